This is an optimization exercise on Yosys and OpenROAD, whose aim is small area, a short achievable clock period and few clock cycles, not a production implementation.
Where RTL was checked, it was by simulation tests only, not by an equivalence proof against the original.
Order is by start time. A run may have started before the one above it ended, and the first run may already hold edits.
Some runs may be left out. An edit can pass the tests and still lose a function that they never use.
No functional check of the RTL was part of run 3.

===== run.sh =====
#!/bin/bash
# synth_recipe.tcl (not shown) runs the flow's synth.tcl, then flattens the netlist and writes it again
# the make line also repeats each setting of config.mk as NAME=value (left out here)
make -C /OpenROAD-flow-scripts/flow DESIGN_CONFIG=/design/flow/config.mk WORK_HOME=/design/flow/orfs CLKGATE_MAP_FILE= SYNTH_SCRIPT=/design/flow/synth_recipe.tcl finish

===== config.mk =====
export PLATFORM = sky130hd
export DESIGN_NAME = reader_writer_request_queue_core
export DESIGN_NICKNAME = reader_writer_request_queue_core
export VERILOG_FILES = /design/flow/design.v
export SDC_FILE = /design/flow/constraint.sdc
export NUM_CORES = 4
export LEC_CHECK = 0
export CAP_MARGIN = 20
export CORE_MARGIN = 2
export CORE_UTILIZATION = 40
export SLEW_MARGIN = 20

===== constraint.sdc =====
create_clock -name core_clock -period 8.0 [get_ports {clk}]
set_input_delay 1.6000 -clock core_clock [delete_from_list [all_inputs] [get_ports {clk}]]
set_output_delay 1.6000 -clock core_clock [all_outputs]
set_load 0.01 [all_outputs]

===== design.v =====
`default_nettype none
package rwq_pkg;
    localparam int DEPTH         = 64;
    localparam int PAYLOAD_WIDTH = 32;
    localparam int MAX_BURST     = 16;
    localparam int AW      = $clog2(DEPTH);
    localparam int CW      = $clog2(DEPTH + 1);
    localparam int LW      = $clog2(MAX_BURST + 1);
    localparam int KIND_W  = 2;
    localparam int ENTRY_W = KIND_W + PAYLOAD_WIDTH;
    localparam logic [1:0] KIND_EXCL  = 2'd0;
    localparam logic [1:0] KIND_READ  = 2'd1;
    localparam logic [1:0] KIND_WRITE = 2'd2;
    localparam logic [1:0] OP_PUSH = 2'd0;
    localparam logic [1:0] OP_PULL = 2'd1;
    localparam logic [1:0] OP_SET  = 2'd2;
    localparam logic [1:0] SVC_IDLE  = 2'd0;
    localparam logic [1:0] SVC_LOCK  = 2'd1;
    localparam logic [1:0] SVC_READ  = 2'd2;
    localparam logic [1:0] SVC_WRITE = 2'd3;
    localparam logic [1:0] MODE_EXCL    = 2'd0;
    localparam logic [1:0] MODE_INORDER = 2'd1;
    localparam logic [1:0] MODE_WFIRST  = 2'd2;
    localparam logic [2:0] STAT_OK    = 3'd0;
    localparam logic [2:0] STAT_FULL  = 3'd1;
    localparam logic [2:0] STAT_NONE  = 3'd2;
    localparam logic [2:0] STAT_KIND  = 3'd3;
    localparam logic [2:0] STAT_STATE = 3'd4;
    localparam logic CFG_QUEUE_MODE = 1'b0;
    localparam logic CFG_SLOT_LIMIT = 1'b1;
    localparam int   CFG_DATA_W     = 7;
    typedef enum logic [3:0] {
        FSM_IDLE  = 4'b0001,
        FSM_EXEC  = 4'b0010,
        FSM_READ  = 4'b0100,
        FSM_CHECK = 4'b1000
    } fsm_t;
    typedef struct packed {
        logic               we;
        logic [AW-1:0]      waddr;
        logic [ENTRY_W-1:0] wdata;
        logic               re;
        logic [AW-1:0]      raddr;
    } mem_req_t;
endpackage
`default_nettype wire
`default_nettype none
module rwq_ram #(
    parameter int WIDTH = 34,
    parameter int DEPTH = 64
) (
    input  wire logic                     clk,
    input  wire logic                     we,
    input  wire logic [$clog2(DEPTH)-1:0] waddr,
    input  wire logic [WIDTH-1:0]         wdata,
    input  wire logic                     re,
    input  wire logic [$clog2(DEPTH)-1:0] raddr,
    output      logic [WIDTH-1:0]         rdata
);
    logic [WIDTH-1:0] mem [DEPTH];
    always_ff @(posedge clk)
    begin
        if (we)
        begin
            mem[waddr] <= wdata;
        end
        if (re)
        begin
            rdata <= mem[raddr];
        end
    end
endmodule
`default_nettype wire
`default_nettype none
import rwq_pkg::*;
module rwq_ctrl
(
    input  wire logic                     clk,
    input  wire logic                     rst_n,
    input  wire logic                     in_valid,
    output      logic                     in_stall,
    input  wire logic [1:0]               op,
    input  wire logic [1:0]               elem_kind,
    input  wire logic [31:0]              payload,
    input  wire logic [4:0]               max_pull,
    input  wire logic [1:0]               new_state,
    output      logic                     out_valid,
    input  wire logic                     out_stall,
    output      logic [1:0]               out_kind,
    output      logic [31:0]              out_payload,
    output      logic                     item_valid,
    output      logic [2:0]               status,
    output      logic                     last,
    input  wire logic                     cfg_we,
    input  wire logic                     cfg_index,
    input  wire logic [rwq_pkg::CFG_DATA_W-1:0]    cfg_data,
    output      rwq_pkg::mem_req_t                 main_req,
    input  wire logic [rwq_pkg::ENTRY_W-1:0]       main_rdata,
    output      rwq_pkg::mem_req_t                 wr_req,
    input  wire logic [rwq_pkg::ENTRY_W-1:0]       wr_rdata
);
    rwq_pkg::fsm_t state_reg, state_next;
    logic [1:0]    mode_reg;
    logic [6:0]    slot_reg;
    logic [1:0]    svc_reg, svc_next;
    logic [AW-1:0] main_head_reg, main_head_next;
    logic [CW-1:0] main_count_reg, main_count_next;
    logic [AW-1:0] wr_head_reg, wr_head_next;
    logic [CW-1:0] wr_count_reg, wr_count_next;
    logic [1:0]  op_reg, kind_reg, ns_reg;
    logic [31:0] pay_reg;
    logic [4:0]  maxp_reg;
    logic          src_reg, src_next;
    logic          any_reg, any_next;
    logic [LW-1:0] limit_reg, limit_next;
    logic [LW-1:0] taken_reg, taken_next;
    logic          held_valid_reg, held_valid_next;
    logic [ENTRY_W-1:0] held_reg, held_next;
    logic        out_valid_reg, out_valid_next;
    logic [1:0]  out_kind_reg, out_kind_next;
    logic [31:0] out_pay_reg, out_pay_next;
    logic        item_valid_reg, item_valid_next;
    logic [2:0]  status_reg, status_next;
    logic        last_reg, last_next;
    logic [CW-1:0]      eff_slots;
    logic [6:0]         lim_wide;
    logic [LW-1:0]      pull_limit;
    logic               out_free;
    logic [CW-1:0]      cur_count;
    logic [AW-1:0]      cur_head;
    logic [ENTRY_W-1:0] rdata;
    logic [1:0]         rd_kind;
    logic               match;
    logic               push_main, push_wr;
    logic               set_ok;
    assign in_stall    = (state_reg != FSM_IDLE);
    assign out_valid   = out_valid_reg;
    assign out_kind    = out_kind_reg;
    assign out_payload = out_pay_reg;
    assign item_valid  = item_valid_reg;
    assign status      = status_reg;
    assign last        = last_reg;
    assign out_free = !out_valid_reg || !out_stall;
    always_comb
    begin
        if (slot_reg == 7'd0)
        begin
            eff_slots = CW'(1);
        end
        else if (CW'(slot_reg) > CW'(DEPTH) || slot_reg > 7'(DEPTH))
        begin
            eff_slots = CW'(DEPTH);
        end
        else
        begin
            eff_slots = CW'(slot_reg);
        end
    end
    always_comb
    begin
        lim_wide = {2'b00, maxp_reg};
        if (lim_wide > 7'(eff_slots))
        begin
            lim_wide = 7'(eff_slots);
        end
        if (lim_wide > 7'(MAX_BURST))
        begin
            lim_wide = 7'(MAX_BURST);
        end
        pull_limit = LW'(lim_wide);
    end
    assign cur_count = src_reg ? wr_count_reg : main_count_reg;
    assign cur_head  = src_reg ? wr_head_reg : main_head_reg;
    assign rdata     = src_reg ? wr_rdata : main_rdata;
    assign rd_kind   = rdata[ENTRY_W-1 -: KIND_W];
    assign match     = any_reg || (rd_kind == (src_reg ? KIND_WRITE : KIND_READ));
    always_comb
    begin
        push_main = 1'b0;
        push_wr   = 1'b0;
        set_ok    = 1'b0;
        unique case (mode_reg)
            MODE_EXCL:
            begin
                push_main = (kind_reg == KIND_EXCL);
                set_ok    = (ns_reg == SVC_IDLE) || (ns_reg == SVC_LOCK);
            end
            MODE_INORDER:
            begin
                push_main = (kind_reg == KIND_READ) || (kind_reg == KIND_WRITE);
                set_ok    = (ns_reg != SVC_LOCK);
            end
            MODE_WFIRST:
            begin
                push_main = (kind_reg == KIND_READ);
                push_wr   = (kind_reg == KIND_WRITE);
                set_ok    = (ns_reg != SVC_LOCK);
            end
            default:
            begin
                push_main = 1'b0;
            end
        endcase
    end
    always_comb
    begin
        state_next      = state_reg;
        svc_next        = svc_reg;
        main_head_next  = main_head_reg;
        main_count_next = main_count_reg;
        wr_head_next    = wr_head_reg;
        wr_count_next   = wr_count_reg;
        src_next        = src_reg;
        any_next        = any_reg;
        limit_next      = limit_reg;
        taken_next      = taken_reg;
        held_valid_next = held_valid_reg;
        held_next       = held_reg;
        out_valid_next  = out_valid_reg && out_stall;
        out_kind_next   = out_kind_reg;
        out_pay_next    = out_pay_reg;
        item_valid_next = item_valid_reg;
        status_next     = status_reg;
        last_next       = last_reg;
        main_req = '0;
        wr_req   = '0;
        unique case (state_reg)
            FSM_IDLE:
            begin
                if (in_valid)
                begin
                    state_next = FSM_EXEC;
                end
            end
            FSM_EXEC:
            begin
                if (op_reg == OP_PULL)
                begin
                    taken_next      = '0;
                    held_valid_next = 1'b0;
                    src_next        = 1'b0;
                    any_next        = 1'b0;
                    limit_next      = pull_limit;
                    unique case (mode_reg)
                        MODE_EXCL:
                        begin
                            any_next   = 1'b1;
                            limit_next = (svc_reg != SVC_LOCK && pull_limit != '0)
                                         ? LW'(1) : '0;
                        end
                        MODE_INORDER:
                        begin
                            if (svc_reg == SVC_IDLE)
                            begin
                                any_next = 1'b1;
                            end
                            else if (svc_reg != SVC_READ)
                            begin
                                limit_next = '0;
                            end
                        end
                        MODE_WFIRST:
                        begin
                            src_next = (wr_count_reg != '0);
                        end
                        default:
                        begin
                            limit_next = '0;
                        end
                    endcase
                    state_next = FSM_READ;
                end
                else if (out_free)
                begin
                    out_valid_next  = 1'b1;
                    out_kind_next   = KIND_EXCL;
                    out_pay_next    = '0;
                    item_valid_next = 1'b0;
                    last_next       = 1'b1;
                    status_next     = STAT_OK;
                    if (op_reg == OP_PUSH)
                    begin
                        if (push_main)
                        begin
                            if (main_count_reg >= eff_slots)
                            begin
                                status_next = STAT_FULL;
                            end
                            else
                            begin
                                main_req.we     = 1'b1;
                                main_req.waddr  = main_head_reg + AW'(main_count_reg);
                                main_req.wdata  = {kind_reg, pay_reg};
                                main_count_next = main_count_reg + CW'(1);
                            end
                        end
                        else if (push_wr)
                        begin
                            if (wr_count_reg >= eff_slots)
                            begin
                                status_next = STAT_FULL;
                            end
                            else
                            begin
                                wr_req.we     = 1'b1;
                                wr_req.waddr  = wr_head_reg + AW'(wr_count_reg);
                                wr_req.wdata  = {kind_reg, pay_reg};
                                wr_count_next = wr_count_reg + CW'(1);
                            end
                        end
                        else
                        begin
                            status_next = STAT_KIND;
                        end
                    end
                    else if (op_reg == OP_SET)
                    begin
                        if (set_ok)
                        begin
                            svc_next = ns_reg;
                        end
                        else
                        begin
                            status_next = STAT_STATE;
                        end
                    end
                    else
                    begin
                        status_next = STAT_KIND;
                    end
                    state_next = FSM_IDLE;
                end
            end
            FSM_READ:
            begin
                if (taken_reg < limit_reg && cur_count != '0)
                begin
                    main_req.re    = !src_reg;
                    main_req.raddr = cur_head;
                    wr_req.re      = src_reg;
                    wr_req.raddr   = cur_head;
                    state_next     = FSM_CHECK;
                end
                else if (out_free)
                begin
                    out_valid_next  = 1'b1;
                    last_next       = 1'b1;
                    item_valid_next = held_valid_reg;
                    if (held_valid_reg)
                    begin
                        out_kind_next = held_reg[ENTRY_W-1 -: KIND_W];
                        out_pay_next  = held_reg[PAYLOAD_WIDTH-1:0];
                        status_next   = STAT_OK;
                    end
                    else
                    begin
                        out_kind_next = KIND_EXCL;
                        out_pay_next  = '0;
                        status_next   = STAT_NONE;
                    end
                    held_valid_next = 1'b0;
                    state_next      = FSM_IDLE;
                end
            end
            FSM_CHECK:
            begin
                if (match)
                begin
                    if (!held_valid_reg || out_free)
                    begin
                        if (held_valid_reg)
                        begin
                            out_valid_next  = 1'b1;
                            out_kind_next   = held_reg[ENTRY_W-1 -: KIND_W];
                            out_pay_next    = held_reg[PAYLOAD_WIDTH-1:0];
                            item_valid_next = 1'b1;
                            status_next     = STAT_OK;
                            last_next       = 1'b0;
                        end
                        held_valid_next = 1'b1;
                        held_next       = rdata;
                        taken_next      = taken_reg + LW'(1);
                        any_next        = 1'b0;
                        if (src_reg)
                        begin
                            wr_head_next  = wr_head_reg + AW'(1);
                            wr_count_next = wr_count_reg - CW'(1);
                        end
                        else
                        begin
                            main_head_next  = main_head_reg + AW'(1);
                            main_count_next = main_count_reg - CW'(1);
                        end
                        if (src_reg || (any_reg && rd_kind != KIND_READ))
                        begin
                            limit_next = taken_reg + LW'(1);
                        end
                        state_next = FSM_READ;
                    end
                end
                else
                begin
                    if (src_reg && taken_reg == '0)
                    begin
                        src_next = 1'b0;
                    end
                    else
                    begin
                        limit_next = taken_reg;
                    end
                    state_next = FSM_READ;
                end
            end
            default:
            begin
                state_next = FSM_IDLE;
            end
        endcase
    end
    always_ff @(posedge clk or negedge rst_n)
    begin
        if (!rst_n)
        begin
            state_reg      <= FSM_IDLE;
            svc_reg        <= SVC_IDLE;
            main_head_reg  <= '0;
            main_count_reg <= '0;
            wr_head_reg    <= '0;
            wr_count_reg   <= '0;
            src_reg        <= 1'b0;
            any_reg        <= 1'b0;
            limit_reg      <= '0;
            taken_reg      <= '0;
            held_valid_reg <= 1'b0;
            out_valid_reg  <= 1'b0;
        end
        else
        begin
            state_reg      <= state_next;
            svc_reg        <= svc_next;
            main_head_reg  <= main_head_next;
            main_count_reg <= main_count_next;
            wr_head_reg    <= wr_head_next;
            wr_count_reg   <= wr_count_next;
            src_reg        <= src_next;
            any_reg        <= any_next;
            limit_reg      <= limit_next;
            taken_reg      <= taken_next;
            held_valid_reg <= held_valid_next;
            out_valid_reg  <= out_valid_next;
        end
    end
    always_ff @(posedge clk or negedge rst_n)
    begin
        if (!rst_n)
        begin
            mode_reg <= MODE_EXCL;
            slot_reg <= 7'(DEPTH);
        end
        else if (cfg_we)
        begin
            unique case (cfg_index)
                CFG_QUEUE_MODE: mode_reg <= cfg_data[1:0];
                CFG_SLOT_LIMIT: slot_reg <= cfg_data[6:0];
                default:        mode_reg <= mode_reg;
            endcase
        end
    end
    always_ff @(posedge clk)
    begin
        if (state_reg == FSM_IDLE && in_valid)
        begin
            op_reg   <= op;
            kind_reg <= elem_kind;
            pay_reg  <= payload;
            maxp_reg <= max_pull;
            ns_reg   <= new_state;
        end
        held_reg       <= held_next;
        out_kind_reg   <= out_kind_next;
        out_pay_reg    <= out_pay_next;
        item_valid_reg <= item_valid_next;
        status_reg     <= status_next;
        last_reg       <= last_next;
    end
endmodule
`default_nettype wire
`default_nettype none
import rwq_pkg::*;
module reader_writer_request_queue_core
(
    input  wire logic                  clk,
    input  wire logic                  rst_n,
    input  wire logic                  in_valid,
    output      logic                  in_stall,
    input  wire logic [1:0]            op,
    input  wire logic [1:0]            elem_kind,
    input  wire logic [31:0]           payload,
    input  wire logic [4:0]            max_pull,
    input  wire logic [1:0]            new_state,
    output      logic                  out_valid,
    input  wire logic                  out_stall,
    output      logic [1:0]            out_kind,
    output      logic [31:0]           out_payload,
    output      logic                  item_valid,
    output      logic [2:0]            status,
    output      logic                  last,
    input  wire logic                  cfg_we,
    input  wire logic                  cfg_index,
    input  wire logic [rwq_pkg::CFG_DATA_W-1:0] cfg_data
);
    rwq_pkg::mem_req_t  main_req;
    rwq_pkg::mem_req_t  wr_req;
    logic [ENTRY_W-1:0] main_rdata;
    logic [ENTRY_W-1:0] wr_rdata;
    rwq_ram #(
        .WIDTH (ENTRY_W),
        .DEPTH (DEPTH)
    ) u_main_ram (
        .clk   (clk),
        .we    (main_req.we),
        .waddr (main_req.waddr),
        .wdata (main_req.wdata),
        .re    (main_req.re),
        .raddr (main_req.raddr),
        .rdata (main_rdata)
    );
    rwq_ram #(
        .WIDTH (ENTRY_W),
        .DEPTH (DEPTH)
    ) u_wr_ram (
        .clk   (clk),
        .we    (wr_req.we),
        .waddr (wr_req.waddr),
        .wdata (wr_req.wdata),
        .re    (wr_req.re),
        .raddr (wr_req.raddr),
        .rdata (wr_rdata)
    );
    rwq_ctrl u_ctrl (
        .clk         (clk),
        .rst_n       (rst_n),
        .in_valid    (in_valid),
        .in_stall    (in_stall),
        .op          (op),
        .elem_kind   (elem_kind),
        .payload     (payload),
        .max_pull    (max_pull),
        .new_state   (new_state),
        .out_valid   (out_valid),
        .out_stall   (out_stall),
        .out_kind    (out_kind),
        .out_payload (out_payload),
        .item_valid  (item_valid),
        .status      (status),
        .last        (last),
        .cfg_we      (cfg_we),
        .cfg_index   (cfg_index),
        .cfg_data    (cfg_data),
        .main_req    (main_req),
        .main_rdata  (main_rdata),
        .wr_req      (wr_req),
        .wr_rdata    (wr_rdata)
    );
endmodule
`default_nettype wire

==> results of run 1 <==
[layer usage]
layer / routed length, um / share of wire / vias up
met5: 13 / 0.000025 / -
li1: - / - / 44600
met2: 242000 / 0.46 / 5498
met3: 52100 / 0.099 / 651
met1: 218000 / 0.42 / 54100
met4: 13100 / 0.025 / 2
[logic make-up (layout without fill, tap and decap cells)]
group	Yosys count	after routing
AND/OR/NAND/NOR	4883	4883
flip-flops	4591	4591
other	0	44
AO/OA/AOI/OAI	750	750
multiplexers	586	586
XOR/XNOR	42	42
adder cells (fa/ha/maj)	58	58
buffers and inverters	727	1322
[final cells by class]
class / instances / area, um^2
clock buffers: 556 / 11800
repair buffers: 477 / 4590
flip-flops and latches: 4591 / 138000
inverters: 31 / 116
diodes: 44 / 110
clock inverters: 258 / 2080
fillers: 38500 / 244000
multi-input cells: 6319 / 40600
well taps: 5952 / 7450
[cells in the final DEF, fill, tap and decap left out, drive strengths merged, types with 145 or more instances in the layout]
| cell type | instances |
|---|---|
| a21oi | 145 |
| buf | 379 |
| clkbuf | 559 |
| clkinv | 202 |
| edfxtp | 4536 |
| mux4 | 507 |
| nand2 | 2954 |
| nand3 | 1441 |
| nor2 | 216 |
| o21ai | 176 |
[worst paths after layout]
| path | end | slack, ns | from |
|---|---|---|---|
| max | u_main_ram.mem[35][25] | 1.88 | u_ctrl.slot_reg[3] |
| min | u_ctrl.limit_reg[2] | 0.50 | u_ctrl.limit_reg[2] |
| max reg2reg | u_main_ram.mem[35][25] | 1.88 | u_ctrl.slot_reg[3] |
| min reg2reg | u_ctrl.limit_reg[2] | 0.50 | u_ctrl.limit_reg[2] |
| max in group asynchronous | u_ctrl.src_reg | 6.63 | rst_n |
| min in group asynchronous | u_ctrl.limit_reg[0] | 0.76 | rst_n |
[per-stage QoR]
| step | hold WS [ns] | area (um^2) | util |
|---|---|---|---|
| 6_report | 0.499 | 204000 | 0.456 |
| 2_1_floorplan | 0.452 | 180000 | - |
| 4_1_cts | 0.503 | 204000 | 0.455 |
| 3_5_place_dp | 0.486 | 190000 | 0.424 |
| 5_1_grt | 0.529 | 204000 | 0.456 |
| 3_3_place_gp | 0.481 | 190000 | 0.423 |
[critical path: stages, from the launching register on]
cell                       delay, ns
sky130_fd_sc_hd__dfrtp_1        0.42
sky130_fd_sc_hd__nor3_1         0.22
sky130_fd_sc_hd__a21oi_1        0.12
sky130_fd_sc_hd__nor2_1         0.23
sky130_fd_sc_hd__ha_1           0.28
sky130_fd_sc_hd__nand2b_1       0.14
sky130_fd_sc_hd__a21o_1         0.17
sky130_fd_sc_hd__a21o_1         0.17
sky130_fd_sc_hd__a21o_1         0.18
sky130_fd_sc_hd__a21oi_1        0.18
sky130_fd_sc_hd__o21bai_1       0.26
sky130_fd_sc_hd__a211oi_2       0.98
sky130_fd_sc_hd__nand3_1        0.91
sky130_fd_sc_hd__nor2_4         1.06
sky130_fd_sc_hd__buf_4          0.41
==> flow_results.xml, run 1 <==
<?xml version="1.0" encoding="UTF-8"?>
<metrics>
  <group name="clocking">
    <metric name="cts.path.max_buffers" unit="">4</metric>
    <metric name="clkLatencyLatePin" unit="ns">1.01</metric>
    <metric name="cts-buffers-inserted" unit="">446</metric>
    <metric name="cts.repair.resized" unit="">0</metric>
    <metric name="cts.sink_count" unit="">4591</metric>
    <metric name="clk_root_buffer_cell" unit="">sky130_fd_sc_hd__clkbuf_16</metric>
    <metric name="cts.reportedPaths.clkPinSlew" unit="ns">0.07</metric>
    <metric name="h_tree_depth_reported_by_cts" unit="">5</metric>
    <metric name="tritoncts" unit="">built</metric>
    <metric name="cts_post_setup_buffers_inserted" unit="">0</metric>
    <metric name="postCtsHoldBufs" unit="">0</metric>
  </group>
  <group name="floorplan">
    <metric name="fp.dieH" unit="um">675</metric>
    <metric name="rows" unit="">246</metric>
    <metric name="pin_count" unit="">97</metric>
    <metric name="initial_utilization" unit="">0.401</metric>
    <metric name="core_area" unit="um^2">448000</metric>
    <metric name="die_area" unit="um^2">455000</metric>
    <metric name="dieWidth" unit="um">675</metric>
  </group>
  <group name="min_path">
    <metric name="worst_hold_path_type" unit="">flip-flop to flip-flop</metric>
    <metric name="hold_path_depth" unit="">1</metric>
  </group>
  <group name="place">
    <metric name="detailed_place_hpwl" unit="um">313000</metric>
    <metric name="post-place-ws" unit="ns">1.30</metric>
    <metric name="placed_cells" unit="">17400</metric>
    <metric name="port_buffers" unit="">96</metric>
    <metric name="gp_congestion" unit="">0.874</metric>
  </group>
  <group name="yosys">
    <metric name="yosys.area.top_type" unit="">sky130_fd_sc_hd__edfxtp_1</metric>
    <metric name="synthAdderAreaFrac" unit="">0.00420</metric>
    <metric name="synthTopCellsByCount" unit="">sky130_fd_sc_hd__edfxtp_1, sky130_fd_sc_hd__nand2_1, sky130_fd_sc_hd__nand3_1</metric>
    <metric name="post_synth_edffs" unit="">4536</metric>
    <metric name="synth_cell_type_count" unit="">76</metric>
    <metric name="muxShareOfSynthArea" unit="">0.0682</metric>
    <metric name="ys.warnings.count" unit="">2</metric>
    <metric name="ys_top_cells_by_area" unit="">sky130_fd_sc_hd__edfxtp_1, sky130_fd_sc_hd__mux4_2, sky130_fd_sc_hd__nand2_1, sky130_fd_sc_hd__nand3_1, sky130_fd_sc_hd__clkbuf_1</metric>
    <metric name="postSynthNetCount" unit="">11800</metric>
    <metric name="ys_async_sr_fraction" unit="">0.0120</metric>
    <metric name="ys_seq_elements" unit="">4591</metric>
    <metric name="synthMostInstantiatedCell" unit="">sky130_fd_sc_hd__edfxtp_1</metric>
    <metric name="netlist_instances" unit="">11600</metric>
    <metric name="post_synth_top_area_share" unit="">0.757</metric>
    <metric name="synthXorXnorAreaFrac" unit="">0.00204</metric>
    <metric name="synth_seq_area_share" unit="">0.764</metric>
    <metric name="synth_comb_area_leader" unit="">simple AND/OR/NAND/NOR gates</metric>
    <metric name="compound_cell_area_share_of_the_yosys_netlist" unit="">0.0280</metric>
    <metric name="yosys_most_used_dff" unit="">sky130_fd_sc_hd__edfxtp_1</metric>
    <metric name="postSynthAreaPerCell" unit="um^2">15.5</metric>
    <metric name="mappedNetlistArea" unit="um^2">180000</metric>
    <metric name="post_synth_and_or_nand_nor_area_fraction" unit="">0.116</metric>
  </group>
  <group name="sta">
    <metric name="clock_skew" unit="ns">0.0580</metric>
    <metric name="report.final.hold_viol_count" unit="">0</metric>
    <metric name="fmax" unit="MHz">163</metric>
    <metric name="setup_viol_count_final" unit="">0</metric>
    <metric name="fin_crit" unit="ns">6.12</metric>
    <metric name="rsz_0062_raised_after_global_routing" unit="">false</metric>
    <metric name="maxSlewHeadroom" unit="">0.179</metric>
    <metric name="layout_worst_path_cycle_share" unit="">0.766</metric>
    <metric name="slew_viol_final" unit="">0</metric>
    <metric name="final_critical_path_setup_slack" unit="ns">1.88</metric>
    <metric name="worst_tran_pin_value" unit="ns">1.23</metric>
    <metric name="setup_total_negative_slack" unit="ns">0</metric>
  </group>
  <group name="drt">
    <metric name="detail-route-antenna-nets" unit="">0</metric>
    <metric name="detailedRoute.firstIterationViolations" unit="">15100</metric>
    <metric name="vias_per_cell" unit="">5.75</metric>
    <metric name="drt-total-wl" unit="um">525000</metric>
    <metric name="wire_per_inst" unit="um">28.8</metric>
    <metric name="drc" unit="">0</metric>
    <metric name="total_number_of_vias" unit="">105000</metric>
    <metric name="drt_pass1_iterations" unit="">10</metric>
  </group>
  <group name="setup_path">
    <metric name="required_time_of_the_critical_path" unit="ns">8.64</metric>
    <metric name="worstRegToRegCells" unit="">14</metric>
    <metric name="timing.setup.critical_path_class" unit="">flip-flop to flip-flop</metric>
    <metric name="worstPathArrival" unit="ns">6.77</metric>
    <metric name="worstPathMaxFanout" unit="">21</metric>
    <metric name="endpoint_kind" unit="">flip-flop</metric>
    <metric name="setup.worst_path.start_class" unit="">flip-flop</metric>
  </group>
  <group name="cells_and_area">
    <metric name="nets" unit="">12000</metric>
    <metric name="flow.area_growth_from_synthesis" unit="%">13.5</metric>
    <metric name="drive_gt1_frac" unit="">0.146</metric>
    <metric name="stdcell_count" unit="">18200</metric>
    <metric name="leading_registers_by_flop_count" unit="">u_main_ram.mem (2176), u_wr_ram.mem (2176)</metric>
  </group>
  <group name="global_routing">
    <metric name="grt_util_met2" unit="">0.348</metric>
    <metric name="grt_max_degree" unit="">144</metric>
    <metric name="gr_util_met3" unit="">0.0427</metric>
    <metric name="grt_use_total" unit="">0.225</metric>
    <metric name="gr-total-overflow" unit="">0</metric>
    <metric name="global_route.usage.met1" unit="">0.329</metric>
    <metric name="grt_pass1_vias" unit="">99200</metric>
    <metric name="antenna_violations_before_repair" unit="">26</metric>
    <metric name="first_pass_grt_wire_length" unit="um">744000</metric>
    <metric name="grt.busiest_layer" unit="">met2</metric>
  </group>
  <group name="status">
    <metric name="run_status" unit="">finished clean</metric>
  </group>
  <group name="job">
    <metric name="maxCapViolCount" unit="">0</metric>
  </group>
</metrics>
Testbench counts, summed over its fixed seeds: cycles 13,407.
Power of run 1 is not shown: the default activity estimate is doubtful for this run.
==> run 2, diff against run 1 <==
==> design.v (replaced) <==
`default_nettype none
package rwq_pkg;
    localparam int DEPTH         = 64;
    localparam int PAYLOAD_WIDTH = 32;
    localparam int MAX_BURST     = 16;
    localparam int AW      = $clog2(DEPTH);
    localparam int CW      = $clog2(DEPTH + 1);
    localparam int LW      = $clog2(MAX_BURST + 1);
    localparam int KIND_W  = 2;
    localparam int ENTRY_W = KIND_W + PAYLOAD_WIDTH;
    localparam logic [1:0] KIND_EXCL  = 2'd0;
    localparam logic [1:0] KIND_READ  = 2'd1;
    localparam logic [1:0] KIND_WRITE = 2'd2;
    localparam logic [1:0] OP_PUSH = 2'd0;
    localparam logic [1:0] OP_PULL = 2'd1;
    localparam logic [1:0] OP_SET  = 2'd2;
    localparam logic [1:0] SVC_IDLE  = 2'd0;
    localparam logic [1:0] SVC_LOCK  = 2'd1;
    localparam logic [1:0] SVC_READ  = 2'd2;
    localparam logic [1:0] SVC_WRITE = 2'd3;
    localparam logic [1:0] MODE_EXCL    = 2'd0;
    localparam logic [1:0] MODE_INORDER = 2'd1;
    localparam logic [1:0] MODE_WFIRST  = 2'd2;
    localparam logic [2:0] STAT_OK    = 3'd0;
    localparam logic [2:0] STAT_FULL  = 3'd1;
    localparam logic [2:0] STAT_NONE  = 3'd2;
    localparam logic [2:0] STAT_KIND  = 3'd3;
    localparam logic [2:0] STAT_STATE = 3'd4;
    localparam logic CFG_QUEUE_MODE = 1'b0;
    localparam logic CFG_SLOT_LIMIT = 1'b1;
    localparam int   CFG_DATA_W     = 7;
    typedef enum logic [3:0] {
        FSM_IDLE  = 4'b0001,
        FSM_EXEC  = 4'b0010,
        FSM_READ  = 4'b0100,
        FSM_CHECK = 4'b1000
    } fsm_t;
    typedef struct packed {
        logic               we;
        logic [AW-1:0]      waddr;
        logic [ENTRY_W-1:0] wdata;
        logic               re;
        logic [AW-1:0]      raddr;
    } mem_req_t;
endpackage
`default_nettype wire
`default_nettype none
module rwq_ram #(
    parameter int WIDTH = 34,
    parameter int DEPTH = 64
) (
    input  wire logic                     clk,
    input  wire logic                     we,
    input  wire logic [$clog2(DEPTH)-1:0] waddr,
    input  wire logic [WIDTH-1:0]         wdata,
    input  wire logic [$clog2(DEPTH)-1:0] raddr,
    output      logic [WIDTH-1:0]         rdata,
    input  wire logic [$clog2(DEPTH)-1:0] raddr1,
    output      logic [WIDTH-1:0]         rdata1
);
    logic [WIDTH-1:0] mem [DEPTH];
    always_ff @(posedge clk)
    begin
        for (int i = 0; i < DEPTH; i++)
        begin
            if (we && waddr == i)
            begin
                mem[i] <= wdata;
            end
        end
    end
    always_comb
    begin
        rdata  = '0;
        rdata1 = '0;
        for (int i = 0; i < DEPTH; i++)
        begin
            rdata  = rdata  | (mem[i] & {WIDTH{raddr  == i}});
            rdata1 = rdata1 | (mem[i] & {WIDTH{raddr1 == i}});
        end
    end
endmodule
`default_nettype wire
`default_nettype none
import rwq_pkg::*;
module rwq_ctrl
(
    input  wire logic                     clk,
    input  wire logic                     rst_n,
    input  wire logic                     in_valid,
    output      logic                     in_stall,
    input  wire logic [1:0]               op,
    input  wire logic [1:0]               elem_kind,
    input  wire logic [31:0]              payload,
    input  wire logic [4:0]               max_pull,
    input  wire logic [1:0]               new_state,
    output      logic                     out_valid,
    input  wire logic                     out_stall,
    output      logic [1:0]               out_kind,
    output      logic [31:0]              out_payload,
    output      logic                     item_valid,
    output      logic [2:0]               status,
    output      logic                     last,
    input  wire logic                     cfg_we,
    input  wire logic                     cfg_index,
    input  wire logic [rwq_pkg::CFG_DATA_W-1:0] cfg_data,
    output      logic                     m_we,
    output      logic [AW-1:0]            m_waddr,
    output      logic [ENTRY_W-1:0]       m_wdata,
    output      logic [AW-1:0]            m_raddr,
    input  wire logic [ENTRY_W-1:0]       m_rdata,
    output      logic [AW-1:0]            m_raddr1,
    input  wire logic [ENTRY_W-1:0]       m_rdata1,
    output      logic                     w_we,
    output      logic [AW-1:0]            w_waddr,
    output      logic [PAYLOAD_WIDTH-1:0] w_wdata,
    output      logic [AW-1:0]            w_raddr,
    input  wire logic [PAYLOAD_WIDTH-1:0] w_rdata
);
    logic [1:0]    mode_reg;
    logic [CW-1:0] slots_reg;
    logic [LW-1:0] cap_reg;
    logic [1:0]    svc_reg;
    logic [AW-1:0] mh_reg, mh1_reg, mt_reg;
    logic [CW-1:0] mc_reg;
    logic [AW-1:0] wh_reg, wt_reg;
    logic [CW-1:0] wc_reg;
    logic        r_valid, s_valid;
    logic [1:0]  r_op, r_kind, r_ns, s_op, s_kind, s_ns;
    logic [31:0] r_pay, s_pay;
    logic [4:0]  r_maxp, s_maxp;
    logic          pb_reg;
    logic [LW-1:0] prem_reg;
    logic        out_valid_reg;
    logic [1:0]  out_kind_reg;
    logic [31:0] out_pay_reg;
    logic        item_reg;
    logic [2:0]  status_reg;
    logic        last_reg;
    assign in_stall    = s_valid;
    assign out_valid   = out_valid_reg;
    assign out_kind    = out_kind_reg;
    assign out_payload = out_pay_reg;
    assign item_valid  = item_reg;
    assign status      = status_reg;
    assign last        = last_reg;
    logic out_free;
    logic take;
    logic step;
    assign out_free = !out_valid_reg || !out_stall;
    assign take     = r_valid && !pb_reg && out_free;
    assign step     = out_free && (pb_reg || r_valid);
    logic m_mode0, m_mode1, m_mode2;
    assign m_mode0 = (mode_reg == MODE_EXCL);
    assign m_mode1 = (mode_reg == MODE_INORDER);
    assign m_mode2 = (mode_reg == MODE_WFIRST);
    logic is_push, is_pull, is_set;
    assign is_push = (r_op == OP_PUSH);
    assign is_pull = (r_op == OP_PULL);
    assign is_set  = (r_op == OP_SET);
    logic push_main, push_wr, set_ok;
    always_comb
    begin
        push_main = 1'b0;
        push_wr   = 1'b0;
        set_ok    = 1'b0;
        case (mode_reg)
            MODE_EXCL:
            begin
                push_main = (r_kind == KIND_EXCL);
                set_ok    = (r_ns == SVC_IDLE) || (r_ns == SVC_LOCK);
            end
            MODE_INORDER:
            begin
                push_main = (r_kind == KIND_READ) || (r_kind == KIND_WRITE);
                set_ok    = (r_ns != SVC_LOCK);
            end
            MODE_WFIRST:
            begin
                push_main = (r_kind == KIND_READ);
                push_wr   = (r_kind == KIND_WRITE);
                set_ok    = (r_ns != SVC_LOCK);
            end
            default:
            begin
                push_main = 1'b0;
            end
        endcase
    end
    logic m_full, w_full;
    assign m_full = (mc_reg >= slots_reg);
    assign w_full = (wc_reg >= slots_reg);
    assign m_we    = r_valid && is_push && push_main && !m_full;
    assign m_waddr = mt_reg;
    assign m_wdata = {r_kind, r_pay};
    assign w_we    = r_valid && is_push && push_wr && !w_full;
    assign w_waddr = wt_reg;
    assign w_wdata = r_pay;
    assign m_raddr  = mh_reg;
    assign m_raddr1 = mh1_reg;
    assign w_raddr  = wh_reg;
    logic [LW-1:0] lim;
    always_comb
    begin
        if ({1'b0, r_maxp} > {1'b0, cap_reg})
        begin
            lim = cap_reg;
        end
        else
        begin
            lim = LW'(r_maxp);
        end
    end
    logic          lim_one;
    logic          pull_en;
    logic          pull_any;
    logic          src_wr;
    logic [1:0]    hk;
    logic          hk_read;
    logic          nk_read;
    logic          p_item;
    logic          p_last;
    assign lim_one  = (r_maxp == 5'd1) || (cap_reg == LW'(1));
    assign pull_en  = (r_maxp != 5'd0) &&
                      ((m_mode0 && svc_reg != SVC_LOCK) ||
                       (m_mode1 && (svc_reg == SVC_IDLE || svc_reg == SVC_READ)) ||
                       m_mode2);
    assign pull_any = m_mode0 || (m_mode1 && svc_reg == SVC_IDLE);
    assign src_wr   = m_mode2 && (wc_reg != '0);
    assign hk       = m_rdata[ENTRY_W-1 -: KIND_W];
    assign hk_read  = (hk == KIND_READ);
    assign nk_read  = (m_rdata1[ENTRY_W-1 -: KIND_W] == KIND_READ);
    assign p_item = pull_en && !src_wr && (mc_reg != '0) && (pull_any || hk_read);
    assign p_last = m_mode0 || lim_one || (mc_reg == CW'(1)) || !hk_read || !nk_read;
    logic c_last;
    assign c_last = (prem_reg == LW'(1)) || (mc_reg == CW'(1)) || !nk_read;
    logic m_pop, w_pop, m_push, w_push;
    assign m_pop  = out_free && (pb_reg || (r_valid && is_pull && p_item));
    assign w_pop  = take && is_pull && pull_en && src_wr;
    assign m_push = take && m_we;
    assign w_push = take && w_we;
    logic [1:0]  res_kind;
    logic [31:0] res_pay;
    logic        res_item;
    logic [2:0]  res_status;
    logic        res_last;
    logic        pb_next;
    always_comb
    begin
        res_kind   = KIND_EXCL;
        res_pay    = '0;
        res_item   = 1'b0;
        res_status = STAT_OK;
        res_last   = 1'b1;
        pb_next    = 1'b0;
        if (pb_reg)
        begin
            res_kind = hk;
            res_pay  = m_rdata[PAYLOAD_WIDTH-1:0];
            res_item = 1'b1;
            res_last = c_last;
            pb_next  = !c_last;
        end
        else if (is_pull)
        begin
            if (pull_en && src_wr)
            begin
                res_kind = KIND_WRITE;
                res_pay  = w_rdata;
                res_item = 1'b1;
            end
            else if (p_item)
            begin
                res_kind = hk;
                res_pay  = m_rdata[PAYLOAD_WIDTH-1:0];
                res_item = 1'b1;
                res_last = p_last;
                pb_next  = !p_last;
            end
            else
            begin
                res_status = STAT_NONE;
            end
        end
        else if (is_push)
        begin
            if (push_main)
            begin
                res_status = m_full ? STAT_FULL : STAT_OK;
            end
            else if (push_wr)
            begin
                res_status = w_full ? STAT_FULL : STAT_OK;
            end
            else
            begin
                res_status = STAT_KIND;
            end
        end
        else if (is_set)
        begin
            res_status = set_ok ? STAT_OK : STAT_STATE;
        end
        else
        begin
            res_status = STAT_KIND;
        end
    end
    always_ff @(posedge clk or negedge rst_n)
    begin
        if (!rst_n)
        begin
            mode_reg  <= MODE_EXCL;
            slots_reg <= CW'(DEPTH);
            cap_reg   <= LW'(MAX_BURST);
        end
        else if (cfg_we)
        begin
            if (cfg_index == CFG_QUEUE_MODE)
            begin
                mode_reg <= cfg_data[1:0];
            end
            else
            begin
                if (cfg_data == 7'd0)
                begin
                    slots_reg <= CW'(1);
                    cap_reg   <= LW'(1);
                end
                else if (cfg_data > 7'(DEPTH))
                begin
                    slots_reg <= CW'(DEPTH);
                    cap_reg   <= LW'(MAX_BURST);
                end
                else
                begin
                    slots_reg <= CW'(cfg_data);
                    cap_reg   <= (cfg_data > 7'(MAX_BURST)) ? LW'(MAX_BURST) : LW'(cfg_data);
                end
            end
        end
    end
    always_ff @(posedge clk or negedge rst_n)
    begin
        if (!rst_n)
        begin
            svc_reg       <= SVC_IDLE;
            mh_reg        <= '0;
            mh1_reg       <= AW'(1);
            mt_reg        <= '0;
            mc_reg        <= '0;
            wh_reg        <= '0;
            wt_reg        <= '0;
            wc_reg        <= '0;
            r_valid       <= 1'b0;
            s_valid       <= 1'b0;
            pb_reg        <= 1'b0;
            prem_reg      <= '0;
            out_valid_reg <= 1'b0;
        end
        else
        begin
            if (take && is_set && set_ok)
            begin
                svc_reg <= r_ns;
            end
            if (m_pop)
            begin
                mh_reg  <= mh_reg + AW'(1);
                mh1_reg <= mh1_reg + AW'(1);
            end
            if (m_push)
            begin
                mt_reg <= mt_reg + AW'(1);
            end
            if (m_pop)
            begin
                mc_reg <= mc_reg - CW'(1);
            end
            else if (m_push)
            begin
                mc_reg <= mc_reg + CW'(1);
            end
            if (w_pop)
            begin
                wh_reg <= wh_reg + AW'(1);
                wc_reg <= wc_reg - CW'(1);
            end
            else if (w_push)
            begin
                wt_reg <= wt_reg + AW'(1);
                wc_reg <= wc_reg + CW'(1);
            end
            if (step)
            begin
                pb_reg   <= pb_next;
                prem_reg <= pb_reg ? prem_reg - LW'(1) : lim - LW'(1);
            end
            if (!r_valid || take)
            begin
                r_valid <= s_valid || in_valid;
                s_valid <= 1'b0;
            end
            else if (!s_valid)
            begin
                s_valid <= in_valid;
            end
            out_valid_reg <= step || (out_valid_reg && out_stall);
        end
    end
    always_ff @(posedge clk)
    begin
        if (!r_valid || take)
        begin
            r_op   <= s_valid ? s_op   : op;
            r_kind <= s_valid ? s_kind : elem_kind;
            r_pay  <= s_valid ? s_pay  : payload;
            r_maxp <= s_valid ? s_maxp : max_pull;
            r_ns   <= s_valid ? s_ns   : new_state;
        end
        if (!s_valid)
        begin
            s_op   <= op;
            s_kind <= elem_kind;
            s_pay  <= payload;
            s_maxp <= max_pull;
            s_ns   <= new_state;
        end
        if (step)
        begin
            out_kind_reg <= res_kind;
            out_pay_reg  <= res_pay;
            item_reg     <= res_item;
            status_reg   <= res_status;
            last_reg     <= res_last;
        end
    end
endmodule
`default_nettype wire
`default_nettype none
import rwq_pkg::*;
module reader_writer_request_queue_core
(
    input  wire logic                  clk,
    input  wire logic                  rst_n,
    input  wire logic                  in_valid,
    output      logic                  in_stall,
    input  wire logic [1:0]            op,
    input  wire logic [1:0]            elem_kind,
    input  wire logic [31:0]           payload,
    input  wire logic [4:0]            max_pull,
    input  wire logic [1:0]            new_state,
    output      logic                  out_valid,
    input  wire logic                  out_stall,
    output      logic [1:0]            out_kind,
    output      logic [31:0]           out_payload,
    output      logic                  item_valid,
    output      logic [2:0]            status,
    output      logic                  last,
    input  wire logic                  cfg_we,
    input  wire logic                  cfg_index,
    input  wire logic [rwq_pkg::CFG_DATA_W-1:0] cfg_data
);
    logic                     m_we, w_we;
    logic [AW-1:0]            m_waddr, m_raddr, m_raddr1, w_waddr, w_raddr;
    logic [ENTRY_W-1:0]       m_wdata, m_rdata, m_rdata1;
    logic [PAYLOAD_WIDTH-1:0] w_wdata, w_rdata, w_rdata1;
    rwq_ram #(
        .WIDTH (ENTRY_W),
        .DEPTH (DEPTH)
    ) u_main_ram (
        .clk    (clk),
        .we     (m_we),
        .waddr  (m_waddr),
        .wdata  (m_wdata),
        .raddr  (m_raddr),
        .rdata  (m_rdata),
        .raddr1 (m_raddr1),
        .rdata1 (m_rdata1)
    );
    rwq_ram #(
        .WIDTH (PAYLOAD_WIDTH),
        .DEPTH (DEPTH)
    ) u_wr_ram (
        .clk    (clk),
        .we     (w_we),
        .waddr  (w_waddr),
        .wdata  (w_wdata),
        .raddr  (w_raddr),
        .rdata  (w_rdata),
        .raddr1 (w_raddr),
        .rdata1 (w_rdata1)
    );
    rwq_ctrl u_ctrl (
        .clk         (clk),
        .rst_n       (rst_n),
        .in_valid    (in_valid),
        .in_stall    (in_stall),
        .op          (op),
        .elem_kind   (elem_kind),
        .payload     (payload),
        .max_pull    (max_pull),
        .new_state   (new_state),
        .out_valid   (out_valid),
        .out_stall   (out_stall),
        .out_kind    (out_kind),
        .out_payload (out_payload),
        .item_valid  (item_valid),
        .status      (status),
        .last        (last),
        .cfg_we      (cfg_we),
        .cfg_index   (cfg_index),
        .cfg_data    (cfg_data),
        .m_we        (m_we),
        .m_waddr     (m_waddr),
        .m_wdata     (m_wdata),
        .m_raddr     (m_raddr),
        .m_rdata     (m_rdata),
        .m_raddr1    (m_raddr1),
        .m_rdata1    (m_rdata1),
        .w_we        (w_we),
        .w_waddr     (w_waddr),
        .w_wdata     (w_wdata),
        .w_raddr     (w_raddr),
        .w_rdata     (w_rdata)
    );
endmodule
`default_nettype wire
==> flow_results.xml, run 2 <==
<?xml version="1.0" encoding="UTF-8"?>
<metrics>
  <group name="setup_path">
    <metric name="worstPathMaxFanout" unit="">17</metric>
    <metric name="slowest_delay" unit="ns">1.12</metric>
    <metric name="timing.setup.critical_path_class" unit="">flip-flop to flip-flop</metric>
    <metric name="regToRegSetupSlack" unit="ns">2.51</metric>
    <metric name="crit_path_frequent_cell" unit="">sky130_fd_sc_hd__a21o_1</metric>
    <metric name="setup.worst_path.start_class" unit="">flip-flop</metric>
    <metric name="cp_cell_sequence" unit="">inv_1, ha_1, nand2b_1, a21o_1, a21o_1, a21o_1, a21o_1, a21oi_1, o21a_1, nand2_2, nor2_4, buf_4</metric>
    <metric name="critical_path.slowest_cell" unit="">sky130_fd_sc_hd__nor2_4</metric>
    <metric name="endpoint_kind" unit="">flip-flop</metric>
    <metric name="worstPathArrival" unit="ns">6.14</metric>
    <metric name="worstRegToRegCells" unit="">12</metric>
    <metric name="required_time_of_the_critical_path" unit="ns">8.64</metric>
  </group>
  <group name="clocking">
    <metric name="cts.sink_count" unit="">4418</metric>
    <metric name="cts_post_setup_buffers_inserted" unit="">0</metric>
    <metric name="cts-buffers-inserted" unit="">427</metric>
    <metric name="h_tree_depth_reported_by_cts" unit="">5</metric>
    <metric name="cts.repair.resized" unit="">0</metric>
    <metric name="clkLatencyLatePin" unit="ns">1.05</metric>
    <metric name="cts.path.max_buffers" unit="">4</metric>
    <metric name="clk_root_buffer_cell" unit="">sky130_fd_sc_hd__clkbuf_16</metric>
    <metric name="tritoncts" unit="">built</metric>
    <metric name="cts.reportedPaths.clkPinSlew" unit="ns">0.06</metric>
    <metric name="postCtsHoldBufs" unit="">0</metric>
  </group>
  <group name="yosys">
    <metric name="ys.warnings.count" unit="">5</metric>
    <metric name="netlist_instances" unit="">8844</metric>
    <metric name="postSynthNetCount" unit="">8958</metric>
    <metric name="post_synth_top_area_share" unit="">0.803</metric>
    <metric name="ys_async_sr_fraction" unit="">0.0156</metric>
    <metric name="ys_seq_elements" unit="">4418</metric>
    <metric name="yosys_most_used_dff" unit="">sky130_fd_sc_hd__edfxtp_1</metric>
    <metric name="mappedNetlistArea" unit="um^2">161000</metric>
    <metric name="synth_seq_area_share" unit="">0.819</metric>
    <metric name="synthTopCellsByCount" unit="">sky130_fd_sc_hd__edfxtp_1, sky130_fd_sc_hd__a22oi_1, sky130_fd_sc_hd__clkbuf_1</metric>
    <metric name="postSynthAreaPerCell" unit="um^2">18.2</metric>
    <metric name="yosys.area.top_type" unit="">sky130_fd_sc_hd__edfxtp_1</metric>
    <metric name="ys_top_cells_by_area" unit="">sky130_fd_sc_hd__edfxtp_1, sky130_fd_sc_hd__a22oi_1, sky130_fd_sc_hd__nand4_1, sky130_fd_sc_hd__a22o_1, sky130_fd_sc_hd__a221oi_1</metric>
    <metric name="synthMostInstantiatedCell" unit="">sky130_fd_sc_hd__edfxtp_1</metric>
    <metric name="post_synth_edffs" unit="">4306</metric>
    <metric name="synth_cell_type_count" unit="">79</metric>
  </group>
  <group name="status">
    <metric name="run_status" unit="">finished clean</metric>
  </group>
  <group name="floorplan">
    <metric name="core_area" unit="um^2">400000</metric>
    <metric name="die_area" unit="um^2">408000</metric>
    <metric name="dieWidth" unit="um">638</metric>
    <metric name="initial_utilization" unit="">0.402</metric>
    <metric name="fp.dieH" unit="um">638</metric>
    <metric name="pin_count" unit="">97</metric>
    <metric name="rows" unit="">232</metric>
  </group>
  <group name="sta">
    <metric name="layout_worst_path_cycle_share" unit="">0.687</metric>
    <metric name="clock_skew" unit="ns">0.0693</metric>
    <metric name="setup_viol_count_final" unit="">0</metric>
    <metric name="setup_total_negative_slack" unit="ns">0</metric>
    <metric name="fmax" unit="MHz">182</metric>
    <metric name="slew_viol_final" unit="">0</metric>
    <metric name="fin_crit" unit="ns">5.49</metric>
    <metric name="worst_tran_pin_value" unit="ns">1.34</metric>
    <metric name="rsz_0062_raised_after_global_routing" unit="">false</metric>
    <metric name="report.final.hold_viol_count" unit="">0</metric>
    <metric name="maxSlewHeadroom" unit="">0.101</metric>
  </group>
  <group name="cells_and_area">
    <metric name="largest_register_ffs" unit="">2176</metric>
    <metric name="flow.area_growth_from_synthesis" unit="%">16.3</metric>
    <metric name="leading_registers_by_flop_count" unit="">u_main_ram.mem (2176), u_wr_ram.mem (2048)</metric>
    <metric name="nets" unit="">9513</metric>
    <metric name="drive_gt1_frac" unit="">0.152</metric>
    <metric name="mostFrequentLayoutCells" unit="">sky130_fd_sc_hd__edfxtp_1, sky130_fd_sc_hd__a22oi_1, sky130_fd_sc_hd__buf_4</metric>
    <metric name="layout.cells.most_common" unit="">sky130_fd_sc_hd__edfxtp_1</metric>
    <metric name="registers.top_by_ff_count" unit="">u_main_ram.mem</metric>
  </group>
  <group name="drt">
    <metric name="detail-route-antenna-nets" unit="">0</metric>
    <metric name="wire_per_inst" unit="um">48.1</metric>
    <metric name="drt_pass1_iterations" unit="">9</metric>
    <metric name="total_number_of_vias" unit="">107000</metric>
    <metric name="drc" unit="">0</metric>
    <metric name="detailedRoute.firstIterationViolations" unit="">25400</metric>
    <metric name="drt-total-wl" unit="um">725000</metric>
    <metric name="vias_per_cell" unit="">7.11</metric>
  </group>
  <group name="global_routing">
    <metric name="first_pass_grt_wire_length" unit="um">936000</metric>
    <metric name="antenna_violations_before_repair" unit="">50</metric>
    <metric name="gr-total-overflow" unit="">0</metric>
    <metric name="grt_use_total" unit="">0.345</metric>
    <metric name="grt_pass1_vias" unit="">98400</metric>
    <metric name="grt_max_degree" unit="">92</metric>
  </group>
  <group name="place">
    <metric name="gp_congestion" unit="">0.944</metric>
    <metric name="port_buffers" unit="">96</metric>
    <metric name="detailed_place_hpwl" unit="um">422000</metric>
  </group>
  <group name="min_path">
    <metric name="hold_path_depth" unit="">1</metric>
    <metric name="worst_hold_path_type" unit="">flip-flop to flip-flop</metric>
  </group>
  <group name="job">
    <metric name="maxCapViolCount" unit="">0</metric>
  </group>
</metrics>
==> run 2: cell count changes in the layout (fill, tap and decap cells not counted), sizes merged, moves of 142 or more <==
cell    previous run  this run
a22oi              2      1689
o21ai            176        34
a221oi             0       198
nand2           2954       249
edfxtp          4536      4306
a22o              28       207
mux4             507         2
nand4             42       331
nand3           1441       171
==> run 2: worst paths after layout <==
path | from | endpoint
worst min-delay path | u_ctrl.s_pay[11] | u_ctrl.s_pay[11]
worst max-delay path | u_ctrl.wc_reg[0] | u_wr_ram.mem[22][18]
worst min register to register | u_ctrl.s_pay[11] | u_ctrl.s_pay[11]
max in group asynchronous | rst_n | u_ctrl.wh_reg[3]
worst max register to register | u_ctrl.wc_reg[0] | u_wr_ram.mem[22][18]
min in group asynchronous | rst_n | u_ctrl.mh1_reg[3]
==> run 2: layer usage <==
metal	wire length, um	global-route usage	vias up
li1	-	-	38300
met1	236000	0.431	54100
met2	311000	0.506	11900
met3	115000	0.114	2754
met4	62500	0.245	34
met5	396	0.00260	-
==> run 2: cell families after synthesis <==
family                     Yosys count  synth area share
DFF                               4418             0.819
adders and majority gates           58           0.00455
xor gates and xnor gates            41           0.00223
AOI/OAI and AO/OA                 2295             0.110
buffers and inverters              539            0.0131
and+or+nand+nor                   1406            0.0451
muxes                               87           0.00607
==> run 2: cell type report <==
cell class,instances,area (um^2)
sequential,4418,132000
timing repair buffer,603,5630
clock inverter,254,2520
antenna,38,95.1
tap,5265,6590
clock buffer,532,11300
fill,33400,213000
inverter,62,233
multi-input combinational,3887,29100
==> run 2: worst max-delay path: cells and delay by family, from the launching register on <==
kind	cells	cell delay, ns
and+or+nand+nor	3	2.04
AOI/OAI and AO/OA	6	1.61
buffers and inverters	2	0.75
DFF	1	0.40
adders and majority gates	1	0.25
==> run 2: metrics by stage <==
stage	instance area, um^2	util	hold WS, ns	instances	worst slack [ns]
after global routing	187000	0.468	0.488	15000	2.37
after global placement	172000	0.431	0.453	14200	1.63
after floorplan	161000	-	0.446	8844	3.23
after CTS	187000	0.468	0.475	15000	2.58
final	187000	0.468	0.472	15100	2.51
after detailed placement	173000	0.433	0.460	14200	1.84
Testbench counts for the RTL of run 2, summed over its fixed seeds: cycles 4,587.
Power of run 2 is not shown: the default activity estimate is doubtful for this run.
==> run 3, diff against run 2 <==
--- a/design.v
+++ b/design.v
@@ -69,16 +69,30 @@
             end
         end
     end
-    always_comb
-    begin
-        rdata  = '0;
-        rdata1 = '0;
-        for (int i = 0; i < DEPTH; i++)
-        begin
-            rdata  = rdata  | (mem[i] & {WIDTH{raddr  == i}});
-            rdata1 = rdata1 | (mem[i] & {WIDTH{raddr1 == i}});
+    localparam int AW = $clog2(DEPTH);
+    genvar l, i;
+    generate
+        for (l = 0; l <= AW; l++)
+        begin : g_lvl
+            logic [WIDTH-1:0] t0 [DEPTH >> l];
+            logic [WIDTH-1:0] t1 [DEPTH >> l];
+            for (i = 0; i < (DEPTH >> l); i++)
+            begin : g_node
+                if (l == 0)
+                begin : g_leaf
+                    assign t0[i] = mem[i];
+                    assign t1[i] = mem[i];
+                end
+                else
+                begin : g_mux
+                    assign t0[i] = raddr[l-1]  ? g_lvl[l-1].t0[2*i+1] : g_lvl[l-1].t0[2*i];
+                    assign t1[i] = raddr1[l-1] ? g_lvl[l-1].t1[2*i+1] : g_lvl[l-1].t1[2*i];
+                end
+            end
         end
-    end
+    endgenerate
+    assign rdata  = g_lvl[AW].t0[0];
+    assign rdata1 = g_lvl[AW].t1[0];
 endmodule
 `default_nettype wire
 `default_nettype none
@@ -121,14 +135,20 @@
     logic [CW-1:0] slots_reg;
     logic [LW-1:0] cap_reg;
     logic [1:0]    svc_reg;
-    logic [AW-1:0] mh_reg, mh1_reg, mt_reg;
+    logic [AW-1:0] mh_reg, mh2_reg, mt_reg;
     logic [CW-1:0] mc_reg;
     logic [AW-1:0] wh_reg, wt_reg;
     logic [CW-1:0] wc_reg;
+    logic          m_full, w_full;
+    logic          hk_rd, nk_rd;
     logic        r_valid, s_valid;
-    logic [1:0]  r_op, r_kind, r_ns, s_op, s_kind, s_ns;
+    logic [1:0]  r_kind, r_ns, s_op, s_kind, s_ns;
     logic [31:0] r_pay, s_pay;
-    logic [4:0]  r_maxp, s_maxp;
+    logic [4:0]  s_maxp;
+    logic        r_push, r_pull, r_set;
+    logic        r_pm, r_pw;
+    logic [LW-1:0] r_lim;
+    logic        r_lim0, r_lim1;
     logic          pb_reg;
     logic [LW-1:0] prem_reg;
     logic        out_valid_reg;
@@ -147,96 +167,86 @@
     logic out_free;
     logic take;
     logic step;
+    logic load_r;
     assign out_free = !out_valid_reg || !out_stall;
     assign take     = r_valid && !pb_reg && out_free;
     assign step     = out_free && (pb_reg || r_valid);
+    assign load_r   = !r_valid || take;
     logic m_mode0, m_mode1, m_mode2;
     assign m_mode0 = (mode_reg == MODE_EXCL);
     assign m_mode1 = (mode_reg == MODE_INORDER);
     assign m_mode2 = (mode_reg == MODE_WFIRST);
-    logic is_push, is_pull, is_set;
-    assign is_push = (r_op == OP_PUSH);
-    assign is_pull = (r_op == OP_PULL);
-    assign is_set  = (r_op == OP_SET);
-    logic push_main, push_wr, set_ok;
+    logic [1:0]    n_op, n_kind, n_ns;
+    logic [31:0]   n_pay;
+    logic [4:0]    n_maxp;
+    logic          n_pm, n_pw;
+    logic [LW-1:0] n_lim;
+    assign n_op   = s_valid ? s_op   : op;
+    assign n_kind = s_valid ? s_kind : elem_kind;
+    assign n_ns   = s_valid ? s_ns   : new_state;
+    assign n_pay  = s_valid ? s_pay  : payload;
+    assign n_maxp = s_valid ? s_maxp : max_pull;
     always_comb
     begin
-        push_main = 1'b0;
-        push_wr   = 1'b0;
-        set_ok    = 1'b0;
+        n_pm = 1'b0;
+        n_pw = 1'b0;
         case (mode_reg)
-            MODE_EXCL:
-            begin
-                push_main = (r_kind == KIND_EXCL);
-                set_ok    = (r_ns == SVC_IDLE) || (r_ns == SVC_LOCK);
-            end
-            MODE_INORDER:
-            begin
-                push_main = (r_kind == KIND_READ) || (r_kind == KIND_WRITE);
-                set_ok    = (r_ns != SVC_LOCK);
-            end
+            MODE_EXCL:    n_pm = (n_kind == KIND_EXCL);
+            MODE_INORDER: n_pm = (n_kind == KIND_READ) || (n_kind == KIND_WRITE);
             MODE_WFIRST:
             begin
-                push_main = (r_kind == KIND_READ);
-                push_wr   = (r_kind == KIND_WRITE);
-                set_ok    = (r_ns != SVC_LOCK);
-            end
-            default:
-            begin
-                push_main = 1'b0;
+                n_pm = (n_kind == KIND_READ);
+                n_pw = (n_kind == KIND_WRITE);
             end
+            default:      n_pm = 1'b0;
         endcase
+        if ({1'b0, n_maxp} > {1'b0, cap_reg})
+        begin
+            n_lim = cap_reg;
+        end
+        else
+        begin
+            n_lim = LW'(n_maxp);
+        end
     end
-    logic m_full, w_full;
-    assign m_full = (mc_reg >= slots_reg);
-    assign w_full = (wc_reg >= slots_reg);
-    assign m_we    = r_valid && is_push && push_main && !m_full;
+    logic set_ok;
+    always_comb
+    begin
+        case (mode_reg)
+            MODE_EXCL:    set_ok = (r_ns == SVC_IDLE) || (r_ns == SVC_LOCK);
+            MODE_INORDER: set_ok = (r_ns != SVC_LOCK);
+            MODE_WFIRST:  set_ok = (r_ns != SVC_LOCK);
+            default:      set_ok = 1'b0;
+        endcase
+    end
+    assign m_we    = r_valid && r_pm && !m_full;
     assign m_waddr = mt_reg;
     assign m_wdata = {r_kind, r_pay};
-    assign w_we    = r_valid && is_push && push_wr && !w_full;
+    assign w_we    = r_valid && r_pw && !w_full;
     assign w_waddr = wt_reg;
     assign w_wdata = r_pay;
     assign m_raddr  = mh_reg;
-    assign m_raddr1 = mh1_reg;
+    assign m_raddr1 = mh2_reg;
     assign w_raddr  = wh_reg;
-    logic [LW-1:0] lim;
-    always_comb
-    begin
-        if ({1'b0, r_maxp} > {1'b0, cap_reg})
-        begin
-            lim = cap_reg;
-        end
-        else
-        begin
-            lim = LW'(r_maxp);
-        end
-    end
-    logic          lim_one;
-    logic          pull_en;
-    logic          pull_any;
-    logic          src_wr;
-    logic [1:0]    hk;
-    logic          hk_read;
-    logic          nk_read;
-    logic          p_item;
-    logic          p_last;
-    assign lim_one  = (r_maxp == 5'd1) || (cap_reg == LW'(1));
-    assign pull_en  = (r_maxp != 5'd0) &&
+    logic pull_en, pull_any, src_wr, m_some, m_one;
+    assign pull_en  = !r_lim0 &&
                       ((m_mode0 && svc_reg != SVC_LOCK) ||
                        (m_mode1 && (svc_reg == SVC_IDLE || svc_reg == SVC_READ)) ||
                        m_mode2);
     assign pull_any = m_mode0 || (m_mode1 && svc_reg == SVC_IDLE);
     assign src_wr   = m_mode2 && (wc_reg != '0);
-    assign hk       = m_rdata[ENTRY_W-1 -: KIND_W];
-    assign hk_read  = (hk == KIND_READ);
-    assign nk_read  = (m_rdata1[ENTRY_W-1 -: KIND_W] == KIND_READ);
-    assign p_item = pull_en && !src_wr && (mc_reg != '0) && (pull_any || hk_read);
-    assign p_last = m_mode0 || lim_one || (mc_reg == CW'(1)) || !hk_read || !nk_read;
-    logic c_last;
-    assign c_last = (prem_reg == LW'(1)) || (mc_reg == CW'(1)) || !nk_read;
+    assign m_some   = (mc_reg != '0);
+    assign m_one    = (mc_reg == CW'(1));
+    logic p_item, p_last, c_last;
+    assign p_item = pull_en && !src_wr && m_some && (pull_any || hk_rd);
+    assign p_last = m_mode0 || r_lim1 || m_one || !hk_rd || !nk_rd;
+    assign c_last = (prem_reg == LW'(1)) || m_one || !nk_rd;
+    logic sel_m, sel_w;
+    assign sel_m = pb_reg || (r_pull && p_item);
+    assign sel_w = !pb_reg && r_pull && pull_en && src_wr;
     logic m_pop, w_pop, m_push, w_push;
-    assign m_pop  = out_free && (pb_reg || (r_valid && is_pull && p_item));
-    assign w_pop  = take && is_pull && pull_en && src_wr;
+    assign m_pop  = out_free && sel_m && (pb_reg || r_valid);
+    assign w_pop  = out_free && sel_w && r_valid;
     assign m_push = take && m_we;
     assign w_push = take && w_we;
     logic [1:0]  res_kind;
@@ -245,50 +255,27 @@
     logic [2:0]  res_status;
     logic        res_last;
     logic        pb_next;
+    assign res_pay  = (m_rdata[PAYLOAD_WIDTH-1:0] & {PAYLOAD_WIDTH{sel_m}}) |
+                      (w_rdata & {PAYLOAD_WIDTH{sel_w}});
+    assign res_kind = (m_rdata[ENTRY_W-1 -: KIND_W] & {KIND_W{sel_m}}) |
+                      (KIND_WRITE & {KIND_W{sel_w}});
+    assign res_item = sel_m || sel_w;
+    assign res_last = pb_reg ? c_last : (!sel_m || p_last);
+    assign pb_next  = sel_m && !res_last;
     always_comb
     begin
-        res_kind   = KIND_EXCL;
-        res_pay    = '0;
-        res_item   = 1'b0;
         res_status = STAT_OK;
-        res_last   = 1'b1;
-        pb_next    = 1'b0;
-        if (pb_reg)
+        if (r_pull)
         begin
-            res_kind = hk;
-            res_pay  = m_rdata[PAYLOAD_WIDTH-1:0];
-            res_item = 1'b1;
-            res_last = c_last;
-            pb_next  = !c_last;
-        end
-        else if (is_pull)
-        begin
-            if (pull_en && src_wr)
-            begin
-                res_kind = KIND_WRITE;
-                res_pay  = w_rdata;
-                res_item = 1'b1;
-            end
-            else if (p_item)
-            begin
-                res_kind = hk;
-                res_pay  = m_rdata[PAYLOAD_WIDTH-1:0];
-                res_item = 1'b1;
-                res_last = p_last;
-                pb_next  = !p_last;
-            end
-            else
-            begin
-                res_status = STAT_NONE;
-            end
+            res_status = (sel_m || sel_w) ? STAT_OK : STAT_NONE;
         end
-        else if (is_push)
+        else if (r_push)
         begin
-            if (push_main)
+            if (r_pm)
             begin
                 res_status = m_full ? STAT_FULL : STAT_OK;
             end
-            else if (push_wr)
+            else if (r_pw)
             begin
                 res_status = w_full ? STAT_FULL : STAT_OK;
             end
@@ -297,7 +284,7 @@
                 res_status = STAT_KIND;
             end
         end
-        else if (is_set)
+        else if (r_set)
         begin
             res_status = set_ok ? STAT_OK : STAT_STATE;
         end
@@ -305,7 +292,18 @@
         begin
             res_status = STAT_KIND;
         end
+        if (pb_reg)
+        begin
+            res_status = STAT_OK;
+        end
     end
+    logic m_full_next, w_full_next;
+    assign m_full_next = m_push ? ({1'b0, mc_reg} + 8'd1 >= {1'b0, slots_reg}) :
+                         m_pop  ? ({1'b0, mc_reg} >= {1'b0, slots_reg} + 8'd1) :
+                                  (mc_reg >= slots_reg);
+    assign w_full_next = w_push ? ({1'b0, wc_reg} + 8'd1 >= {1'b0, slots_reg}) :
+                         w_pop  ? ({1'b0, wc_reg} >= {1'b0, slots_reg} + 8'd1) :
+                                  (wc_reg >= slots_reg);
     always_ff @(posedge clk or negedge rst_n)
     begin
         if (!rst_n)
@@ -346,12 +344,16 @@
         begin
             svc_reg       <= SVC_IDLE;
             mh_reg        <= '0;
-            mh1_reg       <= AW'(1);
+            mh2_reg       <= AW'(2);
             mt_reg        <= '0;
             mc_reg        <= '0;
             wh_reg        <= '0;
             wt_reg        <= '0;
             wc_reg        <= '0;
+            m_full        <= 1'b0;
+            w_full        <= 1'b0;
+            hk_rd         <= 1'b0;
+            nk_rd         <= 1'b0;
             r_valid       <= 1'b0;
             s_valid       <= 1'b0;
             pb_reg        <= 1'b0;
@@ -360,26 +362,30 @@
         end
         else
         begin
-            if (take && is_set && set_ok)
+            if (take && r_set && set_ok)
             begin
                 svc_reg <= r_ns;
             end
             if (m_pop)
             begin
                 mh_reg  <= mh_reg + AW'(1);
-                mh1_reg <= mh1_reg + AW'(1);
-            end
-            if (m_push)
-            begin
-                mt_reg <= mt_reg + AW'(1);
-            end
-            if (m_pop)
-            begin
-                mc_reg <= mc_reg - CW'(1);
+                mh2_reg <= mh2_reg + AW'(1);
+                mc_reg  <= mc_reg - CW'(1);
+                hk_rd   <= nk_rd;
+                nk_rd   <= (m_rdata1[ENTRY_W-1 -: KIND_W] == KIND_READ);
             end
             else if (m_push)
             begin
+                mt_reg <= mt_reg + AW'(1);
                 mc_reg <= mc_reg + CW'(1);
+                if (mc_reg == '0)
+                begin
+                    hk_rd <= (r_kind == KIND_READ);
+                end
+                if (mc_reg == CW'(1))
+                begin
+                    nk_rd <= (r_kind == KIND_READ);
+                end
             end
             if (w_pop)
             begin
@@ -391,12 +397,14 @@
                 wt_reg <= wt_reg + AW'(1);
                 wc_reg <= wc_reg + CW'(1);
             end
+            m_full <= m_full_next;
+            w_full <= w_full_next;
             if (step)
             begin
                 pb_reg   <= pb_next;
-                prem_reg <= pb_reg ? prem_reg - LW'(1) : lim - LW'(1);
+                prem_reg <= pb_reg ? prem_reg - LW'(1) : r_lim - LW'(1);
             end
-            if (!r_valid || take)
+            if (load_r)
             begin
                 r_valid <= s_valid || in_valid;
                 s_valid <= 1'b0;
@@ -410,13 +418,19 @@
     end
     always_ff @(posedge clk)
     begin
-        if (!r_valid || take)
+        if (load_r)
         begin
-            r_op   <= s_valid ? s_op   : op;
-            r_kind <= s_valid ? s_kind : elem_kind;
-            r_pay  <= s_valid ? s_pay  : payload;
-            r_maxp <= s_valid ? s_maxp : max_pull;
-            r_ns   <= s_valid ? s_ns   : new_state;
+            r_kind <= n_kind;
+            r_pay  <= n_pay;
+            r_ns   <= n_ns;
+            r_push <= (n_op == OP_PUSH);
+            r_pull <= (n_op == OP_PULL);
+            r_set  <= (n_op == OP_SET);
+            r_pm   <= (n_op == OP_PUSH) && n_pm;
+            r_pw   <= (n_op == OP_PUSH) && n_pw;
+            r_lim  <= n_lim;
+            r_lim0 <= (n_maxp == 5'd0);
+            r_lim1 <= (n_lim == LW'(1));
         end
         if (!s_valid)
         begin
--- a/config.mk
+++ b/config.mk
@@ -8,4 +8,5 @@
 export CAP_MARGIN = 20
 export CORE_MARGIN = 2
 export CORE_UTILIZATION = 40
+export SETUP_SLACK_MARGIN = 4.5
 export SLEW_MARGIN = 20
==> flow_results.xml, run 3 <==
<?xml version="1.0" encoding="UTF-8"?>
<metrics>
  <group name="yosys">
    <metric name="postSynthAreaPerCell" unit="um^2">21.7</metric>
    <metric name="synth_cell_type_count" unit="">89</metric>
    <metric name="synthTopCellsByCount" unit="">sky130_fd_sc_hd__edfxtp_1, sky130_fd_sc_hd__mux4_2, sky130_fd_sc_hd__mux2i_1</metric>
    <metric name="netlist_instances" unit="">7936</metric>
    <metric name="post_synth_top_area_share" unit="">0.752</metric>
    <metric name="ys_seq_elements" unit="">4427</metric>
    <metric name="yosys_most_used_dff" unit="">sky130_fd_sc_hd__edfxtp_1</metric>
    <metric name="post_synth_edffs" unit="">4311</metric>
    <metric name="ys.warnings.count" unit="">33</metric>
    <metric name="synthMostInstantiatedCell" unit="">sky130_fd_sc_hd__edfxtp_1</metric>
    <metric name="yosys.area.top_type" unit="">sky130_fd_sc_hd__edfxtp_1</metric>
    <metric name="ys_async_sr_fraction" unit="">0.0165</metric>
    <metric name="mappedNetlistArea" unit="um^2">172000</metric>
    <metric name="ys_top_cells_by_area" unit="">sky130_fd_sc_hd__edfxtp_1, sky130_fd_sc_hd__mux4_2, sky130_fd_sc_hd__mux2i_1, sky130_fd_sc_hd__dfrtp_1, sky130_fd_sc_hd__ha_1</metric>
    <metric name="postSynthNetCount" unit="">8072</metric>
    <metric name="synth_seq_area_share" unit="">0.768</metric>
  </group>
  <group name="floorplan">
    <metric name="pin_count" unit="">97</metric>
    <metric name="core_area" unit="um^2">428000</metric>
    <metric name="initial_utilization" unit="">0.402</metric>
    <metric name="rows" unit="">240</metric>
    <metric name="dieWidth" unit="um">660</metric>
    <metric name="fp.dieH" unit="um">660</metric>
    <metric name="die_area" unit="um^2">435000</metric>
  </group>
  <group name="cells_and_area">
    <metric name="flow.area_growth_from_synthesis" unit="%">14.8</metric>
    <metric name="layout.cells.most_common" unit="">sky130_fd_sc_hd__edfxtp_1</metric>
    <metric name="leading_registers_by_flop_count" unit="">u_main_ram.mem (2176), u_wr_ram.mem (2048)</metric>
    <metric name="utilization" unit="">0.462</metric>
    <metric name="drive_gt1_frac" unit="">0.266</metric>
    <metric name="nets" unit="">8571</metric>
    <metric name="largest_register_ffs" unit="">2176</metric>
    <metric name="registers.top_by_ff_count" unit="">u_main_ram.mem</metric>
    <metric name="mostFrequentLayoutCells" unit="">sky130_fd_sc_hd__edfxtp_1, sky130_fd_sc_hd__mux4_2, sky130_fd_sc_hd__clkbuf_16</metric>
  </group>
  <group name="place">
    <metric name="post-place-ws" unit="ns">2.61</metric>
    <metric name="gp_congestion" unit="">0.855</metric>
    <metric name="detailed_place_hpwl" unit="um">280000</metric>
    <metric name="port_buffers" unit="">96</metric>
  </group>
  <group name="sta">
    <metric name="fin_crit" unit="ns">3.62</metric>
    <metric name="setup_viol_count_final" unit="">0</metric>
    <metric name="worst_tran_pin_value" unit="ns">1.20</metric>
    <metric name="clock_skew" unit="ns">0.0407</metric>
    <metric name="slew_viol_final" unit="">0</metric>
    <metric name="final_critical_path_setup_slack" unit="ns">4.38</metric>
    <metric name="fmax" unit="MHz">276</metric>
    <metric name="report.final.hold_viol_count" unit="">0</metric>
    <metric name="rsz_0062_raised_after_global_routing" unit="">true</metric>
    <metric name="maxSlewHeadroom" unit="">0.200</metric>
    <metric name="setup_total_negative_slack" unit="ns">0</metric>
    <metric name="worst_case_hold_slack" unit="ns">0.466</metric>
    <metric name="layout_worst_path_cycle_share" unit="">0.453</metric>
  </group>
  <group name="setup_path">
    <metric name="critical_path.slowest_cell" unit="">sky130_fd_sc_hd__nor2_1</metric>
    <metric name="slowest_delay" unit="ns">0.80</metric>
    <metric name="worstSetupEndpoint" unit="">u_ctrl.out_pay_reg[19]</metric>
    <metric name="reg2reg_to" unit="">u_ctrl.out_pay_reg[19]</metric>
    <metric name="worstPathMaxFanout" unit="">21</metric>
    <metric name="worstPathArrival" unit="ns">4.28</metric>
    <metric name="setup.worst_path.start_class" unit="">flip-flop</metric>
    <metric name="r2r-start" unit="">u_ctrl.wh_reg[5]</metric>
    <metric name="endpoint_kind" unit="">flip-flop</metric>
    <metric name="regToRegSetupSlack" unit="ns">4.38</metric>
    <metric name="required_time_of_the_critical_path" unit="ns">8.66</metric>
    <metric name="worstRegToRegCells" unit="">5</metric>
    <metric name="cp_cell_sequence" unit="">buf_4, nor2_1, nand3_2, nand4_1, o21ai_0</metric>
    <metric name="startpoint" unit="">u_ctrl.wh_reg[5]</metric>
    <metric name="timing.setup.critical_path_class" unit="">flip-flop to flip-flop</metric>
  </group>
  <group name="drt">
    <metric name="drt-total-wl" unit="um">516000</metric>
    <metric name="drt_pass1_iterations" unit="">6</metric>
    <metric name="detail-route-antenna-nets" unit="">0</metric>
    <metric name="vias_per_cell" unit="">6.12</metric>
    <metric name="drc" unit="">0</metric>
    <metric name="detailedRoute.firstIterationViolations" unit="">14400</metric>
    <metric name="wire_per_inst" unit="um">35.6</metric>
    <metric name="total_number_of_vias" unit="">88800</metric>
  </group>
  <group name="clocking">
    <metric name="cts.path.max_buffers" unit="">4</metric>
    <metric name="tritoncts" unit="">built</metric>
    <metric name="clk_root_buffer_cell" unit="">sky130_fd_sc_hd__clkbuf_16</metric>
    <metric name="cts-buffers-inserted" unit="">427</metric>
    <metric name="clkLatencyLatePin" unit="ns">0.99</metric>
    <metric name="h_tree_depth_reported_by_cts" unit="">5</metric>
    <metric name="cts.sink_count" unit="">4427</metric>
    <metric name="cts.reportedPaths.clkPinSlew" unit="ns">0.06</metric>
  </group>
  <group name="global_routing">
    <metric name="grt_use_total" unit="">0.232</metric>
    <metric name="first_pass_grt_wire_length" unit="um">704000</metric>
    <metric name="gr-total-overflow" unit="">0</metric>
    <metric name="grt_max_degree" unit="">97</metric>
    <metric name="antenna_violations_before_repair" unit="">45</metric>
    <metric name="grt_pass1_vias" unit="">86600</metric>
  </group>
  <group name="min_path">
    <metric name="worstHoldStart" unit="">u_ctrl.mh2_reg[0]</metric>
    <metric name="worst_hold_path_type" unit="">flip-flop to flip-flop</metric>
  </group>
  <group name="job">
    <metric name="maxCapViolCount" unit="">0</metric>
  </group>
  <group name="status">
    <metric name="run_status" unit="">finished clean</metric>
  </group>
</metrics>
run 3: changes by cell type in the layout (fill, tap and decap cells not counted), moves of 92 or more:
cell                       previous run  this run
sky130_fd_sc_hd__a22o_1             207        42
sky130_fd_sc_hd__a22oi_1           1689       116
sky130_fd_sc_hd__a221oi_1           198        28
sky130_fd_sc_hd__o21ai_0             34       126
sky130_fd_sc_hd__nor2_4             249       135
sky130_fd_sc_hd__mux4_2               2       975
sky130_fd_sc_hd__mux2i_1             20       317
sky130_fd_sc_hd__nand4_1            331        18
sky130_fd_sc_hd__buf_4              452       308
run 3: kinds of logic after synthesis:
group | synth area share
AND/OR/NAND/NOR | 0.0201
XOR/XNOR | 0.00275
AO/OA/AOI/OAI | 0.0313
adder cells (fa/ha/maj) | 0.00592
multiplexers | 0.156
buffers and inverters | 0.0165
flip-flops | 0.768
run 3: critical path: cells and delay by family (launching register included):
kind | cells | cell delay [ns]
buf+inv | 1 | 0.43
flops | 1 | 0.71
compound gates | 1 | 0.29
simple gates | 3 | 1.83
run 3: what timing repair did:
| item | CTS | global route |
|---|---|---|
| resized for setup | 262 | 40 |
| hold buffers | 0 | 0 |
| pin swaps | 6 | 7 |
| setup buffers | 40 | 5 |
| gates cloned | 16 | 8 |
| setup endpoints to repair | 113 | 32 |
run 3: how the worst min path moves through the flow:
stage	endpoint	slack (ns)	cells after the start
final	u_ctrl.mh2_reg[0]	0.47	1
after global routing	u_ctrl.s_pay[9]	0.49	1
after CTS	u_ctrl.mh2_reg[0]	0.47	1
after detailed placement	u_ctrl.mh2_reg[0]	0.46	1
after global placement	u_ctrl.s_pay[5]	0.46	1
after floorplan	u_ctrl.s_pay[24]	0.45	1
run 3: final cells by class:
cell class              instances  area, um^2
diodes                         20        50.0
clock buffers                 540       11400
clock inverters               255        2640
fillers                     35100      230000
inverters                      46         189
multi-input cells            3040       38800
flip-flops and latches       4427      132000
well taps                    5687        7120
repair buffers                493        5160
run 3: routing by layer:
| metal | global-route usage | part of all wire | routed length (um) | up-vias |
|---|---|---|---|---|
| met4 | 0.0749 | 0.035 | 18100 | 14 |
| met5 | 0 | 0.00017 | 88 | - |
| li1 | - | - | - | 34600 |
| met1 | 0.330 | 0.40 | 204000 | 48100 |
| met2 | 0.359 | 0.46 | 238000 | 5399 |
| met3 | 0.0476 | 0.11 | 56400 | 720 |
run 3: stage by stage:
| stage | instance area [um^2] | cells |
|---|---|---|
| 2_1_floorplan | 172000 | 7936 |
| 3_3_place_gp | 181000 | 13600 |
| 3_5_place_dp | 181000 | 13600 |
| 4_1_cts | 197000 | 14500 |
| 5_1_grt | 197000 | 14500 |
| 6_report | 198000 | 14500 |
Power of run 3 is not shown: the default activity estimate is doubtful for this run.
==> run 4, diff against run 3 <==
--- a/design.v
+++ b/design.v
@@ -53,9 +53,9 @@
     input  wire logic                     we,
     input  wire logic [$clog2(DEPTH)-1:0] waddr,
     input  wire logic [WIDTH-1:0]         wdata,
-    input  wire logic [$clog2(DEPTH)-1:0] raddr,
+    input  wire logic [DEPTH-1:0]         rsel,
     output      logic [WIDTH-1:0]         rdata,
-    input  wire logic [$clog2(DEPTH)-1:0] raddr1,
+    input  wire logic [DEPTH-1:0]         rsel1,
     output      logic [WIDTH-1:0]         rdata1
 );
     logic [WIDTH-1:0] mem [DEPTH];
@@ -69,30 +69,16 @@
             end
         end
     end
-    localparam int AW = $clog2(DEPTH);
-    genvar l, i;
-    generate
-        for (l = 0; l <= AW; l++)
-        begin : g_lvl
-            logic [WIDTH-1:0] t0 [DEPTH >> l];
-            logic [WIDTH-1:0] t1 [DEPTH >> l];
-            for (i = 0; i < (DEPTH >> l); i++)
-            begin : g_node
-                if (l == 0)
-                begin : g_leaf
-                    assign t0[i] = mem[i];
-                    assign t1[i] = mem[i];
-                end
-                else
-                begin : g_mux
-                    assign t0[i] = raddr[l-1]  ? g_lvl[l-1].t0[2*i+1] : g_lvl[l-1].t0[2*i];
-                    assign t1[i] = raddr1[l-1] ? g_lvl[l-1].t1[2*i+1] : g_lvl[l-1].t1[2*i];
-                end
-            end
+    always_comb
+    begin
+        rdata  = '0;
+        rdata1 = '0;
+        for (int i = 0; i < DEPTH; i++)
+        begin
+            rdata  = rdata  | (mem[i] & {WIDTH{rsel[i]}});
+            rdata1 = rdata1 | (mem[i] & {WIDTH{rsel1[i]}});
         end
-    endgenerate
-    assign rdata  = g_lvl[AW].t0[0];
-    assign rdata1 = g_lvl[AW].t1[0];
+    end
 endmodule
 `default_nettype wire
 `default_nettype none
@@ -121,23 +107,24 @@
     output      logic                     m_we,
     output      logic [AW-1:0]            m_waddr,
     output      logic [ENTRY_W-1:0]       m_wdata,
-    output      logic [AW-1:0]            m_raddr,
+    output      logic [DEPTH-1:0]         m_rsel,
     input  wire logic [ENTRY_W-1:0]       m_rdata,
-    output      logic [AW-1:0]            m_raddr1,
+    output      logic [DEPTH-1:0]         m_rsel1,
     input  wire logic [ENTRY_W-1:0]       m_rdata1,
     output      logic                     w_we,
     output      logic [AW-1:0]            w_waddr,
     output      logic [PAYLOAD_WIDTH-1:0] w_wdata,
-    output      logic [AW-1:0]            w_raddr,
+    output      logic [DEPTH-1:0]         w_rsel,
     input  wire logic [PAYLOAD_WIDTH-1:0] w_rdata
 );
     logic [1:0]    mode_reg;
     logic [CW-1:0] slots_reg;
     logic [LW-1:0] cap_reg;
     logic [1:0]    svc_reg;
-    logic [AW-1:0] mh_reg, mh2_reg, mt_reg;
+    logic [DEPTH-1:0] mh_oh, wh_oh;
+    logic [AW-1:0] mt_reg;
     logic [CW-1:0] mc_reg;
-    logic [AW-1:0] wh_reg, wt_reg;
+    logic [AW-1:0] wt_reg;
     logic [CW-1:0] wc_reg;
     logic          m_full, w_full;
     logic          hk_rd, nk_rd;
@@ -225,9 +212,9 @@
     assign w_we    = r_valid && r_pw && !w_full;
     assign w_waddr = wt_reg;
     assign w_wdata = r_pay;
-    assign m_raddr  = mh_reg;
-    assign m_raddr1 = mh2_reg;
-    assign w_raddr  = wh_reg;
+    assign m_rsel  = mh_oh;
+    assign m_rsel1 = {mh_oh[DEPTH-3:0], mh_oh[DEPTH-1:DEPTH-2]};
+    assign w_rsel  = wh_oh;
     logic pull_en, pull_any, src_wr, m_some, m_one;
     assign pull_en  = !r_lim0 &&
                       ((m_mode0 && svc_reg != SVC_LOCK) ||
@@ -343,11 +330,10 @@
         if (!rst_n)
         begin
             svc_reg       <= SVC_IDLE;
-            mh_reg        <= '0;
-            mh2_reg       <= AW'(2);
+            mh_oh         <= DEPTH'(1);
             mt_reg        <= '0;
             mc_reg        <= '0;
-            wh_reg        <= '0;
+            wh_oh         <= DEPTH'(1);
             wt_reg        <= '0;
             wc_reg        <= '0;
             m_full        <= 1'b0;
@@ -368,8 +354,7 @@
             end
             if (m_pop)
             begin
-                mh_reg  <= mh_reg + AW'(1);
-                mh2_reg <= mh2_reg + AW'(1);
+                mh_oh   <= {mh_oh[DEPTH-2:0], mh_oh[DEPTH-1]};
                 mc_reg  <= mc_reg - CW'(1);
                 hk_rd   <= nk_rd;
                 nk_rd   <= (m_rdata1[ENTRY_W-1 -: KIND_W] == KIND_READ);
@@ -389,7 +374,7 @@
             end
             if (w_pop)
             begin
-                wh_reg <= wh_reg + AW'(1);
+                wh_oh  <= {wh_oh[DEPTH-2:0], wh_oh[DEPTH-1]};
                 wc_reg <= wc_reg - CW'(1);
             end
             else if (w_push)
@@ -416,6 +401,25 @@
             out_valid_reg <= step || (out_valid_reg && out_stall);
         end
     end
+    always_ff @(posedge clk or negedge rst_n)
+    begin
+        if (!rst_n)
+        begin
+            out_kind_reg <= KIND_EXCL;
+            out_pay_reg  <= '0;
+            item_reg     <= 1'b0;
+            status_reg   <= STAT_OK;
+            last_reg     <= 1'b0;
+        end
+        else if (step)
+        begin
+            out_kind_reg <= res_kind;
+            out_pay_reg  <= res_pay;
+            item_reg     <= res_item;
+            status_reg   <= res_status;
+            last_reg     <= res_last;
+        end
+    end
     always_ff @(posedge clk)
     begin
         if (load_r)
@@ -440,14 +444,6 @@
             s_maxp <= max_pull;
             s_ns   <= new_state;
         end
-        if (step)
-        begin
-            out_kind_reg <= res_kind;
-            out_pay_reg  <= res_pay;
-            item_reg     <= res_item;
-            status_reg   <= res_status;
-            last_reg     <= res_last;
-        end
     end
 endmodule
 `default_nettype wire
@@ -476,7 +472,8 @@
     input  wire logic [rwq_pkg::CFG_DATA_W-1:0] cfg_data
 );
     logic                     m_we, w_we;
-    logic [AW-1:0]            m_waddr, m_raddr, m_raddr1, w_waddr, w_raddr;
+    logic [AW-1:0]            m_waddr, w_waddr;
+    logic [DEPTH-1:0]         m_rsel, m_rsel1, w_rsel;
     logic [ENTRY_W-1:0]       m_wdata, m_rdata, m_rdata1;
     logic [PAYLOAD_WIDTH-1:0] w_wdata, w_rdata, w_rdata1;
     rwq_ram #(
@@ -487,9 +484,9 @@
         .we     (m_we),
         .waddr  (m_waddr),
         .wdata  (m_wdata),
-        .raddr  (m_raddr),
+        .rsel   (m_rsel),
         .rdata  (m_rdata),
-        .raddr1 (m_raddr1),
+        .rsel1  (m_rsel1),
         .rdata1 (m_rdata1)
     );
     rwq_ram #(
@@ -500,9 +497,9 @@
         .we     (w_we),
         .waddr  (w_waddr),
         .wdata  (w_wdata),
-        .raddr  (w_raddr),
+        .rsel   (w_rsel),
         .rdata  (w_rdata),
-        .raddr1 (w_raddr),
+        .rsel1  (w_rsel),
         .rdata1 (w_rdata1)
     );
     rwq_ctrl u_ctrl (
@@ -528,14 +525,14 @@
         .m_we        (m_we),
         .m_waddr     (m_waddr),
         .m_wdata     (m_wdata),
-        .m_raddr     (m_raddr),
+        .m_rsel      (m_rsel),
         .m_rdata     (m_rdata),
-        .m_raddr1    (m_raddr1),
+        .m_rsel1     (m_rsel1),
         .m_rdata1    (m_rdata1),
         .w_we        (w_we),
         .w_waddr     (w_waddr),
         .w_wdata     (w_wdata),
-        .w_raddr     (w_raddr),
+        .w_rsel      (w_rsel),
         .w_rdata     (w_rdata)
     );
 endmodule
--- a/config.mk
+++ b/config.mk
@@ -7,6 +7,7 @@
 export LEC_CHECK = 0
 export CAP_MARGIN = 20
 export CORE_MARGIN = 2
-export CORE_UTILIZATION = 40
-export SETUP_SLACK_MARGIN = 4.5
+export CORE_UTILIZATION = 35
+export SETUP_SLACK_MARGIN = 5
 export SLEW_MARGIN = 20
+export TNS_END_PERCENT = 5
==> flow_results.xml, run 4 <==
<?xml version="1.0" encoding="UTF-8"?>
<metrics>
  <group name="status">
    <metric name="run_status" unit="">finished clean</metric>
  </group>
  <group name="cells_and_area">
    <metric name="flow.area_growth_from_synthesis" unit="%">16.1</metric>
    <metric name="layout.cells.most_common" unit="">sky130_fd_sc_hd__edfxtp_1</metric>
    <metric name="largest_register_ffs" unit="">2176</metric>
    <metric name="area_taken_by_flip_flops_and_latches" unit="um^2">135000</metric>
    <metric name="registers.top_by_ff_count" unit="">u_main_ram.mem</metric>
    <metric name="drive_gt1_frac" unit="">0.160</metric>
    <metric name="area_taken_by_multi_input_logic_gates" unit="um^2">29200</metric>
    <metric name="nets" unit="">9322</metric>
    <metric name="mostFrequentLayoutCells" unit="">sky130_fd_sc_hd__edfxtp_1, sky130_fd_sc_hd__a22o_1, sky130_fd_sc_hd__a221oi_1</metric>
    <metric name="final.fill_count" unit="">40700</metric>
    <metric name="leading_registers_by_flop_count" unit="">u_main_ram.mem (2176), u_wr_ram.mem (2048)</metric>
  </group>
  <group name="yosys">
    <metric name="mappedNetlistArea" unit="um^2">164000</metric>
    <metric name="post_synth_top_area_share" unit="">0.780</metric>
    <metric name="ys_top_cells_by_area" unit="">sky130_fd_sc_hd__edfxtp_1, sky130_fd_sc_hd__a22o_1, sky130_fd_sc_hd__a221oi_1, sky130_fd_sc_hd__dfrtp_1, sky130_fd_sc_hd__nand2_1</metric>
    <metric name="yosys_most_used_dff" unit="">sky130_fd_sc_hd__edfxtp_1</metric>
    <metric name="netlist_instances" unit="">8783</metric>
    <metric name="postSynthAreaPerCell" unit="um^2">18.7</metric>
    <metric name="ys.warnings.count" unit="">5</metric>
    <metric name="synth_cell_type_count" unit="">69</metric>
    <metric name="synth_seq_area_share" unit="">0.819</metric>
    <metric name="ys_async_sr_fraction" unit="">0.0489</metric>
    <metric name="synthTopCellsByCount" unit="">sky130_fd_sc_hd__edfxtp_1, sky130_fd_sc_hd__a22o_1, sky130_fd_sc_hd__a221oi_1</metric>
    <metric name="yosys.area.top_type" unit="">sky130_fd_sc_hd__edfxtp_1</metric>
    <metric name="synthMostInstantiatedCell" unit="">sky130_fd_sc_hd__edfxtp_1</metric>
    <metric name="ys_seq_elements" unit="">4537</metric>
    <metric name="postSynthNetCount" unit="">8916</metric>
    <metric name="post_synth_edffs" unit="">4272</metric>
  </group>
  <group name="setup_path">
    <metric name="cp_cell_sequence" unit="">buf_4, a22o_1, a221oi_1, nand4_1, nor4_1, o221ai_1</metric>
    <metric name="endpoint_kind" unit="">flip-flop</metric>
    <metric name="timing.setup.critical_path_class" unit="">flip-flop to flip-flop</metric>
    <metric name="worstPathArrival" unit="ns">4.59</metric>
    <metric name="slowest_delay" unit="ns">0.80</metric>
    <metric name="setup.worst_path.start_class" unit="">flip-flop</metric>
    <metric name="worstPathMaxFanout" unit="">22</metric>
    <metric name="required_time_of_the_critical_path" unit="ns">8.84</metric>
    <metric name="critical_path.slowest_cell" unit="">sky130_fd_sc_hd__nor4_1</metric>
  </group>
  <group name="drt">
    <metric name="drc" unit="">0</metric>
    <metric name="wire_per_inst" unit="um">45.7</metric>
    <metric name="detail-route-antenna-nets" unit="">0</metric>
    <metric name="vias_per_cell" unit="">6.93</metric>
    <metric name="drt_pass1_iterations" unit="">9</metric>
    <metric name="drt-total-wl" unit="um">721000</metric>
    <metric name="total_number_of_vias" unit="">109000</metric>
    <metric name="detailedRoute.firstIterationViolations" unit="">27300</metric>
  </group>
  <group name="sta">
    <metric name="clock_skew" unit="ns">0.0894</metric>
    <metric name="fin_crit" unit="ns">3.75</metric>
    <metric name="slew_viol_final" unit="">0</metric>
    <metric name="fmax" unit="MHz">267</metric>
    <metric name="worst_case_hold_slack" unit="ns">0.474</metric>
    <metric name="worst_tran_pin_value" unit="ns">1.37</metric>
    <metric name="rsz_0062_raised_after_global_routing" unit="">true</metric>
    <metric name="report.final.hold_viol_count" unit="">0</metric>
    <metric name="final_critical_path_setup_slack" unit="ns">4.25</metric>
    <metric name="maxSlewHeadroom" unit="">0.0891</metric>
    <metric name="layout_worst_path_cycle_share" unit="">0.468</metric>
    <metric name="setup_viol_count_final" unit="">0</metric>
    <metric name="setup_total_negative_slack" unit="ns">0</metric>
  </group>
  <group name="global_routing">
    <metric name="grt_max_degree" unit="">128</metric>
    <metric name="gr-total-overflow" unit="">0</metric>
    <metric name="first_pass_grt_wire_length" unit="um">934000</metric>
    <metric name="antenna_violations_before_repair" unit="">31</metric>
    <metric name="grt_pass1_vias" unit="">100000</metric>
    <metric name="grt_use_total" unit="">0.293</metric>
  </group>
  <group name="floorplan">
    <metric name="core_area" unit="um^2">468000</metric>
    <metric name="pin_count" unit="">97</metric>
    <metric name="rows" unit="">251</metric>
    <metric name="fp.dieH" unit="um">689</metric>
    <metric name="die_area" unit="um^2">475000</metric>
    <metric name="dieWidth" unit="um">689</metric>
    <metric name="initial_utilization" unit="">0.352</metric>
  </group>
  <group name="clocking">
    <metric name="clkLatencyLatePin" unit="ns">1.08</metric>
    <metric name="cts.sink_count" unit="">4537</metric>
    <metric name="postCtsHoldBufs" unit="">0</metric>
    <metric name="h_tree_depth_reported_by_cts" unit="">5</metric>
    <metric name="tritoncts" unit="">built</metric>
    <metric name="clk_root_buffer_cell" unit="">sky130_fd_sc_hd__clkbuf_16</metric>
    <metric name="cts.path.max_buffers" unit="">4</metric>
    <metric name="cts.reportedPaths.clkPinSlew" unit="ns">0.07</metric>
    <metric name="cts-buffers-inserted" unit="">420</metric>
  </group>
  <group name="min_path">
    <metric name="worst_hold_path_type" unit="">flip-flop to flip-flop</metric>
  </group>
  <group name="job">
    <metric name="maxCapViolCount" unit="">0</metric>
  </group>
  <group name="place">
    <metric name="post-place-ws" unit="ns">3.53</metric>
    <metric name="detailed_place_hpwl" unit="um">367000</metric>
    <metric name="gp_congestion" unit="">0.902</metric>
    <metric name="port_buffers" unit="">96</metric>
  </group>
</metrics>
-- run 4: critical path: cells and delay by family, from the launching register on --
family	cells	cell delay, ns
buffers and inverters	1	0.46
AND/OR/NAND/NOR	2	1.03
flip-flops	1	0.74
AO/OA/AOI/OAI	3	1.26
-- run 4: path summary, 6_finish.rpt --
check | start | slack, ns | end | depth (start not counted)
max | u_ctrl.mh_oh[15] | 4.25 | u_ctrl.out_pay_reg[30] | 6
min | u_ctrl.s_pay[17] | 0.47 | u_ctrl.s_pay[17] | 1
max reg2reg | u_ctrl.mh_oh[15] | 4.25 | u_ctrl.out_pay_reg[30] | 6
min reg2reg | u_ctrl.s_pay[17] | 0.47 | u_ctrl.s_pay[17] | 1
max in group asynchronous | rst_n | 5.94 | u_ctrl.mh_oh[15] | 2
min in group asynchronous | rst_n | 0.62 | u_ctrl.s_valid | 1
-- run 4: final cells by class --
cell class	count	share of cell area
repair buffers	558	0.0274
diodes	23	0.000301
flip-flops and latches	4537	0.707
clock buffers	555	0.0600
inverters	37	0.000766
clock inverters	226	0.0115
multi-input cells	3635	0.153
well taps	6198	0.0406
-- run 4: metal layers --
metal / GRT usage / share of wire
met5: 0 / 0.00011
met4: 0.174 / 0.077
met3: 0.113 / 0.18
met2: 0.419 / 0.41
met1: 0.376 / 0.33
-- run 4: repair_timing --
| item | 4_1_cts | 5_1_grt |
|---|---|---|
| gates resized for setup | 231 | 129 |
| setup buffers | 33 | 28 |
| setup endpoints to repair | 2599 | 2572 |
| pin swaps | 31 | 7 |
| gates cloned | 6 | 0 |
-- run 4: through the flow --
| stage | cell area (um^2) | util | std cells |
|---|---|---|---|
| after detailed placement | 176000 | 0.375 | 14900 |
| after floorplan | 165000 | - | 8783 |
| after global routing | 191000 | 0.408 | 15700 |
| final | 191000 | 0.408 | 15800 |
| after global placement | 175000 | 0.375 | 14900 |
| after CTS | 190000 | 0.407 | 15700 |
-- run 4: cell families after synthesis --
family,share of synthesized area
flip-flops,0.819
buffers and inverters,0.0145
AND/OR/NAND/NOR,0.0325
AO/OA/AOI/OAI,0.122
adder cells (fa/ha/maj),0.00590
multiplexers,0.00390
XOR/XNOR,0.00197
Testbench counts for the RTL of run 4, summed over its fixed seeds: cycles 4,587.
Power of run 4 is not shown: the default activity estimate is doubtful for this run.

[port drivers added, routing unchanged]
No port has a modelled driver above. Below, the same layouts with a new extraction and two added sets of constraints.
Step 1 (the two cells are an assumption about what drives the block):
set clk [get_ports {clk}]
set_driving_cell -lib_cell sky130_fd_sc_hd__clkbuf_16 $clk
set_driving_cell -lib_cell sky130_fd_sc_hd__buf_2 [delete_from_list [all_inputs] $clk]
Step 2 moves the port delays by t, midway between the first and last clock arrival at a register: inputs arrive t later, outputs are due t later. That takes back most of the time a late clock gives input paths.
Slacks: ideal ports / drivers / drivers and shift; pairs: ideal ports / drivers.
run | t, ns | setup WS [ns] | worst hold slack (ns)
run 1 | 1.094 | 1.875 / 1.875 / 1.075 | 0.499 / 0.499 / 0.499
run 2 | 1.122 | 2.505 / 2.505 / 1.527 | 0.472 / 0.419 / 0.472
run 3 | 1.075 | 4.377 / 4.335 / 3.708 | 0.466 / 0.466 / 0.466
run 4 | 1.129 | 4.254 / 4.254 / 3.832 | 0.474 / 0.474 / 0.474
After both steps setup and hold are still met in every run listed. The setup slack of run 2, which loses most, moves by 0.000 ns with the drivers and by -0.978 ns with both steps.
